This design comes from an exercise in tuning for a short achievable clock period and few clock cycles per item on the open sky130 flow, not from production work. In this exercise RTL edits were held to simulation tests only and were not proved equivalent to the original. Runs are listed by start time; runs that overlapped did not see each other's results, and the first one shown may already differ from the original design. Some runs may be left out. An edit can pass the tests and still lose a function that they never use.

==> flow/design.v <==
module md4_iter_core (
   input  logic         clk,
   input  logic         rst,
   input  logic         start,
   input  logic         init_sel,
   input  logic [511:0] block_in,
   input  logic [127:0] chain_in,
   output logic         ready,
   output logic         busy,
   output logic         done,
   output logic [127:0] digest
);
   localparam logic [127:0] MD4_IV = 128'h10325476_98badcfe_efcdab89_67452301;
   logic [1:0] v_q;        
   logic         ready_q;    
   logic         done_q;
   logic [127:0] digest_q;
   logic [511:0] x_q;        
   logic [127:0] cv_q;       
   logic [127:0] cv_in;
   logic [127:0] dg;
   logic         accept;
   logic [511:0] xk1_q;      
   logic [511:0] xk2_q;      
   logic [511:0] xk1_in, xk2_in;
   logic [31:0]  r1_h, r1_cn, r1_n2, r1_n3, r1_y0, r1_y1;
   logic [31:0]  r2_h, r2_cn, r2_n2, r2_n3, r2_y0, r2_y1;
   assign cv_in  = init_sel ? MD4_IV : chain_in;
   for (genvar m = 0; m < 16; m++) begin : g_xk
      assign xk1_in[32*m +: 32] = block_in[32*m +: 32] + 32'h5a827999;
      assign xk2_in[32*m +: 32] = block_in[32*m +: 32] + 32'h6ed9eba1;
   end
   assign ready  = ready_q;
   assign busy   = ~ready;
   assign accept = start & ready;
   assign done   = done_q;
   assign digest = digest_q;
   logic [31:0] n0, t0, cn0, y0, g1_0, g0_0, h1_0, h0_0, g0, h0, hh0;
   logic [31:0] yc0, yi0;
   logic [31:0] n1, t1, cn1, y1, g1_1, g0_1, h1_1, h0_1, g1, h1, hh1;
   logic [31:0] yc1, yi1;
   logic [31:0] n2, t2, cn2, y2, g1_2, g0_2, h1_2, h0_2, g2, h2, hh2;
   logic [31:0] yc2, yi2;
   logic [31:0] n3, t3, cn3, y3, g1_3, g0_3, h1_3, h0_3, g3, h3, hh3;
   logic [31:0] yc3, yi3;
   logic [31:0] n4, t4, cn4, y4, g1_4, g0_4, h1_4, h0_4, g4, h4, hh4;
   logic [31:0] n5, t5, cn5, y5, g1_5, g0_5, h1_5, h0_5, g5, h5, hh5;
   logic [31:0] n6, t6, cn6, y6, g1_6, g0_6, h1_6, h0_6, g6, h6, hh6;
   logic [31:0] n7, t7, cn7, y7, g1_7, g0_7, h1_7, h0_7, g7, h7, hh7;
   logic [31:0] n8, t8, cn8, y8, g1_8, g0_8, h1_8, h0_8, g8, h8, hh8;
   logic [31:0] n9, t9, cn9, y9, g1_9, g0_9, h1_9, h0_9, g9, h9, hh9;
   logic [31:0] n10, t10, cn10, y10, g1_10, g0_10, h1_10, h0_10, g10, h10, hh10;
   logic [31:0] n11, t11, cn11, y11, g1_11, g0_11, h1_11, h0_11, g11, h11, hh11;
   logic [31:0] n12, t12, cn12, y12, g1_12, g0_12, h1_12, h0_12, g12, h12, hh12;
   logic [31:0] n13, t13, cn13, y13, g1_13, g0_13, h1_13, h0_13, g13, h13, hh13;
   logic [31:0] n14, t14, cn14, y14, g1_14, g0_14, h1_14, h0_14, g14, h14, hh14;
   logic [31:0] n15, t15, cn15, y15, g1_15, g0_15, h1_15, h0_15, g15, h15, hh15;
   logic [31:0] n16, t16, cn16, y16, g1_16, g0_16, h1_16, h0_16, g16, h16, hh16;
   logic [31:0] n17, t17, cn17, y17, g1_17, g0_17, h1_17, h0_17, g17, h17, hh17;
   logic [31:0] n18, t18, cn18, y18, g1_18, g0_18, h1_18, h0_18, g18, h18, hh18;
   logic [31:0] n19, t19, cn19, y19, g1_19, g0_19, h1_19, h0_19, g19, h19, hh19;
   logic [31:0] n20, t20, cn20, y20, g1_20, g0_20, h1_20, h0_20, g20, h20, hh20;
   logic [31:0] n21, t21, cn21, y21, g1_21, g0_21, h1_21, h0_21, g21, h21, hh21;
   logic [31:0] n22, t22, cn22, y22, g1_22, g0_22, h1_22, h0_22, g22, h22, hh22;
   logic [31:0] n23, t23, cn23, y23, g1_23, g0_23, h1_23, h0_23, g23, h23, hh23;
   logic [31:0] n24, t24, cn24, y24, g1_24, g0_24, h1_24, h0_24, g24, h24, hh24;
   logic [31:0] n25, t25, cn25, y25, g1_25, g0_25, h1_25, h0_25, g25, h25, hh25;
   logic [31:0] n26, t26, cn26, y26, g1_26, g0_26, h1_26, h0_26, g26, h26, hh26;
   logic [31:0] n27, t27, cn27, y27, g1_27, g0_27, h1_27, h0_27, g27, h27, hh27;
   logic [31:0] n28, t28, cn28, y28, g1_28, g0_28, h1_28, h0_28, g28, h28, hh28;
   logic [31:0] n29, t29, cn29, y29, g1_29, g0_29, h1_29, h0_29, g29, h29, hh29;
   logic [31:0] n30, t30, cn30, y30, g1_30, g0_30, h1_30, h0_30, g30, h30, hh30;
   logic [31:0] n31, t31, cn31, y31, g1_31, g0_31, h1_31, h0_31, g31, h31, hh31;
   logic [31:0] n32, t32, cn32, y32, g1_32, g0_32, h1_32, h0_32, g32, h32, hh32;
   logic [31:0] n33, t33, cn33, y33, g1_33, g0_33, h1_33, h0_33, g33, h33, hh33;
   logic [31:0] n34, t34, cn34, y34, g1_34, g0_34, h1_34, h0_34, g34, h34, hh34;
   logic [31:0] n35, t35, cn35, y35, g1_35, g0_35, h1_35, h0_35, g35, h35, hh35;
   logic [31:0] n36, t36, cn36, y36, g1_36, g0_36, h1_36, h0_36, g36, h36, hh36;
   logic [31:0] n37, t37, cn37, y37, g1_37, g0_37, h1_37, h0_37, g37, h37, hh37;
   logic [31:0] n38, t38, cn38, y38, g1_38, g0_38, h1_38, h0_38, g38, h38, hh38;
   logic [31:0] n39, t39, cn39, y39, g1_39, g0_39, h1_39, h0_39, g39, h39, hh39;
   logic [31:0] n40, t40, cn40, y40, g1_40, g0_40, h1_40, h0_40, g40, h40, hh40;
   logic [31:0] n41, t41, cn41, y41, g1_41, g0_41, h1_41, h0_41, g41, h41, hh41;
   logic [31:0] n42, t42, cn42, y42, g1_42, g0_42, h1_42, h0_42, g42, h42, hh42;
   logic [31:0] n43, t43, cn43, y43, g1_43, g0_43, h1_43, h0_43, g43, h43, hh43;
   logic [31:0] n44, t44, cn44, y44, g1_44, g0_44, h1_44, h0_44, g44, h44, hh44;
   logic [31:0] n45, t45, cn45, y45, g1_45, g0_45, h1_45, h0_45, g45, h45, hh45;
   logic [31:0] n46, t46, cn46, y46, g1_46, g0_46, h1_46, h0_46, g46, h46, hh46;
   logic [31:0] n47, t47, cn47, y47, g1_47, g0_47, h1_47, h0_47, g47, h47, hh47;
   logic [31:0] rn1;
   logic [31:0] rt1;
   logic [31:0] s1_y0;
   logic [31:0] s1_y1;
   logic [31:0] rn2;
   logic [31:0] rt2;
   logic [31:0] s2_y0;
   logic [31:0] s2_y1;
   logic [31:0] dg1_g1, dg1_g0, dg1_h1, dg1_h0, dg1_g, dg1_h, dg1_hh, dg1_cn;
   md4_add u_y0 (.a(chain_in[31:0]), .b(block_in[31:0]), .s(yc0));
   assign yi0 = block_in[31:0] + 32'h67452301;
   assign y0 = init_sel ? yi0 : yc0;
   md4_pg #(.R(0), .INV(1)) u_pg0 (.c(cv_in[95:64]), .d(cv_in[127:96]), .y(y0), .g1(g1_0), .g0(g0_0), .h1(h1_0), .h0(h0_0));
   md4_sel_w u_sel0 (.b(cv_in[63:32]), .g1n(g1_0), .g0n(g0_0), .h1n(h1_0), .h0n(h0_0), .g(g0), .h(h0), .h2(hh0));
   md4_ks #(.INV(0)) u_ks0 (.g_in(g0), .h_in(h0), .cx(cn0), .t(t0));
   assign n0 = {t0[28:0], t0[31:29]};
   md4_add u_y1 (.a(chain_in[127:96]), .b(block_in[63:32]), .s(yc1));
   assign yi1 = block_in[63:32] + 32'h10325476;
   assign y1 = init_sel ? yi1 : yc1;
   md4_pg #(.R(0), .INV(0)) u_pg1 (.c(cv_in[63:32]), .d(cv_in[95:64]), .y(y1), .g1(g1_1), .g0(g0_1), .h1(h1_1), .h0(h0_1));
   md4_sel_f u_sel1 (.hb({hh0[28:0], hh0[31:29]}), .cbn({cn0[28:0], cn0[31:29]}), .g1(g1_1), .g0(g0_1), .h1(h1_1), .h0(h0_1), .g(g1), .h(h1), .h2(hh1));
   md4_ks #(.INV(0)) u_ks1 (.g_in(g1), .h_in(h1), .cx(cn1), .t(t1));
   assign n1 = {t1[24:0], t1[31:25]};
   md4_add u_y2 (.a(chain_in[95:64]), .b(block_in[95:64]), .s(yc2));
   assign yi2 = block_in[95:64] + 32'h98badcfe;
   assign y2 = init_sel ? yi2 : yc2;
   md4_pg #(.R(0), .INV(0)) u_pg2 (.c(n0), .d(cv_in[63:32]), .y(y2), .g1(g1_2), .g0(g0_2), .h1(h1_2), .h0(h0_2));
   md4_sel_f u_sel2 (.hb({hh1[24:0], hh1[31:25]}), .cbn({cn1[24:0], cn1[31:25]}), .g1(g1_2), .g0(g0_2), .h1(h1_2), .h0(h0_2), .g(g2), .h(h2), .h2(hh2));
   md4_ks #(.INV(0)) u_ks2 (.g_in(g2), .h_in(h2), .cx(cn2), .t(t2));
   assign n2 = {t2[20:0], t2[31:21]};
   md4_add u_y3 (.a(chain_in[63:32]), .b(block_in[127:96]), .s(yc3));
   assign yi3 = block_in[127:96] + 32'hefcdab89;
   assign y3 = init_sel ? yi3 : yc3;
   md4_pg #(.R(0), .INV(0)) u_pg3 (.c(n1), .d(n0), .y(y3), .g1(g1_3), .g0(g0_3), .h1(h1_3), .h0(h0_3));
   md4_sel_f u_sel3 (.hb({hh2[20:0], hh2[31:21]}), .cbn({cn2[20:0], cn2[31:21]}), .g1(g1_3), .g0(g0_3), .h1(h1_3), .h0(h0_3), .g(g3), .h(h3), .h2(hh3));
   md4_ks #(.INV(0)) u_ks3 (.g_in(g3), .h_in(h3), .cx(cn3), .t(t3));
   assign n3 = {t3[12:0], t3[31:13]};
   md4_add u_y4 (.a(n0), .b(block_in[159:128]), .s(y4));
   md4_pg #(.R(0), .INV(0)) u_pg4 (.c(n2), .d(n1), .y(y4), .g1(g1_4), .g0(g0_4), .h1(h1_4), .h0(h0_4));
   md4_sel_f u_sel4 (.hb({hh3[12:0], hh3[31:13]}), .cbn({cn3[12:0], cn3[31:13]}), .g1(g1_4), .g0(g0_4), .h1(h1_4), .h0(h0_4), .g(g4), .h(h4), .h2(hh4));
   md4_ks #(.INV(0)) u_ks4 (.g_in(g4), .h_in(h4), .cx(cn4), .t(t4));
   assign n4 = {t4[28:0], t4[31:29]};
   md4_add u_y5 (.a(n1), .b(block_in[191:160]), .s(y5));
   md4_pg #(.R(0), .INV(0)) u_pg5 (.c(n3), .d(n2), .y(y5), .g1(g1_5), .g0(g0_5), .h1(h1_5), .h0(h0_5));
   md4_sel_f u_sel5 (.hb({hh4[28:0], hh4[31:29]}), .cbn({cn4[28:0], cn4[31:29]}), .g1(g1_5), .g0(g0_5), .h1(h1_5), .h0(h0_5), .g(g5), .h(h5), .h2(hh5));
   md4_ks #(.INV(0)) u_ks5 (.g_in(g5), .h_in(h5), .cx(cn5), .t(t5));
   assign n5 = {t5[24:0], t5[31:25]};
   md4_add u_y6 (.a(n2), .b(block_in[223:192]), .s(y6));
   md4_pg #(.R(0), .INV(0)) u_pg6 (.c(n4), .d(n3), .y(y6), .g1(g1_6), .g0(g0_6), .h1(h1_6), .h0(h0_6));
   md4_sel_f u_sel6 (.hb({hh5[24:0], hh5[31:25]}), .cbn({cn5[24:0], cn5[31:25]}), .g1(g1_6), .g0(g0_6), .h1(h1_6), .h0(h0_6), .g(g6), .h(h6), .h2(hh6));
   md4_ks #(.INV(0)) u_ks6 (.g_in(g6), .h_in(h6), .cx(cn6), .t(t6));
   assign n6 = {t6[20:0], t6[31:21]};
   md4_add u_y7 (.a(n3), .b(block_in[255:224]), .s(y7));
   md4_pg #(.R(0), .INV(0)) u_pg7 (.c(n5), .d(n4), .y(y7), .g1(g1_7), .g0(g0_7), .h1(h1_7), .h0(h0_7));
   md4_sel_f u_sel7 (.hb({hh6[20:0], hh6[31:21]}), .cbn({cn6[20:0], cn6[31:21]}), .g1(g1_7), .g0(g0_7), .h1(h1_7), .h0(h0_7), .g(g7), .h(h7), .h2(hh7));
   md4_ks #(.INV(0)) u_ks7 (.g_in(g7), .h_in(h7), .cx(cn7), .t(t7));
   assign n7 = {t7[12:0], t7[31:13]};
   md4_add u_y8 (.a(n4), .b(block_in[287:256]), .s(y8));
   md4_pg #(.R(0), .INV(0)) u_pg8 (.c(n6), .d(n5), .y(y8), .g1(g1_8), .g0(g0_8), .h1(h1_8), .h0(h0_8));
   md4_sel_f u_sel8 (.hb({hh7[12:0], hh7[31:13]}), .cbn({cn7[12:0], cn7[31:13]}), .g1(g1_8), .g0(g0_8), .h1(h1_8), .h0(h0_8), .g(g8), .h(h8), .h2(hh8));
   md4_ks #(.INV(0)) u_ks8 (.g_in(g8), .h_in(h8), .cx(cn8), .t(t8));
   assign n8 = {t8[28:0], t8[31:29]};
   md4_add u_y9 (.a(n5), .b(block_in[319:288]), .s(y9));
   md4_pg #(.R(0), .INV(0)) u_pg9 (.c(n7), .d(n6), .y(y9), .g1(g1_9), .g0(g0_9), .h1(h1_9), .h0(h0_9));
   md4_sel_f u_sel9 (.hb({hh8[28:0], hh8[31:29]}), .cbn({cn8[28:0], cn8[31:29]}), .g1(g1_9), .g0(g0_9), .h1(h1_9), .h0(h0_9), .g(g9), .h(h9), .h2(hh9));
   md4_ks #(.INV(0)) u_ks9 (.g_in(g9), .h_in(h9), .cx(cn9), .t(t9));
   assign n9 = {t9[24:0], t9[31:25]};
   md4_add u_y10 (.a(n6), .b(block_in[351:320]), .s(y10));
   md4_pg #(.R(0), .INV(0)) u_pg10 (.c(n8), .d(n7), .y(y10), .g1(g1_10), .g0(g0_10), .h1(h1_10), .h0(h0_10));
   md4_sel_f u_sel10 (.hb({hh9[24:0], hh9[31:25]}), .cbn({cn9[24:0], cn9[31:25]}), .g1(g1_10), .g0(g0_10), .h1(h1_10), .h0(h0_10), .g(g10), .h(h10), .h2(hh10));
   md4_ks #(.INV(0)) u_ks10 (.g_in(g10), .h_in(h10), .cx(cn10), .t(t10));
   assign n10 = {t10[20:0], t10[31:21]};
   md4_add u_y11 (.a(n7), .b(block_in[383:352]), .s(y11));
   md4_pg #(.R(0), .INV(0)) u_pg11 (.c(n9), .d(n8), .y(y11), .g1(g1_11), .g0(g0_11), .h1(h1_11), .h0(h0_11));
   md4_sel_f u_sel11 (.hb({hh10[20:0], hh10[31:21]}), .cbn({cn10[20:0], cn10[31:21]}), .g1(g1_11), .g0(g0_11), .h1(h1_11), .h0(h0_11), .g(g11), .h(h11), .h2(hh11));
   md4_ks #(.INV(0)) u_ks11 (.g_in(g11), .h_in(h11), .cx(cn11), .t(t11));
   assign n11 = {t11[12:0], t11[31:13]};
   md4_add u_y12 (.a(n8), .b(block_in[415:384]), .s(y12));
   md4_pg #(.R(0), .INV(0)) u_pg12 (.c(n10), .d(n9), .y(y12), .g1(g1_12), .g0(g0_12), .h1(h1_12), .h0(h0_12));
   md4_sel_f u_sel12 (.hb({hh11[12:0], hh11[31:13]}), .cbn({cn11[12:0], cn11[31:13]}), .g1(g1_12), .g0(g0_12), .h1(h1_12), .h0(h0_12), .g(g12), .h(h12), .h2(hh12));
   md4_ks #(.INV(0)) u_ks12 (.g_in(g12), .h_in(h12), .cx(cn12), .t(t12));
   assign n12 = {t12[28:0], t12[31:29]};
   assign y13 = r1_y0;
   md4_pg #(.R(0), .INV(0)) u_pg13 (.c(r1_n2), .d(r1_n3), .y(y13), .g1(g1_13), .g0(g0_13), .h1(h1_13), .h0(h0_13));
   md4_sel_f u_sel13 (.hb({r1_h[28:0], r1_h[31:29]}), .cbn({r1_cn[28:0], r1_cn[31:29]}), .g1(g1_13), .g0(g0_13), .h1(h1_13), .h0(h0_13), .g(g13), .h(h13), .h2(hh13));
   md4_ks #(.INV(0)) u_ks13 (.g_in(g13), .h_in(h13), .cx(cn13), .t(t13));
   assign n13 = {t13[24:0], t13[31:25]};
   assign y14 = r1_y1;
   md4_pg #(.R(0), .INV(0)) u_pg14 (.c(rn1), .d(r1_n2), .y(y14), .g1(g1_14), .g0(g0_14), .h1(h1_14), .h0(h0_14));
   md4_sel_f u_sel14 (.hb({hh13[24:0], hh13[31:25]}), .cbn({cn13[24:0], cn13[31:25]}), .g1(g1_14), .g0(g0_14), .h1(h1_14), .h0(h0_14), .g(g14), .h(h14), .h2(hh14));
   md4_ks #(.INV(0)) u_ks14 (.g_in(g14), .h_in(h14), .cx(cn14), .t(t14));
   assign n14 = {t14[20:0], t14[31:21]};
   md4_add u_y15 (.a(r1_n2), .b(x_q[511:480]), .s(y15));
   md4_pg #(.R(0), .INV(0)) u_pg15 (.c(n13), .d(rn1), .y(y15), .g1(g1_15), .g0(g0_15), .h1(h1_15), .h0(h0_15));
   md4_sel_f u_sel15 (.hb({hh14[20:0], hh14[31:21]}), .cbn({cn14[20:0], cn14[31:21]}), .g1(g1_15), .g0(g0_15), .h1(h1_15), .h0(h0_15), .g(g15), .h(h15), .h2(hh15));
   md4_ks #(.INV(0)) u_ks15 (.g_in(g15), .h_in(h15), .cx(cn15), .t(t15));
   assign n15 = {t15[12:0], t15[31:13]};
   md4_add u_y16 (.a(rn1), .b(xk1_q[31:0]), .s(y16));
   md4_pg #(.R(1), .INV(0)) u_pg16 (.c(n14), .d(n13), .y(y16), .g1(g1_16), .g0(g0_16), .h1(h1_16), .h0(h0_16));
   md4_sel_f u_sel16 (.hb({hh15[12:0], hh15[31:13]}), .cbn({cn15[12:0], cn15[31:13]}), .g1(g1_16), .g0(g0_16), .h1(h1_16), .h0(h0_16), .g(g16), .h(h16), .h2(hh16));
   md4_ks #(.INV(0)) u_ks16 (.g_in(g16), .h_in(h16), .cx(cn16), .t(t16));
   assign n16 = {t16[28:0], t16[31:29]};
   md4_add u_y17 (.a(n13), .b(xk1_q[159:128]), .s(y17));
   md4_pg #(.R(1), .INV(0)) u_pg17 (.c(n15), .d(n14), .y(y17), .g1(g1_17), .g0(g0_17), .h1(h1_17), .h0(h0_17));
   md4_sel_f u_sel17 (.hb({hh16[28:0], hh16[31:29]}), .cbn({cn16[28:0], cn16[31:29]}), .g1(g1_17), .g0(g0_17), .h1(h1_17), .h0(h0_17), .g(g17), .h(h17), .h2(hh17));
   md4_ks #(.INV(0)) u_ks17 (.g_in(g17), .h_in(h17), .cx(cn17), .t(t17));
   assign n17 = {t17[26:0], t17[31:27]};
   md4_add u_y18 (.a(n14), .b(xk1_q[287:256]), .s(y18));
   md4_pg #(.R(1), .INV(0)) u_pg18 (.c(n16), .d(n15), .y(y18), .g1(g1_18), .g0(g0_18), .h1(h1_18), .h0(h0_18));
   md4_sel_f u_sel18 (.hb({hh17[26:0], hh17[31:27]}), .cbn({cn17[26:0], cn17[31:27]}), .g1(g1_18), .g0(g0_18), .h1(h1_18), .h0(h0_18), .g(g18), .h(h18), .h2(hh18));
   md4_ks #(.INV(0)) u_ks18 (.g_in(g18), .h_in(h18), .cx(cn18), .t(t18));
   assign n18 = {t18[22:0], t18[31:23]};
   md4_add u_y19 (.a(n15), .b(xk1_q[415:384]), .s(y19));
   md4_pg #(.R(1), .INV(0)) u_pg19 (.c(n17), .d(n16), .y(y19), .g1(g1_19), .g0(g0_19), .h1(h1_19), .h0(h0_19));
   md4_sel_f u_sel19 (.hb({hh18[22:0], hh18[31:23]}), .cbn({cn18[22:0], cn18[31:23]}), .g1(g1_19), .g0(g0_19), .h1(h1_19), .h0(h0_19), .g(g19), .h(h19), .h2(hh19));
   md4_ks #(.INV(0)) u_ks19 (.g_in(g19), .h_in(h19), .cx(cn19), .t(t19));
   assign n19 = {t19[18:0], t19[31:19]};
   md4_add u_y20 (.a(n16), .b(xk1_q[63:32]), .s(y20));
   md4_pg #(.R(1), .INV(0)) u_pg20 (.c(n18), .d(n17), .y(y20), .g1(g1_20), .g0(g0_20), .h1(h1_20), .h0(h0_20));
   md4_sel_f u_sel20 (.hb({hh19[18:0], hh19[31:19]}), .cbn({cn19[18:0], cn19[31:19]}), .g1(g1_20), .g0(g0_20), .h1(h1_20), .h0(h0_20), .g(g20), .h(h20), .h2(hh20));
   md4_ks #(.INV(0)) u_ks20 (.g_in(g20), .h_in(h20), .cx(cn20), .t(t20));
   assign n20 = {t20[28:0], t20[31:29]};
   md4_add u_y21 (.a(n17), .b(xk1_q[191:160]), .s(y21));
   md4_pg #(.R(1), .INV(0)) u_pg21 (.c(n19), .d(n18), .y(y21), .g1(g1_21), .g0(g0_21), .h1(h1_21), .h0(h0_21));
   md4_sel_f u_sel21 (.hb({hh20[28:0], hh20[31:29]}), .cbn({cn20[28:0], cn20[31:29]}), .g1(g1_21), .g0(g0_21), .h1(h1_21), .h0(h0_21), .g(g21), .h(h21), .h2(hh21));
   md4_ks #(.INV(0)) u_ks21 (.g_in(g21), .h_in(h21), .cx(cn21), .t(t21));
   assign n21 = {t21[26:0], t21[31:27]};
   md4_add u_y22 (.a(n18), .b(xk1_q[319:288]), .s(y22));
   md4_pg #(.R(1), .INV(0)) u_pg22 (.c(n20), .d(n19), .y(y22), .g1(g1_22), .g0(g0_22), .h1(h1_22), .h0(h0_22));
   md4_sel_f u_sel22 (.hb({hh21[26:0], hh21[31:27]}), .cbn({cn21[26:0], cn21[31:27]}), .g1(g1_22), .g0(g0_22), .h1(h1_22), .h0(h0_22), .g(g22), .h(h22), .h2(hh22));
   md4_ks #(.INV(0)) u_ks22 (.g_in(g22), .h_in(h22), .cx(cn22), .t(t22));
   assign n22 = {t22[22:0], t22[31:23]};
   md4_add u_y23 (.a(n19), .b(xk1_q[447:416]), .s(y23));
   md4_pg #(.R(1), .INV(0)) u_pg23 (.c(n21), .d(n20), .y(y23), .g1(g1_23), .g0(g0_23), .h1(h1_23), .h0(h0_23));
   md4_sel_f u_sel23 (.hb({hh22[22:0], hh22[31:23]}), .cbn({cn22[22:0], cn22[31:23]}), .g1(g1_23), .g0(g0_23), .h1(h1_23), .h0(h0_23), .g(g23), .h(h23), .h2(hh23));
   md4_ks #(.INV(0)) u_ks23 (.g_in(g23), .h_in(h23), .cx(cn23), .t(t23));
   assign n23 = {t23[18:0], t23[31:19]};
   md4_add u_y24 (.a(n20), .b(xk1_q[95:64]), .s(y24));
   md4_pg #(.R(1), .INV(0)) u_pg24 (.c(n22), .d(n21), .y(y24), .g1(g1_24), .g0(g0_24), .h1(h1_24), .h0(h0_24));
   md4_sel_f u_sel24 (.hb({hh23[18:0], hh23[31:19]}), .cbn({cn23[18:0], cn23[31:19]}), .g1(g1_24), .g0(g0_24), .h1(h1_24), .h0(h0_24), .g(g24), .h(h24), .h2(hh24));
   md4_ks #(.INV(0)) u_ks24 (.g_in(g24), .h_in(h24), .cx(cn24), .t(t24));
   assign n24 = {t24[28:0], t24[31:29]};
   md4_add u_y25 (.a(n21), .b(xk1_q[223:192]), .s(y25));
   md4_pg #(.R(1), .INV(0)) u_pg25 (.c(n23), .d(n22), .y(y25), .g1(g1_25), .g0(g0_25), .h1(h1_25), .h0(h0_25));
   md4_sel_f u_sel25 (.hb({hh24[28:0], hh24[31:29]}), .cbn({cn24[28:0], cn24[31:29]}), .g1(g1_25), .g0(g0_25), .h1(h1_25), .h0(h0_25), .g(g25), .h(h25), .h2(hh25));
   md4_ks #(.INV(0)) u_ks25 (.g_in(g25), .h_in(h25), .cx(cn25), .t(t25));
   assign n25 = {t25[26:0], t25[31:27]};
   md4_add u_y26 (.a(n22), .b(xk1_q[351:320]), .s(y26));
   md4_pg #(.R(1), .INV(0)) u_pg26 (.c(n24), .d(n23), .y(y26), .g1(g1_26), .g0(g0_26), .h1(h1_26), .h0(h0_26));
   md4_sel_f u_sel26 (.hb({hh25[26:0], hh25[31:27]}), .cbn({cn25[26:0], cn25[31:27]}), .g1(g1_26), .g0(g0_26), .h1(h1_26), .h0(h0_26), .g(g26), .h(h26), .h2(hh26));
   md4_ks #(.INV(0)) u_ks26 (.g_in(g26), .h_in(h26), .cx(cn26), .t(t26));
   assign n26 = {t26[22:0], t26[31:23]};
   md4_add u_y27 (.a(n23), .b(xk1_q[479:448]), .s(y27));
   md4_pg #(.R(1), .INV(0)) u_pg27 (.c(n25), .d(n24), .y(y27), .g1(g1_27), .g0(g0_27), .h1(h1_27), .h0(h0_27));
   md4_sel_f u_sel27 (.hb({hh26[22:0], hh26[31:23]}), .cbn({cn26[22:0], cn26[31:23]}), .g1(g1_27), .g0(g0_27), .h1(h1_27), .h0(h0_27), .g(g27), .h(h27), .h2(hh27));
   md4_ks #(.INV(0)) u_ks27 (.g_in(g27), .h_in(h27), .cx(cn27), .t(t27));
   assign n27 = {t27[18:0], t27[31:19]};
   md4_add u_y28 (.a(n24), .b(xk1_q[127:96]), .s(y28));
   md4_pg #(.R(1), .INV(0)) u_pg28 (.c(n26), .d(n25), .y(y28), .g1(g1_28), .g0(g0_28), .h1(h1_28), .h0(h0_28));
   md4_sel_f u_sel28 (.hb({hh27[18:0], hh27[31:19]}), .cbn({cn27[18:0], cn27[31:19]}), .g1(g1_28), .g0(g0_28), .h1(h1_28), .h0(h0_28), .g(g28), .h(h28), .h2(hh28));
   md4_ks #(.INV(0)) u_ks28 (.g_in(g28), .h_in(h28), .cx(cn28), .t(t28));
   assign n28 = {t28[28:0], t28[31:29]};
   md4_add u_y29 (.a(n25), .b(xk1_q[255:224]), .s(y29));
   md4_pg #(.R(1), .INV(0)) u_pg29 (.c(n27), .d(n26), .y(y29), .g1(g1_29), .g0(g0_29), .h1(h1_29), .h0(h0_29));
   md4_sel_f u_sel29 (.hb({hh28[28:0], hh28[31:29]}), .cbn({cn28[28:0], cn28[31:29]}), .g1(g1_29), .g0(g0_29), .h1(h1_29), .h0(h0_29), .g(g29), .h(h29), .h2(hh29));
   md4_ks #(.INV(0)) u_ks29 (.g_in(g29), .h_in(h29), .cx(cn29), .t(t29));
   assign n29 = {t29[26:0], t29[31:27]};
   md4_add u_y30 (.a(n26), .b(xk1_q[383:352]), .s(y30));
   md4_pg #(.R(1), .INV(0)) u_pg30 (.c(n28), .d(n27), .y(y30), .g1(g1_30), .g0(g0_30), .h1(h1_30), .h0(h0_30));
   md4_sel_f u_sel30 (.hb({hh29[26:0], hh29[31:27]}), .cbn({cn29[26:0], cn29[31:27]}), .g1(g1_30), .g0(g0_30), .h1(h1_30), .h0(h0_30), .g(g30), .h(h30), .h2(hh30));
   md4_ks #(.INV(0)) u_ks30 (.g_in(g30), .h_in(h30), .cx(cn30), .t(t30));
   assign n30 = {t30[22:0], t30[31:23]};
   assign y31 = r2_y0;
   md4_pg #(.R(1), .INV(0)) u_pg31 (.c(r2_n2), .d(r2_n3), .y(y31), .g1(g1_31), .g0(g0_31), .h1(h1_31), .h0(h0_31));
   md4_sel_f u_sel31 (.hb({r2_h[22:0], r2_h[31:23]}), .cbn({r2_cn[22:0], r2_cn[31:23]}), .g1(g1_31), .g0(g0_31), .h1(h1_31), .h0(h0_31), .g(g31), .h(h31), .h2(hh31));
   md4_ks #(.INV(0)) u_ks31 (.g_in(g31), .h_in(h31), .cx(cn31), .t(t31));
   assign n31 = {t31[18:0], t31[31:19]};
   assign y32 = r2_y1;
   md4_pg #(.R(2), .INV(0)) u_pg32 (.c(rn2), .d(r2_n2), .y(y32), .g1(g1_32), .g0(g0_32), .h1(h1_32), .h0(h0_32));
   md4_sel_f u_sel32 (.hb({hh31[18:0], hh31[31:19]}), .cbn({cn31[18:0], cn31[31:19]}), .g1(g1_32), .g0(g0_32), .h1(h1_32), .h0(h0_32), .g(g32), .h(h32), .h2(hh32));
   md4_ks #(.INV(0)) u_ks32 (.g_in(g32), .h_in(h32), .cx(cn32), .t(t32));
   assign n32 = {t32[28:0], t32[31:29]};
   md4_add u_y33 (.a(r2_n2), .b(xk2_q[287:256]), .s(y33));
   md4_pg #(.R(2), .INV(0)) u_pg33 (.c(n31), .d(rn2), .y(y33), .g1(g1_33), .g0(g0_33), .h1(h1_33), .h0(h0_33));
   md4_sel_f u_sel33 (.hb({hh32[28:0], hh32[31:29]}), .cbn({cn32[28:0], cn32[31:29]}), .g1(g1_33), .g0(g0_33), .h1(h1_33), .h0(h0_33), .g(g33), .h(h33), .h2(hh33));
   md4_ks #(.INV(0)) u_ks33 (.g_in(g33), .h_in(h33), .cx(cn33), .t(t33));
   assign n33 = {t33[22:0], t33[31:23]};
   md4_add u_y34 (.a(rn2), .b(xk2_q[159:128]), .s(y34));
   md4_pg #(.R(2), .INV(0)) u_pg34 (.c(n32), .d(n31), .y(y34), .g1(g1_34), .g0(g0_34), .h1(h1_34), .h0(h0_34));
   md4_sel_f u_sel34 (.hb({hh33[22:0], hh33[31:23]}), .cbn({cn33[22:0], cn33[31:23]}), .g1(g1_34), .g0(g0_34), .h1(h1_34), .h0(h0_34), .g(g34), .h(h34), .h2(hh34));
   md4_ks #(.INV(0)) u_ks34 (.g_in(g34), .h_in(h34), .cx(cn34), .t(t34));
   assign n34 = {t34[20:0], t34[31:21]};
   md4_add u_y35 (.a(n31), .b(xk2_q[415:384]), .s(y35));
   md4_pg #(.R(2), .INV(0)) u_pg35 (.c(n33), .d(n32), .y(y35), .g1(g1_35), .g0(g0_35), .h1(h1_35), .h0(h0_35));
   md4_sel_f u_sel35 (.hb({hh34[20:0], hh34[31:21]}), .cbn({cn34[20:0], cn34[31:21]}), .g1(g1_35), .g0(g0_35), .h1(h1_35), .h0(h0_35), .g(g35), .h(h35), .h2(hh35));
   md4_ks #(.INV(0)) u_ks35 (.g_in(g35), .h_in(h35), .cx(cn35), .t(t35));
   assign n35 = {t35[16:0], t35[31:17]};
   md4_add u_y36 (.a(n32), .b(xk2_q[95:64]), .s(y36));
   md4_pg #(.R(2), .INV(0)) u_pg36 (.c(n34), .d(n33), .y(y36), .g1(g1_36), .g0(g0_36), .h1(h1_36), .h0(h0_36));
   md4_sel_f u_sel36 (.hb({hh35[16:0], hh35[31:17]}), .cbn({cn35[16:0], cn35[31:17]}), .g1(g1_36), .g0(g0_36), .h1(h1_36), .h0(h0_36), .g(g36), .h(h36), .h2(hh36));
   md4_ks #(.INV(0)) u_ks36 (.g_in(g36), .h_in(h36), .cx(cn36), .t(t36));
   assign n36 = {t36[28:0], t36[31:29]};
   md4_add u_y37 (.a(n33), .b(xk2_q[351:320]), .s(y37));
   md4_pg #(.R(2), .INV(0)) u_pg37 (.c(n35), .d(n34), .y(y37), .g1(g1_37), .g0(g0_37), .h1(h1_37), .h0(h0_37));
   md4_sel_f u_sel37 (.hb({hh36[28:0], hh36[31:29]}), .cbn({cn36[28:0], cn36[31:29]}), .g1(g1_37), .g0(g0_37), .h1(h1_37), .h0(h0_37), .g(g37), .h(h37), .h2(hh37));
   md4_ks #(.INV(0)) u_ks37 (.g_in(g37), .h_in(h37), .cx(cn37), .t(t37));
   assign n37 = {t37[22:0], t37[31:23]};
   md4_add u_y38 (.a(n34), .b(xk2_q[223:192]), .s(y38));
   md4_pg #(.R(2), .INV(0)) u_pg38 (.c(n36), .d(n35), .y(y38), .g1(g1_38), .g0(g0_38), .h1(h1_38), .h0(h0_38));
   md4_sel_f u_sel38 (.hb({hh37[22:0], hh37[31:23]}), .cbn({cn37[22:0], cn37[31:23]}), .g1(g1_38), .g0(g0_38), .h1(h1_38), .h0(h0_38), .g(g38), .h(h38), .h2(hh38));
   md4_ks #(.INV(0)) u_ks38 (.g_in(g38), .h_in(h38), .cx(cn38), .t(t38));
   assign n38 = {t38[20:0], t38[31:21]};
   md4_add u_y39 (.a(n35), .b(xk2_q[479:448]), .s(y39));
   md4_pg #(.R(2), .INV(0)) u_pg39 (.c(n37), .d(n36), .y(y39), .g1(g1_39), .g0(g0_39), .h1(h1_39), .h0(h0_39));
   md4_sel_f u_sel39 (.hb({hh38[20:0], hh38[31:21]}), .cbn({cn38[20:0], cn38[31:21]}), .g1(g1_39), .g0(g0_39), .h1(h1_39), .h0(h0_39), .g(g39), .h(h39), .h2(hh39));
   md4_ks #(.INV(0)) u_ks39 (.g_in(g39), .h_in(h39), .cx(cn39), .t(t39));
   assign n39 = {t39[16:0], t39[31:17]};
   md4_add u_y40 (.a(n36), .b(xk2_q[63:32]), .s(y40));
   md4_pg #(.R(2), .INV(0)) u_pg40 (.c(n38), .d(n37), .y(y40), .g1(g1_40), .g0(g0_40), .h1(h1_40), .h0(h0_40));
   md4_sel_f u_sel40 (.hb({hh39[16:0], hh39[31:17]}), .cbn({cn39[16:0], cn39[31:17]}), .g1(g1_40), .g0(g0_40), .h1(h1_40), .h0(h0_40), .g(g40), .h(h40), .h2(hh40));
   md4_ks #(.INV(0)) u_ks40 (.g_in(g40), .h_in(h40), .cx(cn40), .t(t40));
   assign n40 = {t40[28:0], t40[31:29]};
   md4_add u_y41 (.a(n37), .b(xk2_q[319:288]), .s(y41));
   md4_pg #(.R(2), .INV(0)) u_pg41 (.c(n39), .d(n38), .y(y41), .g1(g1_41), .g0(g0_41), .h1(h1_41), .h0(h0_41));
   md4_sel_f u_sel41 (.hb({hh40[28:0], hh40[31:29]}), .cbn({cn40[28:0], cn40[31:29]}), .g1(g1_41), .g0(g0_41), .h1(h1_41), .h0(h0_41), .g(g41), .h(h41), .h2(hh41));
   md4_ks #(.INV(0)) u_ks41 (.g_in(g41), .h_in(h41), .cx(cn41), .t(t41));
   assign n41 = {t41[22:0], t41[31:23]};
   md4_add u_y42 (.a(n38), .b(xk2_q[191:160]), .s(y42));
   md4_pg #(.R(2), .INV(0)) u_pg42 (.c(n40), .d(n39), .y(y42), .g1(g1_42), .g0(g0_42), .h1(h1_42), .h0(h0_42));
   md4_sel_f u_sel42 (.hb({hh41[22:0], hh41[31:23]}), .cbn({cn41[22:0], cn41[31:23]}), .g1(g1_42), .g0(g0_42), .h1(h1_42), .h0(h0_42), .g(g42), .h(h42), .h2(hh42));
   md4_ks #(.INV(0)) u_ks42 (.g_in(g42), .h_in(h42), .cx(cn42), .t(t42));
   assign n42 = {t42[20:0], t42[31:21]};
   md4_add u_y43 (.a(n39), .b(xk2_q[447:416]), .s(y43));
   md4_pg #(.R(2), .INV(0)) u_pg43 (.c(n41), .d(n40), .y(y43), .g1(g1_43), .g0(g0_43), .h1(h1_43), .h0(h0_43));
   md4_sel_f u_sel43 (.hb({hh42[20:0], hh42[31:21]}), .cbn({cn42[20:0], cn42[31:21]}), .g1(g1_43), .g0(g0_43), .h1(h1_43), .h0(h0_43), .g(g43), .h(h43), .h2(hh43));
   md4_ks #(.INV(0)) u_ks43 (.g_in(g43), .h_in(h43), .cx(cn43), .t(t43));
   assign n43 = {t43[16:0], t43[31:17]};
   md4_add u_y44 (.a(n40), .b(xk2_q[127:96]), .s(y44));
   md4_pg #(.R(2), .INV(0)) u_pg44 (.c(n42), .d(n41), .y(y44), .g1(g1_44), .g0(g0_44), .h1(h1_44), .h0(h0_44));
   md4_sel_f u_sel44 (.hb({hh43[16:0], hh43[31:17]}), .cbn({cn43[16:0], cn43[31:17]}), .g1(g1_44), .g0(g0_44), .h1(h1_44), .h0(h0_44), .g(g44), .h(h44), .h2(hh44));
   md4_ks #(.INV(0)) u_ks44 (.g_in(g44), .h_in(h44), .cx(cn44), .t(t44));
   assign n44 = {t44[28:0], t44[31:29]};
   md4_add u_y45 (.a(n41), .b(xk2_q[383:352]), .s(y45));
   md4_pg #(.R(2), .INV(0)) u_pg45 (.c(n43), .d(n42), .y(y45), .g1(g1_45), .g0(g0_45), .h1(h1_45), .h0(h0_45));
   md4_sel_f u_sel45 (.hb({hh44[28:0], hh44[31:29]}), .cbn({cn44[28:0], cn44[31:29]}), .g1(g1_45), .g0(g0_45), .h1(h1_45), .h0(h0_45), .g(g45), .h(h45), .h2(hh45));
   md4_ks #(.INV(0)) u_ks45 (.g_in(g45), .h_in(h45), .cx(cn45), .t(t45));
   assign n45 = {t45[22:0], t45[31:23]};
   md4_add u_y46 (.a(n42), .b(xk2_q[255:224]), .s(y46));
   md4_pg #(.R(2), .INV(0)) u_pg46 (.c(n44), .d(n43), .y(y46), .g1(g1_46), .g0(g0_46), .h1(h1_46), .h0(h0_46));
   md4_sel_f u_sel46 (.hb({hh45[22:0], hh45[31:23]}), .cbn({cn45[22:0], cn45[31:23]}), .g1(g1_46), .g0(g0_46), .h1(h1_46), .h0(h0_46), .g(g46), .h(h46), .h2(hh46));
   md4_ks #(.INV(0)) u_ks46 (.g_in(g46), .h_in(h46), .cx(cn46), .t(t46));
   assign n46 = {t46[20:0], t46[31:21]};
   md4_add u_y47 (.a(n43), .b(xk2_q[511:480]), .s(y47));
   md4_pg #(.R(2), .INV(0)) u_pg47 (.c(n45), .d(n44), .y(y47), .g1(g1_47), .g0(g0_47), .h1(h1_47), .h0(h0_47));
   md4_sel_f u_sel47 (.hb({hh46[20:0], hh46[31:21]}), .cbn({cn46[20:0], cn46[31:21]}), .g1(g1_47), .g0(g0_47), .h1(h1_47), .h0(h0_47), .g(g47), .h(h47), .h2(hh47));
   md4_ks #(.INV(0)) u_ks47 (.g_in(g47), .h_in(h47), .cx(cn47), .t(t47));
   assign n47 = {t47[16:0], t47[31:17]};
   assign rn1 = {rt1[28:0], rt1[31:29]};
   assign rt1 = ~(r1_h ^ r1_cn);
   md4_add u_s1_y0 (.a(n9), .b(block_in[447:416]), .s(s1_y0));
   md4_add u_s1_y1 (.a(n10), .b(block_in[479:448]), .s(s1_y1));
   assign rn2 = {rt2[22:0], rt2[31:23]};
   assign rt2 = ~(r2_h ^ r2_cn);
   md4_add u_s2_y0 (.a(n27), .b(xk1_q[511:480]), .s(s2_y0));
   md4_add u_s2_y1 (.a(n28), .b(xk2_q[31:0]), .s(s2_y1));
   md4_add u_dg0 (.a(n44), .b(cv_q[31:0]), .s(dg[31:0]));
   md4_add u_dg2 (.a(n46), .b(cv_q[95:64]), .s(dg[95:64]));
   md4_add u_dg3 (.a(n45), .b(cv_q[127:96]), .s(dg[127:96]));
   md4_pg #(.R(3), .INV(0)) u_pgdg1 (.c('0), .d('0), .y(cv_q[63:32]), .g1(dg1_g1), .g0(dg1_g0), .h1(dg1_h1), .h0(dg1_h0));
   md4_sel_f u_seldg1 (.hb({hh47[16:0], hh47[31:17]}), .cbn({cn47[16:0], cn47[31:17]}), .g1(dg1_g1), .g0(dg1_g0), .h1(dg1_h1), .h0(dg1_h0), .g(dg1_g), .h(dg1_h), .h2(dg1_hh));
   md4_ks #(.INV(0)) u_dg1 (.g_in(dg1_g), .h_in(dg1_h), .cx(dg1_cn), .t(dg[63:32]));
   always_ff @(posedge clk) begin
      r1_h <= hh12;
      r1_cn <= cn12;
      r1_n2 <= n11;
      r1_n3 <= n10;
      r1_y0 <= s1_y0;
      r1_y1 <= s1_y1;
      r2_h <= hh30;
      r2_cn <= cn30;
      r2_n2 <= n29;
      r2_n3 <= n28;
      r2_y0 <= s2_y0;
      r2_y1 <= s2_y1;
   end
   always_ff @(posedge clk) begin
      if (ready) begin
         x_q   <= block_in;
         xk1_q <= xk1_in;
         xk2_q <= xk2_in;
         cv_q  <= cv_in;
      end
   end
   always_ff @(posedge clk or posedge rst) begin
      if (rst) begin
         v_q      <= '0;
         ready_q  <= 1'b1;
         done_q   <= 1'b0;
         digest_q <= '0;
      end else begin
         v_q      <= {v_q[0:0], accept};
         ready_q  <= ~(|{v_q[0:0], accept});
         done_q   <= v_q[1];
         if (v_q[1]) begin
            digest_q <= dg;
         end
      end
   end
endmodule
module g_a21oi (input logic a1, input logic a2, input logic b1, output logic y);
   assign y = ~((a1 & a2) | b1);
endmodule
module g_o21ai (input logic a1, input logic a2, input logic b1, output logic y);
   assign y = ~((a1 | a2) & b1);
endmodule
module g_nand2 (input logic a, input logic b, output logic y);
   assign y = ~(a & b);
endmodule
module g_nor2 (input logic a, input logic b, output logic y);
   assign y = ~(a | b);
endmodule
module g_xnor2 (input logic a, input logic b, output logic y);
   assign y = ~(a ^ b);
endmodule
module g_inv (input logic a, output logic y);
   assign y = ~a;
endmodule
module g_mux2 (input logic a0, input logic a1, input logic s, output logic y);
   assign y = s ? a1 : a0;
endmodule
module g_mux2i (input logic a0, input logic a1, input logic s, output logic y);
   assign y = ~(s ? a1 : a0);
endmodule
module md4_ks #(
   parameter int INV = 1
) (
   input  logic [31:0] g_in,
   input  logic [31:0] h_in,
   output logic [31:0] cx,
   output logic [31:0] t
);
   logic [31:0] g [6];
   logic [31:0] p [6];
   assign g[0] = g_in;
   assign p[0] = h_in;
   for (genvar l = 1; l <= 5; l++) begin : g_lvl
      localparam int D = 1 << (l - 1);
      localparam bit NEG = ((INV + l - 1) % 2) == 1;    
      for (genvar j = 0; j < 32; j++) begin : g_bit
         if (j < D) begin : g_pass
            g_inv u_g (.a(g[l-1][j]), .y(g[l][j]));
            assign p[l][j] = 1'b0;
         end else if (NEG) begin : g_neg
            g_o21ai u_g (.a1(p[l-1][j]), .a2(g[l-1][j-D]), .b1(g[l-1][j]), .y(g[l][j]));
            if (j >= 2 * D) begin : g_p
               g_nor2 u_p (.a(p[l-1][j]), .b(p[l-1][j-D]), .y(p[l][j]));
            end else begin : g_np
               assign p[l][j] = 1'b0;
            end
         end else begin : g_pos
            g_a21oi u_g (.a1(p[l-1][j]), .a2(g[l-1][j-D]), .b1(g[l-1][j]), .y(g[l][j]));
            if (j >= 2 * D) begin : g_p
               g_nand2 u_p (.a(p[l-1][j]), .b(p[l-1][j-D]), .y(p[l][j]));
            end else begin : g_np
               assign p[l][j] = 1'b0;
            end
         end
      end
   end
   assign cx = {g[5][30:0], INV ? 1'b0 : 1'b1};
   if (INV == 1) begin : g_tinv
      g_inv u_t0 (.a(h_in[0]), .y(t[0]));
   end else begin : g_ttrue
      assign t[0] = h_in[0];
   end
   for (genvar j = 1; j < 32; j++) begin : g_sum
      g_xnor2 u_t (.a(h_in[j]), .b(cx[j]), .y(t[j]));
   end
endmodule
module md4_add (
   input  logic [31:0] a,
   input  logic [31:0] b,
   output logic [31:0] s
);
   logic [31:0] gn, hn, c;
   for (genvar j = 0; j < 32; j++) begin : g_bit
      g_nand2 u_g (.a(a[j]), .b(b[j]), .y(gn[j]));
      g_xnor2 u_h (.a(a[j]), .b(b[j]), .y(hn[j]));
   end
   md4_ks #(.INV(1)) u_ks (.g_in(gn), .h_in(hn), .cx(c), .t(s));
endmodule
module md4_pg #(
   parameter int R = 0,
   parameter int INV = 0
) (
   input  logic [31:0] c,
   input  logic [31:0] d,
   input  logic [31:0] y,
   output logic [31:0] g1,
   output logic [31:0] g0,
   output logic [31:0] h1,
   output logic [31:0] h0
);
   logic [31:0] f1, f0;
   if (R == 0) begin : g_r0
      assign f1 = c;
      assign f0 = d;
   end else if (R == 1) begin : g_r1
      assign f1 = c | d;
      assign f0 = c & d;
   end else if (R == 2) begin : g_r2
      assign f1 = ~(c ^ d);
      assign f0 = c ^ d;
   end else begin : g_id
      assign f1 = '1;
      assign f0 = '0;
   end
   assign g1 = INV ? ~(f1 & y) : (f1 & y);
   assign g0 = INV ? ~(f0 & y) : (f0 & y);
   assign h1 = INV ? ~(f1 ^ y) : (f1 ^ y);
   assign h0 = INV ? ~(f0 ^ y) : (f0 ^ y);
endmodule
module md4_sel_w (
   input  logic [31:0] b,
   input  logic [31:0] g1n,
   input  logic [31:0] g0n,
   input  logic [31:0] h1n,
   input  logic [31:0] h0n,
   output logic [31:0] g,
   output logic [31:0] h,
   output logic [31:0] h2
);
   for (genvar j = 0; j < 32; j++) begin : g_bit
      g_mux2i u_g (.a0(g0n[j]), .a1(g1n[j]), .s(b[j]), .y(g[j]));
      g_mux2i u_h (.a0(h0n[j]), .a1(h1n[j]), .s(b[j]), .y(h[j]));
      g_mux2i u_h2 (.a0(h0n[j]), .a1(h1n[j]), .s(b[j]), .y(h2[j]));
   end
endmodule
module md4_sel_f (
   input  logic [31:0] hb,
   input  logic [31:0] cbn,
   input  logic [31:0] g1,
   input  logic [31:0] g0,
   input  logic [31:0] h1,
   input  logic [31:0] h0,
   output logic [31:0] g,
   output logic [31:0] h,
   output logic [31:0] h2
);
   logic [31:0] gan, gbn, han, hbn;
   for (genvar j = 0; j < 32; j++) begin : g_bit
      g_mux2i u_ga (.a0(g0[j]), .a1(g1[j]), .s(hb[j]), .y(gan[j]));    
      g_mux2i u_gb (.a0(g1[j]), .a1(g0[j]), .s(hb[j]), .y(gbn[j]));    
      g_mux2i u_ha (.a0(h0[j]), .a1(h1[j]), .s(hb[j]), .y(han[j]));
      g_mux2i u_hb (.a0(h1[j]), .a1(h0[j]), .s(hb[j]), .y(hbn[j]));
      g_mux2i u_g (.a0(gbn[j]), .a1(gan[j]), .s(cbn[j]), .y(g[j]));
      g_mux2i u_h (.a0(hbn[j]), .a1(han[j]), .s(cbn[j]), .y(h[j]));
      g_mux2i u_h2 (.a0(hbn[j]), .a1(han[j]), .s(cbn[j]), .y(h2[j]));
   end
endmodule
==> flow/run.sh <==
#!/bin/bash
# synth_recipe.tcl (not shown) runs the flow's synth.tcl, then flattens the netlist and writes it again
# the make line also repeats each setting of config.mk as NAME=value (left out here)
make -C /OpenROAD-flow-scripts/flow DESIGN_CONFIG=/design/flow/config.mk WORK_HOME=/design/flow/orfs CLKGATE_MAP_FILE= SYNTH_SCRIPT=/design/flow/synth_recipe.tcl finish
==> flow/config.mk <==
export PLATFORM = sky130hd
export DESIGN_NAME = md4_iter_core
export DESIGN_NICKNAME = md4_iter_core
export VERILOG_FILES = /design/flow/design.v
export SDC_FILE = /design/flow/constraint.sdc
export NUM_CORES = 4
export LEC_CHECK = 0
export CAP_MARGIN = 20
export CORE_MARGIN = 2
export CORE_UTILIZATION = 55
export PLACE_DENSITY = 0.65
export SETUP_SLACK_MARGIN = 3
export SLEW_MARGIN = 20
export SYNTH_HIERARCHICAL = 1
==> flow/constraint.sdc <==
create_clock -name core_clock -period 25.0 [get_ports {clk}]
set_input_delay 5.0000 -clock core_clock [delete_from_list [all_inputs] [get_ports {clk}]]
set_output_delay 5.0000 -clock core_clock [all_outputs]
set_load 0.01 [all_outputs]
==> results.ini, run 1 <==
[yosys]
synth_warnings = 17
syn_area_um2 = 419000
avgSynthCellArea_um2 = 7.70
synthCells = 54400

[status]
stop_stage = global routing
stop_error = [ERROR GRT-0116] Global routing finished with congestion. Check the congestion regions in the DRC Viewer.
outcome = stopped before the end

[place]
hpwlAfterDp_mm = 2270
place_congestion = 1.56
dp.cells = 76500
portBuffers = 774
place_area_um2 = 526000

[global_route]
grt_pass1_vias = 512000
grt_max_degree = 170
grt_pass1_wl_mm = 3910
track_usage_pct = 70.5
gr-total-overflow = 713

[floorplanning]
pin_count = 775
start_util_pct = 55.2
die_width_um = 876
die_h_um = 876
std_cell_rows = 320

[clock_tree]
cts_sinks = 1652
cts_buffers = 200
clk_path_buf_depth = 4
h-tree-depth = 4
cts-root-buf = clkbuf_16
holdBufCountCts = 0

-- timing repair --
item / CTS
setup buffers: 74
endpoints found under the setup margin: 508
resized for setup: 1094
pin swaps: 33
-- how the worst max path moves through the flow --
| stage | depth (start not counted) | endpoint | start |
|---|---|---|---|
| 2_1_floorplan | 87 | r1_cn[31] | block_in[20] |
| 3_3_place_gp | 114 | r2_cn[26] | r1_n2[10] |
| 3_5_place_dp | 114 | r2_cn[26] | r1_n2[10] |
| 4_1_cts | 142 | digest_q[63] | r2_n2[2] |
-- per-stage QoR --
step	setup WS (ns)	hold slack (ns)	utilization, %	setup TNS [ns]
after CTS	0.539	0.383	71.0	0
after floorplan	4.72	0.354	-	0
after global placement	-2.77	0.362	69.3	-458.85
after detailed placement	-3.23	0.369	69.3	-595.72
-- layer usage --
layer  global-route usage [%]  overflow
met1                     70.9         4
met2                     84.1       423
met3                     58.8        21
met4                     66.2       265
met5                     39.0         0
Testbench counts, summed over its fixed seeds: cycles 1,536, blocks 512.
==> run 2: changes to the inputs <==
--- a/flow/design.v
+++ b/flow/design.v
@@ -13,3 +13,3 @@
    localparam logic [127:0] MD4_IV = 128'h10325476_98badcfe_efcdab89_67452301;
-   logic [1:0] v_q;        
+   logic [2:0] v_q;        
    logic         ready_q;    
@@ -25,4 +25,5 @@
    logic [511:0] xk1_in, xk2_in;
-   logic [31:0]  r1_h, r1_cn, r1_n2, r1_n3, r1_y0, r1_y1;
-   logic [31:0]  r2_h, r2_cn, r2_n2, r2_n3, r2_y0, r2_y1;
+   logic [31:0]  r1_h, r1_cn, r1_n2, r1_y1, r1_gan, r1_gbn, r1_han, r1_hbn;
+   logic [31:0]  r2_h, r2_cn, r2_n2, r2_y1, r2_gan, r2_gbn, r2_han, r2_hbn;
+   logic [31:0]  r3_h, r3_cn, r3_n2, r3_y1, r3_gan, r3_gbn, r3_han, r3_hbn;
    assign cv_in  = init_sel ? MD4_IV : chain_in;
@@ -91,3 +92,3 @@
    logic [31:0] rt1;
-   logic [31:0] s1_y0;
+   logic [31:0] s1_y0, s1_g1, s1_g0, s1_h1, s1_h0, s1_gan, s1_gbn, s1_han, s1_hbn;
    logic [31:0] s1_y1;
@@ -95,4 +96,8 @@
    logic [31:0] rt2;
-   logic [31:0] s2_y0;
+   logic [31:0] s2_y0, s2_g1, s2_g0, s2_h1, s2_h0, s2_gan, s2_gbn, s2_han, s2_hbn;
    logic [31:0] s2_y1;
+   logic [31:0] rn3;
+   logic [31:0] rt3;
+   logic [31:0] s3_y0, s3_g1, s3_g0, s3_h1, s3_h0, s3_gan, s3_gbn, s3_han, s3_hbn;
+   logic [31:0] s3_y1;
    logic [31:0] dg1_g1, dg1_g0, dg1_h1, dg1_h0, dg1_g, dg1_h, dg1_hh, dg1_cn;
@@ -151,9 +156,7 @@
    assign n8 = {t8[28:0], t8[31:29]};
-   md4_add u_y9 (.a(n5), .b(block_in[319:288]), .s(y9));
-   md4_pg #(.R(0), .INV(0)) u_pg9 (.c(n7), .d(n6), .y(y9), .g1(g1_9), .g0(g0_9), .h1(h1_9), .h0(h0_9));
-   md4_sel_f u_sel9 (.hb({hh8[28:0], hh8[31:29]}), .cbn({cn8[28:0], cn8[31:29]}), .g1(g1_9), .g0(g0_9), .h1(h1_9), .h0(h0_9), .g(g9), .h(h9), .h2(hh9));
+   md4_sel_c u_sel9 (.cbn({r1_cn[28:0], r1_cn[31:29]}), .gan(r1_gan), .gbn(r1_gbn), .han(r1_han), .hbn(r1_hbn), .g(g9), .h(h9), .h2(hh9));
    md4_ks #(.INV(0)) u_ks9 (.g_in(g9), .h_in(h9), .cx(cn9), .t(t9));
    assign n9 = {t9[24:0], t9[31:25]};
-   md4_add u_y10 (.a(n6), .b(block_in[351:320]), .s(y10));
-   md4_pg #(.R(0), .INV(0)) u_pg10 (.c(n8), .d(n7), .y(y10), .g1(g1_10), .g0(g0_10), .h1(h1_10), .h0(h0_10));
+   assign y10 = r1_y1;
+   md4_pg #(.R(0), .INV(0)) u_pg10 (.c(rn1), .d(r1_n2), .y(y10), .g1(g1_10), .g0(g0_10), .h1(h1_10), .h0(h0_10));
    md4_sel_f u_sel10 (.hb({hh9[24:0], hh9[31:25]}), .cbn({cn9[24:0], cn9[31:25]}), .g1(g1_10), .g0(g0_10), .h1(h1_10), .h0(h0_10), .g(g10), .h(h10), .h2(hh10));
@@ -161,4 +164,4 @@
    assign n10 = {t10[20:0], t10[31:21]};
-   md4_add u_y11 (.a(n7), .b(block_in[383:352]), .s(y11));
-   md4_pg #(.R(0), .INV(0)) u_pg11 (.c(n9), .d(n8), .y(y11), .g1(g1_11), .g0(g0_11), .h1(h1_11), .h0(h0_11));
+   md4_add u_y11 (.a(r1_n2), .b(x_q[383:352]), .s(y11));
+   md4_pg #(.R(0), .INV(0)) u_pg11 (.c(n9), .d(rn1), .y(y11), .g1(g1_11), .g0(g0_11), .h1(h1_11), .h0(h0_11));
    md4_sel_f u_sel11 (.hb({hh10[20:0], hh10[31:21]}), .cbn({cn10[20:0], cn10[31:21]}), .g1(g1_11), .g0(g0_11), .h1(h1_11), .h0(h0_11), .g(g11), .h(h11), .h2(hh11));
@@ -166,3 +169,3 @@
    assign n11 = {t11[12:0], t11[31:13]};
-   md4_add u_y12 (.a(n8), .b(block_in[415:384]), .s(y12));
+   md4_add u_y12 (.a(rn1), .b(x_q[415:384]), .s(y12));
    md4_pg #(.R(0), .INV(0)) u_pg12 (.c(n10), .d(n9), .y(y12), .g1(g1_12), .g0(g0_12), .h1(h1_12), .h0(h0_12));
@@ -171,9 +174,9 @@
    assign n12 = {t12[28:0], t12[31:29]};
-   assign y13 = r1_y0;
-   md4_pg #(.R(0), .INV(0)) u_pg13 (.c(r1_n2), .d(r1_n3), .y(y13), .g1(g1_13), .g0(g0_13), .h1(h1_13), .h0(h0_13));
-   md4_sel_f u_sel13 (.hb({r1_h[28:0], r1_h[31:29]}), .cbn({r1_cn[28:0], r1_cn[31:29]}), .g1(g1_13), .g0(g0_13), .h1(h1_13), .h0(h0_13), .g(g13), .h(h13), .h2(hh13));
+   md4_add u_y13 (.a(n9), .b(x_q[447:416]), .s(y13));
+   md4_pg #(.R(0), .INV(0)) u_pg13 (.c(n11), .d(n10), .y(y13), .g1(g1_13), .g0(g0_13), .h1(h1_13), .h0(h0_13));
+   md4_sel_f u_sel13 (.hb({hh12[28:0], hh12[31:29]}), .cbn({cn12[28:0], cn12[31:29]}), .g1(g1_13), .g0(g0_13), .h1(h1_13), .h0(h0_13), .g(g13), .h(h13), .h2(hh13));
    md4_ks #(.INV(0)) u_ks13 (.g_in(g13), .h_in(h13), .cx(cn13), .t(t13));
    assign n13 = {t13[24:0], t13[31:25]};
-   assign y14 = r1_y1;
-   md4_pg #(.R(0), .INV(0)) u_pg14 (.c(rn1), .d(r1_n2), .y(y14), .g1(g1_14), .g0(g0_14), .h1(h1_14), .h0(h0_14));
+   md4_add u_y14 (.a(n10), .b(x_q[479:448]), .s(y14));
+   md4_pg #(.R(0), .INV(0)) u_pg14 (.c(n12), .d(n11), .y(y14), .g1(g1_14), .g0(g0_14), .h1(h1_14), .h0(h0_14));
    md4_sel_f u_sel14 (.hb({hh13[24:0], hh13[31:25]}), .cbn({cn13[24:0], cn13[31:25]}), .g1(g1_14), .g0(g0_14), .h1(h1_14), .h0(h0_14), .g(g14), .h(h14), .h2(hh14));
@@ -181,4 +184,4 @@
    assign n14 = {t14[20:0], t14[31:21]};
-   md4_add u_y15 (.a(r1_n2), .b(x_q[511:480]), .s(y15));
-   md4_pg #(.R(0), .INV(0)) u_pg15 (.c(n13), .d(rn1), .y(y15), .g1(g1_15), .g0(g0_15), .h1(h1_15), .h0(h0_15));
+   md4_add u_y15 (.a(n11), .b(x_q[511:480]), .s(y15));
+   md4_pg #(.R(0), .INV(0)) u_pg15 (.c(n13), .d(n12), .y(y15), .g1(g1_15), .g0(g0_15), .h1(h1_15), .h0(h0_15));
    md4_sel_f u_sel15 (.hb({hh14[20:0], hh14[31:21]}), .cbn({cn14[20:0], cn14[31:21]}), .g1(g1_15), .g0(g0_15), .h1(h1_15), .h0(h0_15), .g(g15), .h(h15), .h2(hh15));
@@ -186,3 +189,3 @@
    assign n15 = {t15[12:0], t15[31:13]};
-   md4_add u_y16 (.a(rn1), .b(xk1_q[31:0]), .s(y16));
+   md4_add u_y16 (.a(n12), .b(xk1_q[31:0]), .s(y16));
    md4_pg #(.R(1), .INV(0)) u_pg16 (.c(n14), .d(n13), .y(y16), .g1(g1_16), .g0(g0_16), .h1(h1_16), .h0(h0_16));
@@ -216,9 +219,7 @@
    assign n21 = {t21[26:0], t21[31:27]};
-   md4_add u_y22 (.a(n18), .b(xk1_q[319:288]), .s(y22));
-   md4_pg #(.R(1), .INV(0)) u_pg22 (.c(n20), .d(n19), .y(y22), .g1(g1_22), .g0(g0_22), .h1(h1_22), .h0(h0_22));
-   md4_sel_f u_sel22 (.hb({hh21[26:0], hh21[31:27]}), .cbn({cn21[26:0], cn21[31:27]}), .g1(g1_22), .g0(g0_22), .h1(h1_22), .h0(h0_22), .g(g22), .h(h22), .h2(hh22));
+   md4_sel_c u_sel22 (.cbn({r2_cn[26:0], r2_cn[31:27]}), .gan(r2_gan), .gbn(r2_gbn), .han(r2_han), .hbn(r2_hbn), .g(g22), .h(h22), .h2(hh22));
    md4_ks #(.INV(0)) u_ks22 (.g_in(g22), .h_in(h22), .cx(cn22), .t(t22));
    assign n22 = {t22[22:0], t22[31:23]};
-   md4_add u_y23 (.a(n19), .b(xk1_q[447:416]), .s(y23));
-   md4_pg #(.R(1), .INV(0)) u_pg23 (.c(n21), .d(n20), .y(y23), .g1(g1_23), .g0(g0_23), .h1(h1_23), .h0(h0_23));
+   assign y23 = r2_y1;
+   md4_pg #(.R(1), .INV(0)) u_pg23 (.c(rn2), .d(r2_n2), .y(y23), .g1(g1_23), .g0(g0_23), .h1(h1_23), .h0(h0_23));
    md4_sel_f u_sel23 (.hb({hh22[22:0], hh22[31:23]}), .cbn({cn22[22:0], cn22[31:23]}), .g1(g1_23), .g0(g0_23), .h1(h1_23), .h0(h0_23), .g(g23), .h(h23), .h2(hh23));
@@ -226,4 +227,4 @@
    assign n23 = {t23[18:0], t23[31:19]};
-   md4_add u_y24 (.a(n20), .b(xk1_q[95:64]), .s(y24));
-   md4_pg #(.R(1), .INV(0)) u_pg24 (.c(n22), .d(n21), .y(y24), .g1(g1_24), .g0(g0_24), .h1(h1_24), .h0(h0_24));
+   md4_add u_y24 (.a(r2_n2), .b(xk1_q[95:64]), .s(y24));
+   md4_pg #(.R(1), .INV(0)) u_pg24 (.c(n22), .d(rn2), .y(y24), .g1(g1_24), .g0(g0_24), .h1(h1_24), .h0(h0_24));
    md4_sel_f u_sel24 (.hb({hh23[18:0], hh23[31:19]}), .cbn({cn23[18:0], cn23[31:19]}), .g1(g1_24), .g0(g0_24), .h1(h1_24), .h0(h0_24), .g(g24), .h(h24), .h2(hh24));
@@ -231,3 +232,3 @@
    assign n24 = {t24[28:0], t24[31:29]};
-   md4_add u_y25 (.a(n21), .b(xk1_q[223:192]), .s(y25));
+   md4_add u_y25 (.a(rn2), .b(xk1_q[223:192]), .s(y25));
    md4_pg #(.R(1), .INV(0)) u_pg25 (.c(n23), .d(n22), .y(y25), .g1(g1_25), .g0(g0_25), .h1(h1_25), .h0(h0_25));
@@ -261,9 +262,9 @@
    assign n30 = {t30[22:0], t30[31:23]};
-   assign y31 = r2_y0;
-   md4_pg #(.R(1), .INV(0)) u_pg31 (.c(r2_n2), .d(r2_n3), .y(y31), .g1(g1_31), .g0(g0_31), .h1(h1_31), .h0(h0_31));
-   md4_sel_f u_sel31 (.hb({r2_h[22:0], r2_h[31:23]}), .cbn({r2_cn[22:0], r2_cn[31:23]}), .g1(g1_31), .g0(g0_31), .h1(h1_31), .h0(h0_31), .g(g31), .h(h31), .h2(hh31));
+   md4_add u_y31 (.a(n27), .b(xk1_q[511:480]), .s(y31));
+   md4_pg #(.R(1), .INV(0)) u_pg31 (.c(n29), .d(n28), .y(y31), .g1(g1_31), .g0(g0_31), .h1(h1_31), .h0(h0_31));
+   md4_sel_f u_sel31 (.hb({hh30[22:0], hh30[31:23]}), .cbn({cn30[22:0], cn30[31:23]}), .g1(g1_31), .g0(g0_31), .h1(h1_31), .h0(h0_31), .g(g31), .h(h31), .h2(hh31));
    md4_ks #(.INV(0)) u_ks31 (.g_in(g31), .h_in(h31), .cx(cn31), .t(t31));
    assign n31 = {t31[18:0], t31[31:19]};
-   assign y32 = r2_y1;
-   md4_pg #(.R(2), .INV(0)) u_pg32 (.c(rn2), .d(r2_n2), .y(y32), .g1(g1_32), .g0(g0_32), .h1(h1_32), .h0(h0_32));
+   md4_add u_y32 (.a(n28), .b(xk2_q[31:0]), .s(y32));
+   md4_pg #(.R(2), .INV(0)) u_pg32 (.c(n30), .d(n29), .y(y32), .g1(g1_32), .g0(g0_32), .h1(h1_32), .h0(h0_32));
    md4_sel_f u_sel32 (.hb({hh31[18:0], hh31[31:19]}), .cbn({cn31[18:0], cn31[31:19]}), .g1(g1_32), .g0(g0_32), .h1(h1_32), .h0(h0_32), .g(g32), .h(h32), .h2(hh32));
@@ -271,4 +272,4 @@
    assign n32 = {t32[28:0], t32[31:29]};
-   md4_add u_y33 (.a(r2_n2), .b(xk2_q[287:256]), .s(y33));
-   md4_pg #(.R(2), .INV(0)) u_pg33 (.c(n31), .d(rn2), .y(y33), .g1(g1_33), .g0(g0_33), .h1(h1_33), .h0(h0_33));
+   md4_add u_y33 (.a(n29), .b(xk2_q[287:256]), .s(y33));
+   md4_pg #(.R(2), .INV(0)) u_pg33 (.c(n31), .d(n30), .y(y33), .g1(g1_33), .g0(g0_33), .h1(h1_33), .h0(h0_33));
    md4_sel_f u_sel33 (.hb({hh32[28:0], hh32[31:29]}), .cbn({cn32[28:0], cn32[31:29]}), .g1(g1_33), .g0(g0_33), .h1(h1_33), .h0(h0_33), .g(g33), .h(h33), .h2(hh33));
@@ -276,3 +277,3 @@
    assign n33 = {t33[22:0], t33[31:23]};
-   md4_add u_y34 (.a(rn2), .b(xk2_q[159:128]), .s(y34));
+   md4_add u_y34 (.a(n30), .b(xk2_q[159:128]), .s(y34));
    md4_pg #(.R(2), .INV(0)) u_pg34 (.c(n32), .d(n31), .y(y34), .g1(g1_34), .g0(g0_34), .h1(h1_34), .h0(h0_34));
@@ -281,9 +282,7 @@
    assign n34 = {t34[20:0], t34[31:21]};
-   md4_add u_y35 (.a(n31), .b(xk2_q[415:384]), .s(y35));
-   md4_pg #(.R(2), .INV(0)) u_pg35 (.c(n33), .d(n32), .y(y35), .g1(g1_35), .g0(g0_35), .h1(h1_35), .h0(h0_35));
-   md4_sel_f u_sel35 (.hb({hh34[20:0], hh34[31:21]}), .cbn({cn34[20:0], cn34[31:21]}), .g1(g1_35), .g0(g0_35), .h1(h1_35), .h0(h0_35), .g(g35), .h(h35), .h2(hh35));
+   md4_sel_c u_sel35 (.cbn({r3_cn[20:0], r3_cn[31:21]}), .gan(r3_gan), .gbn(r3_gbn), .han(r3_han), .hbn(r3_hbn), .g(g35), .h(h35), .h2(hh35));
    md4_ks #(.INV(0)) u_ks35 (.g_in(g35), .h_in(h35), .cx(cn35), .t(t35));
    assign n35 = {t35[16:0], t35[31:17]};
-   md4_add u_y36 (.a(n32), .b(xk2_q[95:64]), .s(y36));
-   md4_pg #(.R(2), .INV(0)) u_pg36 (.c(n34), .d(n33), .y(y36), .g1(g1_36), .g0(g0_36), .h1(h1_36), .h0(h0_36));
+   assign y36 = r3_y1;
+   md4_pg #(.R(2), .INV(0)) u_pg36 (.c(rn3), .d(r3_n2), .y(y36), .g1(g1_36), .g0(g0_36), .h1(h1_36), .h0(h0_36));
    md4_sel_f u_sel36 (.hb({hh35[16:0], hh35[31:17]}), .cbn({cn35[16:0], cn35[31:17]}), .g1(g1_36), .g0(g0_36), .h1(h1_36), .h0(h0_36), .g(g36), .h(h36), .h2(hh36));
@@ -291,4 +290,4 @@
    assign n36 = {t36[28:0], t36[31:29]};
-   md4_add u_y37 (.a(n33), .b(xk2_q[351:320]), .s(y37));
-   md4_pg #(.R(2), .INV(0)) u_pg37 (.c(n35), .d(n34), .y(y37), .g1(g1_37), .g0(g0_37), .h1(h1_37), .h0(h0_37));
+   md4_add u_y37 (.a(r3_n2), .b(xk2_q[351:320]), .s(y37));
+   md4_pg #(.R(2), .INV(0)) u_pg37 (.c(n35), .d(rn3), .y(y37), .g1(g1_37), .g0(g0_37), .h1(h1_37), .h0(h0_37));
    md4_sel_f u_sel37 (.hb({hh36[28:0], hh36[31:29]}), .cbn({cn36[28:0], cn36[31:29]}), .g1(g1_37), .g0(g0_37), .h1(h1_37), .h0(h0_37), .g(g37), .h(h37), .h2(hh37));
@@ -296,3 +295,3 @@
    assign n37 = {t37[22:0], t37[31:23]};
-   md4_add u_y38 (.a(n34), .b(xk2_q[223:192]), .s(y38));
+   md4_add u_y38 (.a(rn3), .b(xk2_q[223:192]), .s(y38));
    md4_pg #(.R(2), .INV(0)) u_pg38 (.c(n36), .d(n35), .y(y38), .g1(g1_38), .g0(g0_38), .h1(h1_38), .h0(h0_38));
@@ -348,8 +347,18 @@
    assign rt1 = ~(r1_h ^ r1_cn);
-   md4_add u_s1_y0 (.a(n9), .b(block_in[447:416]), .s(s1_y0));
-   md4_add u_s1_y1 (.a(n10), .b(block_in[479:448]), .s(s1_y1));
-   assign rn2 = {rt2[22:0], rt2[31:23]};
+   md4_add u_s1_y0 (.a(n5), .b(block_in[319:288]), .s(s1_y0));
+   md4_pg #(.R(0), .INV(0)) u_s1_pg (.c(n7), .d(n6), .y(s1_y0), .g1(s1_g1), .g0(s1_g0), .h1(s1_h1), .h0(s1_h0));
+   md4_sel_p u_s1_sp (.hb({hh8[28:0], hh8[31:29]}), .g1(s1_g1), .g0(s1_g0), .h1(s1_h1), .h0(s1_h0), .gan(s1_gan), .gbn(s1_gbn), .han(s1_han), .hbn(s1_hbn));
+   md4_add u_s1_y1 (.a(n6), .b(block_in[351:320]), .s(s1_y1));
+   assign rn2 = {rt2[26:0], rt2[31:27]};
    assign rt2 = ~(r2_h ^ r2_cn);
-   md4_add u_s2_y0 (.a(n27), .b(xk1_q[511:480]), .s(s2_y0));
-   md4_add u_s2_y1 (.a(n28), .b(xk2_q[31:0]), .s(s2_y1));
+   md4_add u_s2_y0 (.a(n18), .b(xk1_q[319:288]), .s(s2_y0));
+   md4_pg #(.R(1), .INV(0)) u_s2_pg (.c(n20), .d(n19), .y(s2_y0), .g1(s2_g1), .g0(s2_g0), .h1(s2_h1), .h0(s2_h0));
+   md4_sel_p u_s2_sp (.hb({hh21[26:0], hh21[31:27]}), .g1(s2_g1), .g0(s2_g0), .h1(s2_h1), .h0(s2_h0), .gan(s2_gan), .gbn(s2_gbn), .han(s2_han), .hbn(s2_hbn));
+   md4_add u_s2_y1 (.a(n19), .b(xk1_q[447:416]), .s(s2_y1));
+   assign rn3 = {rt3[20:0], rt3[31:21]};
+   assign rt3 = ~(r3_h ^ r3_cn);
+   md4_add u_s3_y0 (.a(n31), .b(xk2_q[415:384]), .s(s3_y0));
+   md4_pg #(.R(2), .INV(0)) u_s3_pg (.c(n33), .d(n32), .y(s3_y0), .g1(s3_g1), .g0(s3_g0), .h1(s3_h1), .h0(s3_h0));
+   md4_sel_p u_s3_sp (.hb({hh34[20:0], hh34[31:21]}), .g1(s3_g1), .g0(s3_g0), .h1(s3_h1), .h0(s3_h0), .gan(s3_gan), .gbn(s3_gbn), .han(s3_han), .hbn(s3_hbn));
+   md4_add u_s3_y1 (.a(n32), .b(xk2_q[95:64]), .s(s3_y1));
    md4_add u_dg0 (.a(n44), .b(cv_q[31:0]), .s(dg[31:0]));
@@ -361,14 +370,26 @@
    always_ff @(posedge clk) begin
-      r1_h <= hh12;
-      r1_cn <= cn12;
-      r1_n2 <= n11;
-      r1_n3 <= n10;
-      r1_y0 <= s1_y0;
+      r1_h <= hh8;
+      r1_cn <= cn8;
+      r1_n2 <= n7;
+      r1_gan <= s1_gan;
+      r1_gbn <= s1_gbn;
+      r1_han <= s1_han;
+      r1_hbn <= s1_hbn;
       r1_y1 <= s1_y1;
-      r2_h <= hh30;
-      r2_cn <= cn30;
-      r2_n2 <= n29;
-      r2_n3 <= n28;
-      r2_y0 <= s2_y0;
+      r2_h <= hh21;
+      r2_cn <= cn21;
+      r2_n2 <= n20;
+      r2_gan <= s2_gan;
+      r2_gbn <= s2_gbn;
+      r2_han <= s2_han;
+      r2_hbn <= s2_hbn;
       r2_y1 <= s2_y1;
+      r3_h <= hh34;
+      r3_cn <= cn34;
+      r3_n2 <= n33;
+      r3_gan <= s3_gan;
+      r3_gbn <= s3_gbn;
+      r3_han <= s3_han;
+      r3_hbn <= s3_hbn;
+      r3_y1 <= s3_y1;
    end
@@ -389,6 +410,6 @@
       end else begin
-         v_q      <= {v_q[0:0], accept};
-         ready_q  <= ~(|{v_q[0:0], accept});
-         done_q   <= v_q[1];
-         if (v_q[1]) begin
+         v_q      <= {v_q[1:0], accept};
+         ready_q  <= ~(|{v_q[1:0], accept});
+         done_q   <= v_q[2];
+         if (v_q[2]) begin
             digest_q <= dg;
@@ -527,5 +548,4 @@
 endmodule
-module md4_sel_f (
+module md4_sel_p (
    input  logic [31:0] hb,
-   input  logic [31:0] cbn,
    input  logic [31:0] g1,
@@ -534,7 +554,7 @@
    input  logic [31:0] h0,
-   output logic [31:0] g,
-   output logic [31:0] h,
-   output logic [31:0] h2
+   output logic [31:0] gan,
+   output logic [31:0] gbn,
+   output logic [31:0] han,
+   output logic [31:0] hbn
 );
-   logic [31:0] gan, gbn, han, hbn;
    for (genvar j = 0; j < 32; j++) begin : g_bit
@@ -544,2 +564,15 @@
       g_mux2i u_hb (.a0(h1[j]), .a1(h0[j]), .s(hb[j]), .y(hbn[j]));
+   end
+endmodule
+module md4_sel_c (
+   input  logic [31:0] cbn,
+   input  logic [31:0] gan,
+   input  logic [31:0] gbn,
+   input  logic [31:0] han,
+   input  logic [31:0] hbn,
+   output logic [31:0] g,
+   output logic [31:0] h,
+   output logic [31:0] h2
+);
+   for (genvar j = 0; j < 32; j++) begin : g_bit
       g_mux2i u_g (.a0(gbn[j]), .a1(gan[j]), .s(cbn[j]), .y(g[j]));
@@ -549 +582,16 @@
 endmodule
+module md4_sel_f (
+   input  logic [31:0] hb,
+   input  logic [31:0] cbn,
+   input  logic [31:0] g1,
+   input  logic [31:0] g0,
+   input  logic [31:0] h1,
+   input  logic [31:0] h0,
+   output logic [31:0] g,
+   output logic [31:0] h,
+   output logic [31:0] h2
+);
+   logic [31:0] gan, gbn, han, hbn;
+   md4_sel_p u_p (.hb(hb), .g1(g1), .g0(g0), .h1(h1), .h0(h0), .gan(gan), .gbn(gbn), .han(han), .hbn(hbn));
+   md4_sel_c u_c (.cbn(cbn), .gan(gan), .gbn(gbn), .han(han), .hbn(hbn), .g(g), .h(h), .h2(h2));
+endmodule
--- a/flow/config.mk
+++ b/flow/config.mk
@@ -7,8 +7,7 @@
 export LEC_CHECK = 0
-export CAP_MARGIN = 20
+export CAP_MARGIN = 40
 export CORE_MARGIN = 2
-export CORE_UTILIZATION = 55
-export PLACE_DENSITY = 0.65
-export SETUP_SLACK_MARGIN = 3
-export SLEW_MARGIN = 20
+export CORE_UTILIZATION = 40
+export SETUP_SLACK_MARGIN = 5
+export SLEW_MARGIN = 40
 export SYNTH_HIERARCHICAL = 1
==> run 2 against run 1 <==
Against the previous run:
- the run now finishes clean
- area after synthesis grew 2.8%
- synthesized cell count grew 0.96%
==> results.ini, run 2 <==
[place]
hpwlAfterDp_mm = 2580  ; was 2270 mm
place_area_um2 = 486000  ; was 526000 µm²
portBuffers = 774  ; unchanged
place_congestion = 1.22  ; was 1.56

[critical_path]
critical_path.max_stage_delay_ns = 0.81
cp-start-kind = input pin
cp-end-kind = register
r2r_cells = 94
cp_slowest_cell = xnor2_1
crit_type = input pin to register
crit_top_cell = o21ai_1
arrival_ns = 21.28
critPathMaxFanout = 12
cp.required_ns = 25.90

[layout]
syn_to_final_growth_pct = 21.3
largest_reg_flops = 512
most-common-layout-cells = 8867 x mux2i_1, 6681 x nand2_1, 6026 x o21ai_1
final_layout_size_suffix_gt1_share_pct = 24.7
reg.largest.list = xk1_q: 512 flops, xk2_q: 464 flops, x_q: 160 flops
final_common_cell = mux2i_1
largest-register = xk1_q
design_area_um2 = 522000
fin_nets = 62300

[drt]
topRoutingLayerUsed = met5
drc = 0
vias = 471000
wl_met2_mm = 1050
wl_met3_mm = 439
drt_iter0_markers = 66800
routedWlPerCell_um = 39.4
routed_wl_mm = 2920
route.antenna.remaining_nets = 0
drt_pass1_iterations = 8
wl_met1_mm = 1090
via_per_inst = 6.35

[timing]
slew_viol_final = 0
post-route-min-period_ns = 20.38
setup_viol = 0
worstMarginPinSlew_ns = 1.17
fin_skew_ns = 0.128
hold_viol = 0
rsz0062_at_grt = yes
tns_ns = 0
slew-limit-headroom_pct = 21.7
fmax_mhz = 49.1
fin_crit_sh_pct = 81.5

[floorplanning]
die_area_um2 = 1080000
pin_count = 775  ; unchanged
die_width_mm = 1.04  ; was 876 µm
start_util_pct = 40.0  ; was 55.2%
die_h_mm = 1.04  ; was 876 µm
core_um2 = 1070000
std_cell_rows = 381  ; was 320

[clock_tree]
clk_path_buf_depth = 5  ; was 4
cts-root-buf = clkbuf_16  ; unchanged
cts_tree = done
h-tree-depth = 5  ; was 4
cts_buffers = 280  ; was 200
insertion_delay_ns = 1.14
holdBufCountCts = 0  ; unchanged
clk_pin_slew_ns = 0.06
cts_sinks = 2159  ; was 1652

[global_route]
track_usage_pct = 50.9
gr-total-overflow = 0
grt_max_degree = 172
antenna_found_initial = 525
grt_pass1_wl_mm = 3730
grt_pass1_vias = 420000

[yosys]
synthCells = 54900  ; was 54400
synth_warnings = 17  ; unchanged
syn_area_um2 = 430000  ; was 419000 µm²
avgSynthCellArea_um2 = 7.84  ; was 7.70 µm²

[worst_hold_path]
holdPathStages = 0
worstHoldPathType = register to register

[flow_run]
maxCapViolations = 0

[status]
outcome = no timing/DRC/antenna violations  ; was stopped before the end

[run 2: path summary, 6_finish.rpt]
check | startpoint | endpoint | slack, ns
min reg2reg | v_q[0] | v_q[1] | 0.38
max | block_in[15] | r1_y1[24] | 4.62
min | v_q[0] | v_q[1] | 0.38
min in group asynchronous | rst | digest_q[118] | 4.36
max in group asynchronous | rst | digest_q[12] | 19.54
max reg2reg | r3_cn[24] | digest_q[53] | 4.96
[run 2: metal layers]
layer,track usage [%],vias to the layer above
met5,3.14,-
met4,46.6,214
met3,25.0,8114
met2,65.4,32700
met1,60.9,229000
li1,-,201000
[run 2: worst max-delay path: cells and delay by family]
family | cells | cell delay [ns]
AOI/OAI and AO/OA | 32 | 6.69
xor gates and xnor gates | 5 | 2.51
adders and majority gates | 1 | 0.26
buffers and inverters | 13 | 2.65
muxes | 8 | 2.77
and+or+nand+nor | 7 | 1.31
[run 2: final cells by class]
type                             count  area (µm²)
Fill cell                       109000      553000
Timing Repair Buffer              4036       32400
Clock buffer                       333        7510
Sequential cell                   2159       56700
Antenna cell                       990        2480
Inverter                          4426       16800
Multi-Input combinational cell   47700      386000
Tap cell                         14400       18000
Clock inverter                     164        1810
[run 2: what timing repair did]
action,in CTS,in global routing
setup buffers,48,560
setup endpoints to repair,846,814
pin swaps,18,100
resized for setup,1360,1846
hold endpoints to repair,0,0
[run 2: stage by stage]
stage	hold slack [ns]	cells	setup WS [ns]	util, %
2_1_floorplan	0.355	54900	8.85	-
3_3_place_gp	0.362	72000	0.887	44.4
3_5_place_dp	0.371	72100	1.23	45.2
4_1_cts	0.383	72600	5.00	46.8
5_1_grt	0.397	73800	4.59	48.5
6_report	0.378	74200	4.62	48.6
Testbench counts for the RTL of run 2, summed over its fixed seeds: cycles 2,048, blocks 512.
Power of run 2 is not shown: default switching activity piles up to over one toggle a cycle in this logic, so the estimate is an artifact.
==> run 3: changes to the inputs <==
--- a/flow/design.v
+++ b/flow/design.v
@@ -219,12 +219,12 @@
    assign n21 = {t21[26:0], t21[31:27]};
-   md4_sel_c u_sel22 (.cbn({r2_cn[26:0], r2_cn[31:27]}), .gan(r2_gan), .gbn(r2_gbn), .han(r2_han), .hbn(r2_hbn), .g(g22), .h(h22), .h2(hh22));
+   md4_add u_y22 (.a(n18), .b(xk1_q[319:288]), .s(y22));
+   md4_pg #(.R(1), .INV(0)) u_pg22 (.c(n20), .d(n19), .y(y22), .g1(g1_22), .g0(g0_22), .h1(h1_22), .h0(h0_22));
+   md4_sel_f u_sel22 (.hb({hh21[26:0], hh21[31:27]}), .cbn({cn21[26:0], cn21[31:27]}), .g1(g1_22), .g0(g0_22), .h1(h1_22), .h0(h0_22), .g(g22), .h(h22), .h2(hh22));
    md4_ks #(.INV(0)) u_ks22 (.g_in(g22), .h_in(h22), .cx(cn22), .t(t22));
    assign n22 = {t22[22:0], t22[31:23]};
-   assign y23 = r2_y1;
-   md4_pg #(.R(1), .INV(0)) u_pg23 (.c(rn2), .d(r2_n2), .y(y23), .g1(g1_23), .g0(g0_23), .h1(h1_23), .h0(h0_23));
-   md4_sel_f u_sel23 (.hb({hh22[22:0], hh22[31:23]}), .cbn({cn22[22:0], cn22[31:23]}), .g1(g1_23), .g0(g0_23), .h1(h1_23), .h0(h0_23), .g(g23), .h(h23), .h2(hh23));
+   md4_sel_c u_sel23 (.cbn({r2_cn[22:0], r2_cn[31:23]}), .gan(r2_gan), .gbn(r2_gbn), .han(r2_han), .hbn(r2_hbn), .g(g23), .h(h23), .h2(hh23));
    md4_ks #(.INV(0)) u_ks23 (.g_in(g23), .h_in(h23), .cx(cn23), .t(t23));
    assign n23 = {t23[18:0], t23[31:19]};
-   md4_add u_y24 (.a(r2_n2), .b(xk1_q[95:64]), .s(y24));
-   md4_pg #(.R(1), .INV(0)) u_pg24 (.c(n22), .d(rn2), .y(y24), .g1(g1_24), .g0(g0_24), .h1(h1_24), .h0(h0_24));
+   assign y24 = r2_y1;
+   md4_pg #(.R(1), .INV(0)) u_pg24 (.c(rn2), .d(r2_n2), .y(y24), .g1(g1_24), .g0(g0_24), .h1(h1_24), .h0(h0_24));
    md4_sel_f u_sel24 (.hb({hh23[18:0], hh23[31:19]}), .cbn({cn23[18:0], cn23[31:19]}), .g1(g1_24), .g0(g0_24), .h1(h1_24), .h0(h0_24), .g(g24), .h(h24), .h2(hh24));
@@ -232,4 +232,4 @@
    assign n24 = {t24[28:0], t24[31:29]};
-   md4_add u_y25 (.a(rn2), .b(xk1_q[223:192]), .s(y25));
-   md4_pg #(.R(1), .INV(0)) u_pg25 (.c(n23), .d(n22), .y(y25), .g1(g1_25), .g0(g0_25), .h1(h1_25), .h0(h0_25));
+   md4_add u_y25 (.a(r2_n2), .b(xk1_q[223:192]), .s(y25));
+   md4_pg #(.R(1), .INV(0)) u_pg25 (.c(n23), .d(rn2), .y(y25), .g1(g1_25), .g0(g0_25), .h1(h1_25), .h0(h0_25));
    md4_sel_f u_sel25 (.hb({hh24[28:0], hh24[31:29]}), .cbn({cn24[28:0], cn24[31:29]}), .g1(g1_25), .g0(g0_25), .h1(h1_25), .h0(h0_25), .g(g25), .h(h25), .h2(hh25));
@@ -237,3 +237,3 @@
    assign n25 = {t25[26:0], t25[31:27]};
-   md4_add u_y26 (.a(n22), .b(xk1_q[351:320]), .s(y26));
+   md4_add u_y26 (.a(rn2), .b(xk1_q[351:320]), .s(y26));
    md4_pg #(.R(1), .INV(0)) u_pg26 (.c(n24), .d(n23), .y(y26), .g1(g1_26), .g0(g0_26), .h1(h1_26), .h0(h0_26));
@@ -282,12 +282,12 @@
    assign n34 = {t34[20:0], t34[31:21]};
-   md4_sel_c u_sel35 (.cbn({r3_cn[20:0], r3_cn[31:21]}), .gan(r3_gan), .gbn(r3_gbn), .han(r3_han), .hbn(r3_hbn), .g(g35), .h(h35), .h2(hh35));
+   md4_add u_y35 (.a(n31), .b(xk2_q[415:384]), .s(y35));
+   md4_pg #(.R(2), .INV(0)) u_pg35 (.c(n33), .d(n32), .y(y35), .g1(g1_35), .g0(g0_35), .h1(h1_35), .h0(h0_35));
+   md4_sel_f u_sel35 (.hb({hh34[20:0], hh34[31:21]}), .cbn({cn34[20:0], cn34[31:21]}), .g1(g1_35), .g0(g0_35), .h1(h1_35), .h0(h0_35), .g(g35), .h(h35), .h2(hh35));
    md4_ks #(.INV(0)) u_ks35 (.g_in(g35), .h_in(h35), .cx(cn35), .t(t35));
    assign n35 = {t35[16:0], t35[31:17]};
-   assign y36 = r3_y1;
-   md4_pg #(.R(2), .INV(0)) u_pg36 (.c(rn3), .d(r3_n2), .y(y36), .g1(g1_36), .g0(g0_36), .h1(h1_36), .h0(h0_36));
-   md4_sel_f u_sel36 (.hb({hh35[16:0], hh35[31:17]}), .cbn({cn35[16:0], cn35[31:17]}), .g1(g1_36), .g0(g0_36), .h1(h1_36), .h0(h0_36), .g(g36), .h(h36), .h2(hh36));
+   md4_sel_c u_sel36 (.cbn({r3_cn[16:0], r3_cn[31:17]}), .gan(r3_gan), .gbn(r3_gbn), .han(r3_han), .hbn(r3_hbn), .g(g36), .h(h36), .h2(hh36));
    md4_ks #(.INV(0)) u_ks36 (.g_in(g36), .h_in(h36), .cx(cn36), .t(t36));
    assign n36 = {t36[28:0], t36[31:29]};
-   md4_add u_y37 (.a(r3_n2), .b(xk2_q[351:320]), .s(y37));
-   md4_pg #(.R(2), .INV(0)) u_pg37 (.c(n35), .d(rn3), .y(y37), .g1(g1_37), .g0(g0_37), .h1(h1_37), .h0(h0_37));
+   assign y37 = r3_y1;
+   md4_pg #(.R(2), .INV(0)) u_pg37 (.c(rn3), .d(r3_n2), .y(y37), .g1(g1_37), .g0(g0_37), .h1(h1_37), .h0(h0_37));
    md4_sel_f u_sel37 (.hb({hh36[28:0], hh36[31:29]}), .cbn({cn36[28:0], cn36[31:29]}), .g1(g1_37), .g0(g0_37), .h1(h1_37), .h0(h0_37), .g(g37), .h(h37), .h2(hh37));
@@ -295,4 +295,4 @@
    assign n37 = {t37[22:0], t37[31:23]};
-   md4_add u_y38 (.a(rn3), .b(xk2_q[223:192]), .s(y38));
-   md4_pg #(.R(2), .INV(0)) u_pg38 (.c(n36), .d(n35), .y(y38), .g1(g1_38), .g0(g0_38), .h1(h1_38), .h0(h0_38));
+   md4_add u_y38 (.a(r3_n2), .b(xk2_q[223:192]), .s(y38));
+   md4_pg #(.R(2), .INV(0)) u_pg38 (.c(n36), .d(rn3), .y(y38), .g1(g1_38), .g0(g0_38), .h1(h1_38), .h0(h0_38));
    md4_sel_f u_sel38 (.hb({hh37[22:0], hh37[31:23]}), .cbn({cn37[22:0], cn37[31:23]}), .g1(g1_38), .g0(g0_38), .h1(h1_38), .h0(h0_38), .g(g38), .h(h38), .h2(hh38));
@@ -300,3 +300,3 @@
    assign n38 = {t38[20:0], t38[31:21]};
-   md4_add u_y39 (.a(n35), .b(xk2_q[479:448]), .s(y39));
+   md4_add u_y39 (.a(rn3), .b(xk2_q[479:448]), .s(y39));
    md4_pg #(.R(2), .INV(0)) u_pg39 (.c(n37), .d(n36), .y(y39), .g1(g1_39), .g0(g0_39), .h1(h1_39), .h0(h0_39));
@@ -351,14 +351,14 @@
    md4_add u_s1_y1 (.a(n6), .b(block_in[351:320]), .s(s1_y1));
-   assign rn2 = {rt2[26:0], rt2[31:27]};
+   assign rn2 = {rt2[22:0], rt2[31:23]};
    assign rt2 = ~(r2_h ^ r2_cn);
-   md4_add u_s2_y0 (.a(n18), .b(xk1_q[319:288]), .s(s2_y0));
-   md4_pg #(.R(1), .INV(0)) u_s2_pg (.c(n20), .d(n19), .y(s2_y0), .g1(s2_g1), .g0(s2_g0), .h1(s2_h1), .h0(s2_h0));
-   md4_sel_p u_s2_sp (.hb({hh21[26:0], hh21[31:27]}), .g1(s2_g1), .g0(s2_g0), .h1(s2_h1), .h0(s2_h0), .gan(s2_gan), .gbn(s2_gbn), .han(s2_han), .hbn(s2_hbn));
-   md4_add u_s2_y1 (.a(n19), .b(xk1_q[447:416]), .s(s2_y1));
-   assign rn3 = {rt3[20:0], rt3[31:21]};
+   md4_add u_s2_y0 (.a(n19), .b(xk1_q[447:416]), .s(s2_y0));
+   md4_pg #(.R(1), .INV(0)) u_s2_pg (.c(n21), .d(n20), .y(s2_y0), .g1(s2_g1), .g0(s2_g0), .h1(s2_h1), .h0(s2_h0));
+   md4_sel_p u_s2_sp (.hb({hh22[22:0], hh22[31:23]}), .g1(s2_g1), .g0(s2_g0), .h1(s2_h1), .h0(s2_h0), .gan(s2_gan), .gbn(s2_gbn), .han(s2_han), .hbn(s2_hbn));
+   md4_add u_s2_y1 (.a(n20), .b(xk1_q[95:64]), .s(s2_y1));
+   assign rn3 = {rt3[16:0], rt3[31:17]};
    assign rt3 = ~(r3_h ^ r3_cn);
-   md4_add u_s3_y0 (.a(n31), .b(xk2_q[415:384]), .s(s3_y0));
-   md4_pg #(.R(2), .INV(0)) u_s3_pg (.c(n33), .d(n32), .y(s3_y0), .g1(s3_g1), .g0(s3_g0), .h1(s3_h1), .h0(s3_h0));
-   md4_sel_p u_s3_sp (.hb({hh34[20:0], hh34[31:21]}), .g1(s3_g1), .g0(s3_g0), .h1(s3_h1), .h0(s3_h0), .gan(s3_gan), .gbn(s3_gbn), .han(s3_han), .hbn(s3_hbn));
-   md4_add u_s3_y1 (.a(n32), .b(xk2_q[95:64]), .s(s3_y1));
+   md4_add u_s3_y0 (.a(n32), .b(xk2_q[95:64]), .s(s3_y0));
+   md4_pg #(.R(2), .INV(0)) u_s3_pg (.c(n34), .d(n33), .y(s3_y0), .g1(s3_g1), .g0(s3_g0), .h1(s3_h1), .h0(s3_h0));
+   md4_sel_p u_s3_sp (.hb({hh35[16:0], hh35[31:17]}), .g1(s3_g1), .g0(s3_g0), .h1(s3_h1), .h0(s3_h0), .gan(s3_gan), .gbn(s3_gbn), .han(s3_han), .hbn(s3_hbn));
+   md4_add u_s3_y1 (.a(n33), .b(xk2_q[351:320]), .s(s3_y1));
    md4_add u_dg0 (.a(n44), .b(cv_q[31:0]), .s(dg[31:0]));
@@ -378,5 +378,5 @@
       r1_y1 <= s1_y1;
-      r2_h <= hh21;
-      r2_cn <= cn21;
-      r2_n2 <= n20;
+      r2_h <= hh22;
+      r2_cn <= cn22;
+      r2_n2 <= n21;
       r2_gan <= s2_gan;
@@ -386,5 +386,5 @@
       r2_y1 <= s2_y1;
-      r3_h <= hh34;
-      r3_cn <= cn34;
-      r3_n2 <= n33;
+      r3_h <= hh35;
+      r3_cn <= cn35;
+      r3_n2 <= n34;
       r3_gan <= s3_gan;
--- a/flow/config.mk
+++ b/flow/config.mk
@@ -9,3 +9,3 @@
 export CORE_MARGIN = 2
-export CORE_UTILIZATION = 40
+export CORE_UTILIZATION = 45
 export SETUP_SLACK_MARGIN = 5
==> run 3 against run 2 <==
Against the previous run:
- now fails the layout checks on capacitance limit, slew limit
- worst hold slack better by 0.0063 ns
- critical path depth grew 17
- via count rose by 4.6%
- first-iteration DRC count increased by 25%
- die area decreased by 11%
- utilization increased by 6.6 points
- global-route usage is 7.4 points higher
- design area up 0.92%
- register-to-register slack lost 1.6 ns
- worst setup slack lost 1.2 ns
- non-clock buffer count increased by 1281
- critical endpoint is now digest_q[59]
==> results.ini, run 3 <==
[status]
outcome = complete, but fails checks  ; was no timing/DRC/antenna violations
so.violations = capacitance limit, slew limit

[layout]
instances_no_fill = 73800  ; was 74200
final_common_cell = mux2i_1  ; unchanged
final_layout_size_suffix_gt1_share_pct = 25.5  ; was 24.7%
design_area_um2 = 527000  ; was 522000 µm²
largest-register = xk1_q  ; unchanged
syn_to_final_growth_pct = 22.4  ; was 21.3%
fillers = 91400  ; was 109000
multiInputGateArea_um2 = 383000  ; was 386000 µm²
seq_area_um2 = 56600  ; was 56700 µm²
most-common-layout-cells = 9103 x mux2i_1, 6691 x nand2_1, 6031 x o21ai_1  ; was 8867 x mux2i_1, 6681 x nand2_1, 6026 x o21ai_1
fin_nets = 63600  ; was 62300
largest_reg_flops = 512  ; unchanged
reg.largest.list = xk1_q: 512 flops, xk2_q: 464 flops, x_q: 160 flops  ; unchanged

[clock_tree]
holdBufCountCts = 0  ; unchanged
cts_tree = done  ; unchanged
cts_sinks = 2159  ; unchanged
clk_pin_slew_ns = 0.06  ; about the same
cts-root-buf = clkbuf_16  ; unchanged
insertion_delay_ns = 1.08  ; was 1.14 ns
cts_buffers = 292  ; was 280
clk_path_buf_depth = 5  ; unchanged
h-tree-depth = 5  ; unchanged

[timing]
worstMarginPinSlew_ns = 2.72  ; was 1.17 ns
rsz0062_at_grt = yes  ; unchanged
fin_crit_sh_pct = 86.4  ; was 81.5%
fmax_mhz = 46.3  ; was 49.1 MHz
post-route-min-period_ns = 21.59  ; was 20.38 ns
tns_ns = 0  ; unchanged
slew_viol_final = 11  ; was 0
fin_skew_ns = 0.142  ; was 0.128 ns
setup_viol = 0  ; unchanged
slew-limit-headroom_pct = -86.8  ; was 21.7%
holdWs_ns = 0.384  ; was 0.378 ns
hold_viol = 0  ; unchanged

[global_route]
grt_max_degree = 147  ; was 172
grt_pass1_vias = 434000  ; was 420000
gr-total-overflow = 0  ; unchanged
antenna_found_initial = 611  ; was 525
track_usage_pct = 58.3  ; was 50.9%
grt_pass1_wl_mm = 3820  ; was 3730 mm

[critical_path]
cp.required_ns = 25.94  ; was 25.90 ns
cp_slowest_cell = mux2i_1  ; was xnor2_1
crit_top_cell = a21oi_2  ; was o21ai_1
critical_path.max_stage_delay_ns = 2.09  ; was 0.81 ns
crit_type = register to register  ; was input pin to register
cp-start-kind = register  ; was input pin
critPathMaxFanout = 4  ; was 12
cp-end-kind = register  ; unchanged
arrival_ns = 22.53  ; was 21.28 ns

[drt]
routed_wl_mm = 3000  ; was 2920 mm
routedWlPerCell_um = 40.7  ; was 39.4 µm
route.antenna.remaining_nets = 0  ; unchanged
drt_pass1_iterations = 22  ; was 8
drc = 0  ; unchanged
vias = 493000  ; was 471000
drt_iter0_markers = 83400  ; was 66800
via_per_inst = 6.67  ; was 6.35

[yosys]
synthCells = 54900  ; unchanged
synth_warnings = 17  ; unchanged
syn_area_um2 = 430000  ; unchanged
avgSynthCellArea_um2 = 7.84  ; unchanged

[floorplanning]
pin_count = 775  ; unchanged
die_h_um = 982  ; was 1.04 mm
die_width_um = 982  ; was 1.04 mm
std_cell_rows = 359  ; was 381
start_util_pct = 45.1  ; was 40.0%
die_area_um2 = 964000  ; was 1080000 µm²
core_um2 = 955000  ; was 1070000 µm²

[place]
dp.cells = 71700  ; was 72100
place_congestion = 1.26  ; was 1.22
hpwlAfterDp_mm = 2620  ; was 2580 mm
place_area_um2 = 493000  ; was 486000 µm²
portBuffers = 774  ; unchanged

[worst_hold_path]
worstHoldPathType = register to register  ; unchanged

[flow_run]
maxCapViolations = 4  ; was 0

## run 3: critical path, delay by kind of cell (launching register included)
family | cells | cell delay, ns
multiplexers | 14 | 5.79
buffers and inverters | 12 | 2.24
AND/OR/NAND/NOR | 12 | 2.52
adder cells (fa/ha/maj) | 2 | 0.65
flip-flops | 1 | 0.46
AO/OA/AOI/OAI | 38 | 7.80
XOR/XNOR | 5 | 1.88
## run 3: metrics by stage
step / worst slack [ns] / util (%)
3_3_place_gp: 1.39 / 50.8
6_report: 3.41 / 55.2
2_1_floorplan: 8.85 / -
4_1_cts: 5.00 / 53.3
3_5_place_dp: 1.84 / 51.6
5_1_grt: 3.63 / 55.0
## run 3: path summary, 6_finish.rpt
path	start	endpoint	slack (ns)	cells after the start
worst max-delay path	r3_cn[20]	digest_q[59]	3.41	83
worst min-delay path	v_q[0]	v_q[1]	0.38	0
worst max register to register	r3_cn[20]	digest_q[59]	3.41	83
worst min register to register	v_q[0]	v_q[1]	0.38	0
max in group asynchronous	rst	digest_q[16]	19.40	3
min in group asynchronous	rst	digest_q[32]	4.39	2
## run 3: what timing repair did
item / CTS / global route
setup buffers: 65 / 486
resized for setup: 1194 / 1647
setup endpoints to repair: 818 / 814
endpoints found under the hold margin: 0 / 0
pin swaps: 22 / 98
gates cloned: 0 / 0
## run 3: layout make-up
class / count / area share [%]
clock buffer: 346 / 1.49
clock inverter: 155 / 0.276
sequential: 2159 / 10.8
antenna: 1052 / 0.500
tap: 12600 / 3.00
inverter: 4426 / 3.18
multi-input combinational: 47700 / 72.7
timing repair buffer: 5317 / 8.11
## run 3: metal layers
layer  GRT usage, %  vias up  share of wire, %
li1               -   203000                 -
met1           66.8   236000                35
met2           72.6    41600                35
met3           34.8    11600                18
met4           55.4      266                12
met5           5.12        -              0.33
Testbench counts for the RTL of run 3, summed over its fixed seeds: cycles 2,048, blocks 512.
Power of run 3 is left out for the same reason.

==> static timing again, ports no longer ideal <==
How much do the figures lean on ideal ports? The routed layouts below were timed once more, with nothing changed but the port constraints.
Step 1, drivers: a clkbuf_16 drives clk and a buf_2 each remaining input, both assumed.
Step 2, shift: input delay + t, output delay - t, t = (earliest + latest rising clock arrival at the registers) / 2. This alone moves slack from input paths to output paths.
Three values: no drivers, after step 1, after step 2; two values: the first two.
run | t, ns | setup slack, ns | worst setup path at the end | worst data-port slew with drivers (ns)
run 2 | 1.240 | 4.619 / 4.750 / 3.510 | input to register | 0.39
run 3 | 1.206 | 3.406 / 3.406 / 3.406 | register to register | 0.51
The setup slack of run 2, which loses most, moves by +0.131 ns with the drivers and by -1.109 ns with both steps.
